This design comes from an exercise in tuning for a short achievable clock period and few clock cycles on the open sky130 flow, not from production work. Function was checked by simulation only, so behaviour that the tests miss may differ from the original. The runs stand in the order in which they began. Some may have run side by side, so a run need not build on the results above it, and the first need not be the original design. Some runs may be left out. An edit can pass the tests and still lose a function that they never use. No activity file was given, so power comes from the tool's default toggle rates.

--- constraint.sdc ---
create_clock -name core_clock -period 6.0 [get_ports {CLK}]
set_input_delay 1.2000 -clock core_clock [delete_from_list [all_inputs] [get_ports {CLK}]]
set_output_delay 1.2000 -clock core_clock [all_outputs]
set_load 0.01 [all_outputs]
--- design.v ---
package dcachePkg;
  typedef logic [32-1:0] memWord;
  typedef enum logic [1:0] {
    lineInvalid,
    lineShared,
    lineModified
  } lineState;
  typedef enum logic [2:0] {
    stIdle,       
    stWriteBack,  
    stFetch,      
    stUpgrade,    
    stSnoopWb,    
    stFlushScan,  
    stFlushWb,    
    stHalted      
  } ctrlState;
endpackage
import dcachePkg::*;
module dcacheStore (
  input  logic                  CLK,
  input  logic                  rstN,
  input  dcachePkg::memWord     lookupAddr,
  output logic                  hitValid,
  output logic                  tagMatch,
  output dcachePkg::lineState   lineSt,
  output logic [26-1:0]  victimTag,
  output dcachePkg::memWord     rdWord,
  input  logic [3-1:0]  scanIdx,
  input  logic                  useScan,
  input  logic                  wrEn,
  input  dcachePkg::memWord     wrWord,
  input  logic                  setTag,
  input  logic                  stEn,
  input  dcachePkg::lineState   stNext
);
  logic [26-1:0] tagArr [0:8-1];
  logic [1:0]           stArr [0:8-1];
  logic [32-1:0] dataArr [0:8-1][0:1];
  logic [3-1:0] idx;
  logic                 wsel;
  logic [26-1:0] reqTag;
  assign idx    = useScan ? scanIdx : lookupAddr[3 +: 3];
  assign wsel   = lookupAddr[2];
  assign reqTag = lookupAddr[32-1 -: 26];
  assign lineSt    = dcachePkg::lineState'(stArr[idx]);
  assign victimTag = tagArr[idx];      
  assign tagMatch  = (tagArr[idx] == reqTag);
  assign hitValid  = tagMatch && (stArr[idx] != lineInvalid);
  assign rdWord    = dataArr[idx][wsel];
  always_ff @(posedge CLK or negedge rstN)
  begin
    if (!rstN)
    begin
      for (int i = 0; i < 8; i++)
        stArr[i] <= lineInvalid;
    end
    else if (stEn)
    begin
      stArr[idx] <= stNext;
    end
  end
  always_ff @(posedge CLK)
  begin
    if (setTag)
      tagArr[idx] <= reqTag;   
    if (wrEn)
      dataArr[idx][wsel] <= wrWord;
  end
endmodule
import dcachePkg::*;
module dcacheCtrl (
  input  logic                  CLK,
  input  logic                  rstN,
  input  logic                  dmemRen,
  input  logic                  dmemWen,
  input  dcachePkg::memWord     dmemAddr,
  input  dcachePkg::memWord     dmemStore,
  input  logic                  halt,
  output logic                  dHit,
  output logic                  flushed,
  output logic                  memRen,
  output logic                  memWen,
  output dcachePkg::memWord     memAddr,
  input  dcachePkg::memWord     memLoad,
  input  logic                  memWait,
  output logic                  ccTrans,
  output logic                  ccWrite,
  output logic                  ccDone,
  input  logic                  ccWait,
  input  logic                  ccInv,
  input  dcachePkg::memWord     ccSnoopAddr,
  output dcachePkg::memWord     lookupAddr,
  input  logic                  hitValid,
  input  logic                  tagMatch,
  input  dcachePkg::lineState   lineSt,
  input  logic [26-1:0]  victimTag,
  output logic [3-1:0]  scanIdx,
  output logic                  useScan,
  output logic                  wrEn,
  output dcachePkg::memWord     wrWord,
  output logic                  setTag,
  output logic                  stEn,
  output dcachePkg::lineState   stNext
);
  dcachePkg::ctrlState  state, nextState;
  logic                 beat, nextBeat;        
  logic [3-1:0] scanCnt, nextScan;     
  logic                 nextDone;
  logic                 snoopReq;
  logic                 loadHit, storeHit;
  logic                 lastSet;
  logic                 beatDone;
  logic [3-1:0] reqIdx;
  assign reqIdx   = dmemAddr[3 +: 3];
  assign snoopReq = ccWait && !ccDone;    
  assign loadHit  = dmemRen && hitValid;
  assign storeHit = dmemWen && hitValid && (lineSt == lineModified);
  assign lastSet  = (scanCnt == 3'(8 - 1));
  assign beatDone = !memWait;             
  assign dHit    = (state == stIdle) && !ccWait && (loadHit || storeHit);
  assign memRen  = (state == stFetch);
  assign memWen  = (state == stWriteBack) || (state == stSnoopWb) || (state == stFlushWb);
  assign ccTrans = (state == stWriteBack) || (state == stFetch) || (state == stUpgrade);
  assign ccWrite = ccTrans && dmemWen;    
  assign flushed = (state == stHalted);
  assign useScan = (state == stFlushScan) || (state == stFlushWb);
  assign scanIdx = scanCnt;
  always_comb
  begin
    lookupAddr = {dmemAddr[32-1:3], beat, 2'b00};
    if (state == stIdle)
      lookupAddr = ccWait ? ccSnoopAddr : dmemAddr;    
    else if (state == stSnoopWb)
      lookupAddr = {ccSnoopAddr[32-1:3], beat, 2'b00};
    else if (useScan)
      lookupAddr = {{(32 - 3){1'b0}}, beat, 2'b00};    
  end
  always_comb
  begin
    case (state)
      stWriteBack: memAddr = {victimTag, reqIdx, beat, 2'b00};
      stFlushWb:   memAddr = {victimTag, scanCnt, beat, 2'b00};
      default:     memAddr = lookupAddr;
    endcase
  end
  always_comb
  begin
    nextState = state;
    nextBeat  = beat;
    nextScan  = scanCnt;
    nextDone  = 1'b0;
    wrEn      = 1'b0;
    wrWord    = dmemStore;
    setTag    = 1'b0;
    stEn      = 1'b0;
    stNext    = lineInvalid;
    case (state)
      stIdle:
      begin
        nextBeat = 1'b0;
        if (ccWait)
        begin
          if (snoopReq)
          begin
            if (hitValid && (lineSt == lineModified))
              nextState = stSnoopWb;
            else
            begin
              stEn     = ccInv && hitValid;    
              nextDone = 1'b1;
            end
          end
        end
        else if (dmemRen || dmemWen)
        begin
          if (loadHit || storeHit)
            wrEn = dmemWen;                    
          else if (dmemWen && tagMatch && (lineSt == lineShared))
            nextState = stUpgrade;
          else if (lineSt == lineModified)
            nextState = stWriteBack;           
          else
            nextState = stFetch;
        end
        else if (halt)
          nextState = stFlushScan;
      end
      stWriteBack:
        if (beatDone)
        begin
          nextBeat = !beat;
          if (beat)
          begin
            stEn      = 1'b1;                  
            nextState = stFetch;
          end
        end
      stFetch:
        if (beatDone)
        begin
          wrEn     = 1'b1;
          wrWord   = memLoad;
          nextBeat = !beat;
          if (beat)
          begin
            setTag    = 1'b1;
            stEn      = 1'b1;
            stNext    = dmemWen ? lineModified : lineShared;
            nextState = stIdle;                
          end
        end
      stUpgrade:
        if (beatDone)
        begin
          stEn      = 1'b1;
          stNext    = lineModified;
          nextState = stIdle;
        end
      stSnoopWb:
        if (beatDone)
        begin
          nextBeat = !beat;
          if (beat)
          begin
            stEn      = 1'b1;
            stNext    = ccInv ? lineInvalid : lineShared;
            nextDone  = 1'b1;
            nextState = stIdle;
          end
        end
      stFlushScan:
        if (lineSt == lineModified)
          nextState = stFlushWb;
        else if (lastSet)
          nextState = stHalted;
        else
          nextScan = scanCnt + 1'b1;
      stFlushWb:
        if (beatDone)
        begin
          nextBeat = !beat;
          if (beat)
          begin
            stEn   = 1'b1;
            stNext = lineShared;               
            if (lastSet)
              nextState = stHalted;
            else
            begin
              nextScan  = scanCnt + 1'b1;
              nextState = stFlushScan;
            end
          end
        end
      stHalted:
        nextState = stHalted;                  
      default:
        nextState = stIdle;
    endcase
  end
  always_ff @(posedge CLK or negedge rstN)
  begin
    if (!rstN)
    begin
      state   <= stIdle;
      beat    <= 1'b0;
      scanCnt <= '0;
      ccDone  <= 1'b0;
    end
    else
    begin
      state   <= nextState;
      beat    <= nextBeat;
      scanCnt <= nextScan;
      ccDone  <= nextDone;     
    end
  end
endmodule
import dcachePkg::*;
module dcacheTop (
  input  logic              CLK,
  input  logic              rstN,
  input  logic              dmemRen,
  input  logic              dmemWen,
  input  logic              halt,
  input  logic              memWait,
  input  logic              ccWait,
  input  logic              ccInv,
  input  dcachePkg::memWord dmemAddr,
  input  dcachePkg::memWord dmemStore,
  input  dcachePkg::memWord memLoad,
  input  dcachePkg::memWord ccSnoopAddr,
  output dcachePkg::memWord dmemLoad,
  output dcachePkg::memWord memAddr,
  output dcachePkg::memWord memStore,
  output logic              dHit,
  output logic              memRen,
  output logic              memWen,
  output logic              ccTrans,
  output logic              ccWrite,
  output logic              ccDone,
  output logic              flushed
);
  dcachePkg::memWord    lookupAddr;
  logic                 hitValid, tagMatch;
  dcachePkg::lineState  lineSt, stNext;
  logic [26-1:0] victimTag;
  dcachePkg::memWord    rdWord, wrWord;
  logic [3-1:0] scanIdx;
  logic                 useScan, wrEn, setTag, stEn;
  dcacheCtrl uCtrl (
    .CLK(CLK), .rstN(rstN),
    .dmemRen(dmemRen), .dmemWen(dmemWen), .dmemAddr(dmemAddr), .dmemStore(dmemStore),
    .halt(halt), .dHit(dHit), .flushed(flushed),
    .memRen(memRen), .memWen(memWen), .memAddr(memAddr), .memLoad(memLoad), .memWait(memWait),
    .ccTrans(ccTrans), .ccWrite(ccWrite), .ccDone(ccDone), .ccWait(ccWait), .ccInv(ccInv),
    .ccSnoopAddr(ccSnoopAddr),
    .lookupAddr(lookupAddr), .hitValid(hitValid), .tagMatch(tagMatch), .lineSt(lineSt),
    .victimTag(victimTag), .scanIdx(scanIdx), .useScan(useScan), .wrEn(wrEn), .wrWord(wrWord),
    .setTag(setTag), .stEn(stEn), .stNext(stNext)
  );
  dcacheStore uStore (
    .CLK(CLK), .rstN(rstN), .lookupAddr(lookupAddr), .hitValid(hitValid), .tagMatch(tagMatch),
    .lineSt(lineSt), .victimTag(victimTag), .rdWord(rdWord), .scanIdx(scanIdx), .useScan(useScan),
    .wrEn(wrEn), .wrWord(wrWord), .setTag(setTag), .stEn(stEn), .stNext(stNext)
  );
  assign dmemLoad = rdWord;
  assign memStore = rdWord;
endmodule
--- run.sh ---
#!/bin/bash
# synth_recipe.tcl (not shown) runs the flow's synth.tcl, then flattens the netlist and writes it again
# the make line also repeats each setting of config.mk as NAME=value (left out here)
make -C /OpenROAD-flow-scripts/flow DESIGN_CONFIG=/design/flow/config.mk WORK_HOME=/design/flow/orfs CLKGATE_MAP_FILE= SYNTH_SCRIPT=/design/flow/synth_recipe.tcl finish
--- config.mk ---
export PLATFORM = sky130hd
export DESIGN_NAME = dcacheTop
export DESIGN_NICKNAME = dcacheTop
export VERILOG_FILES = /design/flow/design.v
export SDC_FILE = /design/flow/constraint.sdc
export NUM_CORES = 4
export LEC_CHECK = 0
export CAP_MARGIN = 20
export CORE_MARGIN = 2
export CORE_UTILIZATION = 40
export SLEW_MARGIN = 20
==> results of run 1 <==
## flip-flops by register name, summed over array words and instances, names as in the netlist
name / flops
uStore.dataArr: 512
uStore.tagArr: 208
uStore.stArr: 16
uCtrl.scanCnt: 3
uCtrl.state: 3
uCtrl.beat: 1
uCtrl.ccDone: 1
## synth_stat cells, types with 10 or more instances
| master | n |
|---|---|
| nor3_1 | 49 |
| a22o_1 | 12 |
| edfxtp_1 | 720 |
| mux2i_1 | 13 |
| mux2_2 | 36 |
| o2111ai_1 | 30 |
| mux4_2 | 128 |
| a22oi_1 | 70 |
| inv_1 | 34 |
| xnor2_1 | 11 |
| o22ai_1 | 24 |
| o221ai_1 | 22 |
| buf_4 | 35 |
| clkbuf_1 | 73 |
| buf_1 | 16 |
| o21ai_0 | 55 |
| nor2_1 | 72 |
| nand2_1 | 128 |
| nand3_1 | 41 |
| nor3_2 | 10 |
| dfrtp_1 | 24 |
| a21oi_1 | 33 |
| buf_2 | 19 |
## area by class of cell
type	instances	area, µm²	share of cell area
clock buffers	93	1970	0.0500
inverters	34	135	0.00344
clock inverters	39	462	0.0117
well taps	1040	1300	0.0331
flip-flops and latches	744	22200	0.565
multi-input cells	901	8170	0.208
repair buffers	513	5080	0.129
## per-layer routing
metal / share of wire / vias up
met2: 0.49 / 757
met3: 0.062 / 122
met4: 0.020 / 0
li1: - / 8284
met1: 0.42 / 9832
met5: 0 / -
## worst min-delay path, cell delays in order (launching register included)
cell      delay (ps)
dfrtp_1          370
o21ai_0           90
o221ai_1          70
## metrics by stage
stage	instances	instance area (µm²)
floorplan	1830	31100
global placement	3225	36700
detailed placement	3225	36700
CTS	3361	39300
global route	3364	39300
finish	3364	39300
## cell families after synthesis
kind of cell / after synthesis / synth area share
simple gates: 371 / 0.0589
fa+ha+maj: 2 / 0.000806
compound gates: 330 / 0.0794
mux: 177 / 0.110
buf+inv: 185 / 0.0293
xor+xnor: 21 / 0.00616
flops: 744 / 0.715
## report_power, final
group	switching, mW	internal, mW
logic	4.85	4.31
clock network	2.02	2.58
registers	0.107	6.23
total	6.97	13.1
## timing repair
item / in CTS / in global routing
endpoints found under the setup margin: 3 / 54
cloned: 1 / 1
gates resized for setup: 19 / 13
setup buffers: 3 / 2
pin swaps: 9 / 6
## worst max-delay path by stage
stage / startpoint / endpoint / cells past startpoint
after global routing: ccSnoopAddr[5] / dHit / 15
final: ccSnoopAddr[3] / memAddr[16] / 13
after detailed placement: ccWait / dHit / 15
after CTS: ccWait / memStore[4] / 11
after global placement: ccWait / dHit / 17
after floorplan: ccWait / uStore.dataArr[8][0] / 15
==> summary.md, run 1 <==
| Metric | Value |
|---|---|
| Hold EP | uStore.stArr[4][0] |
| HP Start | uStore.stArr[4][0] |
| Critical path's slowest cell | or4b_2 |
| Core Area | 77,200 µm² |
| CTS root buf | clkbuf_16 |
| WP data arrival | 4680 ps |
| Largest net degree at the start of global routing | 84 |
| Mapped Area | 31,100 µm² |
| Worst hold path type | reg -> reg |
| Tot GR Track Use | 0.212 |
| Global route hottest layer | met2 |
| Max-cap viol count | 0 |
| Die Span Y | 283 µm |
| First-pass GRT wire length | 125 mm |
| Delay of the slowest cell on the worst path | 690 ps |
| RSZ-0062 raised after global routing | false |
| # setup viols final | 0 |
| Asr flop ratio synth | 0.0323 |
| Leading cell type in the layout, fill and taps excluded | edfxtp_1 |
| Pleak | 13.1 nW |
| Die ar. | 79,900 µm² |
| Num rows | 102 |
| Fraction of layout cells with a size suffix above 1 | 0.271 |
| Worst skew pair latency | 660 ps |
| Leading area contributor after synthesis | edfxtp_1 |
| Post-Route Skew | 47.1 ps |
| R2R Setup Slk | 740 ps |
| DR WL/cell | 25.4 µm |
| Cts bufs inserted | 76 |
| Hold_buf cts | 0 |
| Area Growth Syn to Fin | 26.6% |
| Yosys top cell area share | 0.696 |
| Utilization after layout | 0.509 |
| Final Max Tran Viols | 0 |
| Largest delay share family, worst path | buffers and inverters |
| WHS Path Cells | 2 |
| Worst Hold Slack | 557 ps |
| Yosys warns | 3 |
| GPL Wtd Cong | 0.874 |
| GRT overflow | 0 |
| DR vias/cell | 5.65 |
| Max VDD drop | 0.398 mV |
| DRT iter0 DRCs | 1,957 |
| Worst-margin pin slew | 1160 ps |
| M2 GR Usage | 0.357 |
| # diodes | 0 |
| Synth top area cells | edfxtp_1, mux4_2, dfrtp_1 |
| CP required | 4800 ps |
| Initial core utilization | 0.402 |
| FF+latch count, synth | 744 |
| Crit-path max FO | 5 |
| Io pins | 239 |
| Syn_area_per_cell | 17.0 µm² |
| CP Launch Type | input pin |
| Final Hold Viols | 0 |
| Most frequent cells in the layout | edfxtp_1, clkdlybuf4s50_1, buf_4 |
| Total power | 20.1 mW |
| Vias post-DR | 19,000 |
| CP endpoint kind | output pin |
| Antenna-violating nets left | 0 |
| Seq/Total Area, Yosys | 0.715 |
| Filler cell count | 6,332 |
| Worst reg2reg path startpoint | uCtrl.state[1] |
| Clock tree buffer depth | 3 |
| CP dominant cell by count | buf_4 |
| PD cells | 511 nW/µm² |
| Sum Neg Setup Slack | 0 ps |
| Met3 Resource Use GR | 0.0303 |
| Ys flop type | edfxtp_1 |
| Synth cell types | 80 |
| Die width | 283 µm |
| FF-to-FF path depth | 18 |
| Status | finished clean |
| Antenna violations before repair | 0 |
| Final wirelength | 85.4 mm |
| DR pass1 iterations | 5 |
| RR Endpoint | uStore.dataArr[8][28] |
| Final min period | 5880 ps |
| Post-synth EDFFs | 720 |
| TritonCTS clock tree | done |
| H-tree Lvls | 3 |
| DRC | 0 |
| Final period util | 0.979 |
| DP Wirelength | 53.1 mm |
| Vias in the first global route | 19,100 |
| CTS Sinks | 744 |
| Port Buffer Count | 238 |
| Syn Inst Count | 1,830 |
| Pre-CTS setup slack | -651 ps |
| Clock transition at path regs | 60 ps |
| Slew headroom | 0.223 |
| CP Class | in -> out |
| Setup ws final | 124 ps |
| Worst path cell trace | clkdlybuf4s50_1, mux2i_1, a21oi_2, o211ai_1, buf_4, buf_4, buf_6, nand3_1, o22ai_1, or4b_2, o21ai_0, buf_4, clkdlybuf4s50_1 |
| Max Freq | 170 MHz |
| NumNets Final | 2,408 |
| Grt met1 use | 0.292 |
| Worst Path Buf+Inv | 6 |
Testbench counts, summed over its fixed seeds: cycles 13,434.
==> run 2, diff against run 1 <==
==> design.v (replaced) <==
package dcachePkg;
  typedef logic [32-1:0] memWord;
  typedef enum logic [1:0] {
    lineInvalid,
    lineShared,
    lineModified
  } lineState;
  typedef enum logic [2:0] {
    stIdle,       
    stWriteBack,  
    stFetch,      
    stUpgrade,    
    stSnoopWb,    
    stFlushScan,  
    stFlushWb,    
    stHalted      
  } ctrlState;
endpackage
import dcachePkg::*;
module dcacheTop (
  input  logic              CLK,
  input  logic              rstN,
  input  logic              dmemRen,
  input  logic              dmemWen,
  input  logic              halt,
  input  logic              memWait,
  input  logic              ccWait,
  input  logic              ccInv,
  input  dcachePkg::memWord dmemAddr,
  input  dcachePkg::memWord dmemStore,
  input  dcachePkg::memWord memLoad,
  input  dcachePkg::memWord ccSnoopAddr,
  output dcachePkg::memWord dmemLoad,
  output dcachePkg::memWord memAddr,
  output dcachePkg::memWord memStore,
  output logic              dHit,
  output logic              memRen,
  output logic              memWen,
  output logic              ccTrans,
  output logic              ccWrite,
  output logic              ccDone,
  output logic              flushed
);
  localparam int NS = 8;
  localparam int TW = 26;
  localparam int IW = 3;
  localparam int WW = 32;
  localparam int LW = WW - 3;    
  localparam logic [3:0] S_IDLE = 4'd0;    
  localparam logic [3:0] S_DONE = 4'd1;    
  localparam logic [3:0] S_WB0  = 4'd2;    
  localparam logic [3:0] S_WB1  = 4'd3;
  localparam logic [3:0] S_RD0  = 4'd4;    
  localparam logic [3:0] S_RD1  = 4'd5;
  localparam logic [3:0] S_UPG  = 4'd6;    
  localparam logic [3:0] S_SWB0 = 4'd7;    
  localparam logic [3:0] S_SWB1 = 4'd8;
  localparam logic [3:0] S_FWB0 = 4'd9;    
  localparam logic [3:0] S_FWB1 = 4'd10;
  localparam logic [3:0] S_HALT = 4'd11;   
  localparam logic [3:0] S_FBEG = 4'd12;   
  logic [TW-1:0] tagArr [0:NS-1];
  logic [WW-1:0] w0Arr  [0:NS-1];
  logic [WW-1:0] w1Arr  [0:NS-1];
  logic [NS-1:0] vld, drt;
  logic [3:0]    st;
  logic [IW-1:0] fIdx;                       
  logic [IW-1:0] fFirstR, fNextR;            
  logic          anyDirtyR, anyRestR;
  logic          memRenR, memWenR, ccTransR, ccWriteR;
  logic          dHitR, ccDoneR, flushedR;
  logic          cLastR, sLastR, fLastR;     
  logic          fwdR;                       
  logic          doStoreR, doInvR;           
  logic [WW-1:0] memAddrR, memStoreR, dLoadR;
  logic [IW-1:0] cIdx, sIdx;
  logic          cW, cpuReq;
  logic [LW-1:0] cLine, sLine;
  logic [NS-1:0] cEq, sEq;
  logic          cHit, cDirty, sHit, sDirty;
  assign cIdx   = dmemAddr[3 +: IW];
  assign sIdx   = ccSnoopAddr[3 +: IW];
  assign cW     = dmemAddr[2];
  assign cLine  = dmemAddr[WW-1:3];
  assign sLine  = ccSnoopAddr[WW-1:3];
  assign cpuReq = dmemRen | dmemWen;
  always_comb
  begin
    for (int s = 0; s < NS; s++)
    begin
      cEq[s] = ({tagArr[s], IW'(s)} == cLine);
      sEq[s] = ({tagArr[s], IW'(s)} == sLine);
    end
  end
  assign cHit   = |(cEq & vld);
  assign sHit   = |(sEq & vld);
  assign cDirty = drt[cIdx];
  assign sDirty = drt[sIdx];
  logic [NS-1:0] drtRest;
  logic [IW-1:0] fFirst, fNext;
  logic          anyDirty, anyRest;
  always_comb
  begin
    drtRest = drt;
    drtRest[fIdx] = 1'b0;
    fFirst = '0;
    fNext  = '0;
    for (int s = NS - 1; s >= 0; s--)
    begin
      if (drt[s])
        fFirst = IW'(s);
      if (drtRest[s])
        fNext = IW'(s);
    end
  end
  assign anyDirty = |drt;
  assign anyRest  = |drtRest;
  assign memRen   = memRenR;
  assign memWen   = memWenR;
  assign ccTrans  = ccTransR;
  assign ccWrite  = ccWriteR;
  assign memAddr  = memAddrR;
  assign memStore = memStoreR;
  assign dHit     = dHitR || (cLastR && !memWait);
  assign ccDone   = ccDoneR || (sLastR && !memWait);
  assign flushed  = flushedR || (fLastR && !memWait);
  assign dmemLoad = ({WW{fwdR}} & memLoad) | dLoadR;
  logic [3:0]    stN;
  logic [IW-1:0] fIdxN;
  logic          memRenN, memWenN, ccTransN, ccWriteN;
  logic          dHitN, ccDoneN, flushedN;
  logic          cLastN, sLastN, fLastN, fwdN, doStoreN, doInvN;
  logic [WW-1:0] memAddrN, memStoreN, dLoadN;
  always_comb
  begin
    stN       = st;
    fIdxN     = fIdx;
    memRenN   = memRenR;
    memWenN   = memWenR;
    ccTransN  = ccTransR;
    ccWriteN  = ccWriteR;
    dHitN     = 1'b0;
    ccDoneN   = 1'b0;
    flushedN  = flushedR;
    cLastN    = cLastR;
    sLastN    = sLastR;
    fLastN    = fLastR;
    fwdN      = fwdR;
    doStoreN  = 1'b0;
    doInvN    = 1'b0;
    memAddrN  = memAddrR;
    memStoreN = memStoreR;
    dLoadN    = dLoadR;
    case (st)
      S_IDLE:
      begin
        dLoadN = cW ? w1Arr[cIdx] : w0Arr[cIdx];
        if (cpuReq)
        begin
          memAddrN  = cDirty ? {tagArr[cIdx], cIdx, 3'b000} : {cLine, 3'b000};
          memStoreN = w0Arr[cIdx];
          ccWriteN  = dmemWen;
          if (cHit && (dmemRen || cDirty))
          begin
            stN      = S_DONE;                 
            dHitN    = 1'b1;
            doStoreN = dmemWen;
          end
          else if (cHit)
          begin
            stN      = S_UPG;                  
            ccTransN = 1'b1;
            cLastN   = 1'b1;
          end
          else if (cDirty)
          begin
            stN      = S_WB0;
            memWenN  = 1'b1;
            ccTransN = 1'b1;
          end
          else
          begin
            stN      = S_RD0;
            memRenN  = 1'b1;
            ccTransN = 1'b1;
          end
        end
        else if (ccWait)
        begin
          memAddrN  = {sLine, 3'b000};
          memStoreN = w0Arr[sIdx];
          ccWriteN  = 1'b0;
          if (sHit && sDirty)
          begin
            stN     = S_SWB0;
            memWenN = 1'b1;
          end
          else
          begin
            stN     = S_DONE;
            ccDoneN = 1'b1;
            doInvN  = sHit && ccInv;
          end
        end
        else if (halt)
          stN = S_FBEG;                        
      end
      S_FBEG:
      begin
        memAddrN  = {tagArr[fFirstR], fFirstR, 3'b000};
        memStoreN = w0Arr[fFirstR];
        ccWriteN  = 1'b0;
        fIdxN     = fFirstR;
        if (anyDirtyR)
        begin
          stN     = S_FWB0;
          memWenN = 1'b1;
        end
        else
        begin
          stN      = S_HALT;
          flushedN = 1'b1;
        end
      end
      S_DONE:
        stN = S_IDLE;
      S_WB0:
        if (!memWait)
        begin
          stN          = S_WB1;
          memAddrN[2] = 1'b1;
          memStoreN    = w1Arr[cIdx];
        end
      S_WB1:
        if (!memWait)
        begin
          stN      = S_RD0;
          memWenN  = 1'b0;
          memRenN  = 1'b1;
          memAddrN = {cLine, 3'b000};
        end
      S_RD0:
        if (!memWait)
        begin
          stN      = S_RD1;
          memAddrN[2] = 1'b1;
          cLastN   = 1'b1;
          fwdN     = dmemRen && cW;
          dLoadN   = (dmemRen && !cW) ? memLoad : '0;
        end
      S_RD1:
        if (!memWait)
        begin
          stN      = S_IDLE;
          memRenN  = 1'b0;
          ccTransN = 1'b0;
          cLastN   = 1'b0;
          fwdN     = 1'b0;
        end
      S_UPG:
        if (!memWait)
        begin
          stN      = S_IDLE;
          ccTransN = 1'b0;
          cLastN   = 1'b0;
        end
      S_SWB0:
        if (!memWait)
        begin
          stN       = S_SWB1;
          memAddrN[2] = 1'b1;
          memStoreN = w1Arr[sIdx];
          sLastN    = 1'b1;
        end
      S_SWB1:
        if (!memWait)
        begin
          stN     = S_IDLE;
          memWenN = 1'b0;
          sLastN  = 1'b0;
        end
      S_FWB0:
        if (!memWait)
        begin
          stN       = S_FWB1;
          memAddrN[2] = 1'b1;
          memStoreN = w1Arr[fIdx];
          fLastN    = !anyRestR;
        end
      S_FWB1:
        if (!memWait)
        begin
          memAddrN  = {tagArr[fNextR], fNextR, 3'b000};
          memStoreN = w0Arr[fNextR];
          fIdxN     = fNextR;
          if (anyRestR)
            stN = S_FWB0;
          else
          begin
            stN      = S_HALT;
            memWenN  = 1'b0;
            fLastN   = 1'b0;
            flushedN = 1'b1;
          end
        end
      S_HALT:
        stN = S_HALT;
      default:
        stN = S_IDLE;
    endcase
  end
  always_ff @(posedge CLK or negedge rstN)
  begin
    if (!rstN)
    begin
      st        <= S_IDLE;
      fIdx      <= '0;
      fFirstR   <= '0;
      fNextR    <= '0;
      anyDirtyR <= 1'b0;
      anyRestR  <= 1'b0;
      memRenR   <= 1'b0;
      memWenR   <= 1'b0;
      ccTransR  <= 1'b0;
      ccWriteR  <= 1'b0;
      dHitR     <= 1'b0;
      ccDoneR   <= 1'b0;
      flushedR  <= 1'b0;
      cLastR    <= 1'b0;
      sLastR    <= 1'b0;
      fLastR    <= 1'b0;
      fwdR      <= 1'b0;
      doStoreR  <= 1'b0;
      doInvR    <= 1'b0;
      memAddrR  <= '0;
      memStoreR <= '0;
      dLoadR    <= '0;
    end
    else
    begin
      st        <= stN;
      fIdx      <= fIdxN;
      fFirstR   <= fFirst;
      fNextR    <= fNext;
      anyDirtyR <= anyDirty;
      anyRestR  <= anyRest;
      memRenR   <= memRenN;
      memWenR   <= memWenN;
      ccTransR  <= ccTransN;
      ccWriteR  <= ccWriteN;
      dHitR     <= dHitN;
      ccDoneR   <= ccDoneN;
      flushedR  <= flushedN;
      cLastR    <= cLastN;
      sLastR    <= sLastN;
      fLastR    <= fLastN;
      fwdR      <= fwdN;
      doStoreR  <= doStoreN;
      doInvR    <= doInvN;
      memAddrR  <= memAddrN;
      memStoreR <= memStoreN;
      dLoadR    <= dLoadN;
    end
  end
  always_ff @(posedge CLK or negedge rstN)
  begin
    if (!rstN)
    begin
      vld <= '0;
      drt <= '0;
    end
    else
    begin
      if (st == S_DONE && doInvR)
        vld[sIdx] <= 1'b0;                     
      if (st == S_WB1 && !memWait)
      begin
        vld[cIdx] <= 1'b0;                     
        drt[cIdx] <= 1'b0;
      end
      if (st == S_RD1 && !memWait)
      begin
        vld[cIdx] <= 1'b1;
        drt[cIdx] <= dmemWen;
      end
      if (st == S_UPG && !memWait)
        drt[cIdx] <= 1'b1;
      if (st == S_SWB1 && !memWait)
      begin
        vld[sIdx] <= !ccInv;
        drt[sIdx] <= 1'b0;
      end
      if (st == S_FWB1 && !memWait)
        drt[fIdx] <= 1'b0;                     
    end
  end
  logic wrStore;
  assign wrStore = (st == S_DONE && doStoreR) || (st == S_UPG && !memWait);
  always_ff @(posedge CLK)
  begin
    if (st == S_RD1 && !memWait)
      tagArr[cIdx] <= dmemAddr[WW-1 -: TW];
    if ((st == S_RD0 && !memWait) || (wrStore && !cW))
      w0Arr[cIdx] <= (dmemWen && !cW) ? dmemStore : memLoad;
    if ((st == S_RD1 && !memWait) || (wrStore && cW))
      w1Arr[cIdx] <= (dmemWen && cW) ? dmemStore : memLoad;
  end
endmodule
==> flow/run.sh (new file) <==
#!/bin/bash
# Standard ORFS layout, with two changes to how it sizes cells: port buffers
# are real buffers (not the delay cells buffer_ports picks by default) and
# repair may swap a cell for one of another footprint.
set -euo pipefail
bash standard.sh synth > synth.log 2>&1
bash standard.sh MATCH_CELL_FOOTPRINT=0 \
  "BUFFER_PORTS_ARGS=-buffer_cell sky130_fd_sc_hd__buf_4" finish > layout.log 2>&1
==> standard.sh (new file) <==
#!/bin/bash
# synth_recipe.tcl (not shown) runs the flow's synth.tcl, then flattens the netlist and writes it again
# the make line also repeats each setting of config.mk as NAME=value (left out here)
make -C /OpenROAD-flow-scripts/flow DESIGN_CONFIG=/design/flow/config.mk WORK_HOME=/design/flow/orfs CLKGATE_MAP_FILE= SYNTH_SCRIPT=/design/flow/synth_recipe.tcl "${@:-finish}"
--- a/config.mk
+++ b/config.mk
@@ -8,4 +8,5 @@
 export CAP_MARGIN = 20
 export CORE_MARGIN = 2
-export CORE_UTILIZATION = 40
+export CORE_UTILIZATION = 30
+export SETUP_SLACK_MARGIN = 3.5
 export SLEW_MARGIN = 20
removed: run.sh
==> run 2 against run 1 <==
  * Highest routed layer is now met5
  * Final area up 77%
  * Utilization down 11 points
  * Critical path depth down 10
  * Worst setup slack better by 2900 ps
  * Power up 24%
  * Clock power up 36%
  * Combinational power up 18%
  * Non-clock buffer count up 181
  * First-iteration DRC count rose to 4.5 times the previous value
  * Sequential power up 23%
  * Clock-buffer cell count up 37
==> summary.md, run 2 <==
| Metric | Value |
|---|---|
| Final wirelength | 259 mm |
| Final period util | 0.497 |
| Crit-path max FO | 32 |
| Max-cap viol count | 0 |
| Mapped Area | 53,100 µm² |
| Final min period | 2980 ps |
| Slew headroom | 0.125 |
| Initial core utilization | 0.302 |
| Largest regs | w0Arr x256, w1Arr x256, tagArr x208 |
| Port Buffer Count | 231 |
| Worst Hold Slack | 355 ps |
| Largest net degree at the start of global routing | 65 |
| Vias post-DR | 45,900 |
| Clock transition at path regs | 70 ps |
| Post-synth EDFFs | 720 |
| CTS root buf | clkbuf_16 |
| CP Class | reg -> out |
| Area Growth Syn to Fin | 31.3% |
| DRT iter0 DRCs | 8,823 |
| Max Freq | 335 MHz |
| Worst skew pair latency | 780 ps |
| GPL Wtd Cong | 1.04 |
| Setup ws final | 3020 ps |
| Io pins | 239 |
| Status | finished clean |
| Hold_buf cts | 0 |
| Seq/Total Area, Yosys | 0.472 |
| CP endpoint kind | output pin |
| Core Area | 176,000 µm² |
| # setup viols final | 0 |
| Fraction of layout cells with a size suffix above 1 | 0.417 |
| Syn_area_per_cell | 13.0 µm² |
| WP data arrival | 1780 ps |
| Leading cell type in the layout, fill and taps excluded | edfxtp_1 |
| Ys flop type | edfxtp_1 |
| Yosys warns | 1 |
| RSZ-0062 raised after global routing | true |
| Worst hold path type | in -> async |
| DP Wirelength | 144 mm |
| Synth top area cells | edfxtp_1, mux4_2, xor2_1 |
| NumNets Final | 4,655 |
| Critical path's slowest cell | dfrtp_1 |
| Vias in the first global route | 43,000 |
| GRT overflow | 0 |
| Total power | 24.9 mW |
| FF+latch count, synth | 858 |
| Die ar. | 180,000 µm² |
| Filler cell count | 16,200 |
| DR WL/cell | 37.4 µm |
| Antenna violations before repair | 15 |
| TritonCTS clock tree | done |
| CTS Sinks | 858 |
| Tot GR Track Use | 0.264 |
| DR pass1 iterations | 10 |
| Utilization after layout | 0.396 |
| Clock tree buffer depth | 3 |
| Leading area contributor after synthesis | edfxtp_1 |
| Syn Inst Count | 4,079 |
| DRC | 0 |
| PD cells | 357 nW/µm² |
| CP required | 4800 ps |
| Asr flop ratio synth | 0.161 |
| Sum Neg Setup Slack | 0 ps |
| Worst path cell trace | buf_12, a21o_4, buf_4 |
| Synth cell types | 67 |
| Die width | 425 µm |
| Worst Path Buf+Inv | 2 |
| Count leader, synth | edfxtp_1 |
| Post-synth top cells | edfxtp_1, mux4_2, xor2_1, a22oi_1, mux2i_1 |
| Yosys top cell area share | 0.407 |
| Most frequent cells in the layout | edfxtp_1, mux4_2, buf_4 |
| Cts bufs inserted | 96 |
| Largest delay share family, worst path | flip-flops |
| Worst-margin pin slew | 1310 ps |
| Delay of the slowest cell on the worst path | 410 ps |
| Pre-CTS setup slack | 1460 ps |
| Pleak | 23.2 nW |
| Die Span Y | 425 µm |
| Final Hold Viols | 0 |
| Num rows | 154 |
| Max VDD drop | 0.301 mV |
| First-pass GRT wire length | 337 mm |
| CP Launch Type | register |
| Post-Route Skew | 65.0 ps |
| Antenna-violating nets left | 0 |
| Final Max Tran Viols | 0 |
| H-tree Lvls | 3 |
| DR vias/cell | 6.62 |
run 2: cell count changes after synthesis, moves of 96 or more:
cell / delta
xor2_1: +411
a22oi_1: +301
mux4_2: +298
mux2i_1: +200
clkbuf_1: +132
nor4_1: +121
dfrtp_1: +114
buf_2: +111
nor2_1: +97
a21oi_1: +96
run 2: routing by layer:
layer / up-vias / routed length (µm) / global-route usage / share of wire
li1: 17400 / - / - / -
met1: 23200 / 88900 / 0.333 / 0.34
met2: 4315 / 114000 / 0.409 / 0.44
met3: 1022 / 38300 / 0.0807 / 0.15
met4: 8 / 17700 / 0.137 / 0.068
met5: - / 149 / 0 / 0.00058
run 2: cell type report:
| type | instances | area (µm²) | area share |
|---|---|---|---|
| diodes | 8 | 20.0 | 0.000287 |
| clock buffers | 130 | 2640 | 0.0379 |
| clock inverters | 48 | 683 | 0.00980 |
| inverters | 19 | 154 | 0.00221 |
| multi-input cells | 2837 | 30400 | 0.436 |
| flip-flops and latches | 858 | 25100 | 0.360 |
| well taps | 2340 | 2930 | 0.0420 |
| repair buffers | 694 | 7760 | 0.111 |
| repair inverters | 1 | 7.51 | 0.000108 |
run 2: worst paths after layout:
| check | from | end | slack, ps | depth (start not counted) |
|---|---|---|---|---|
| worst max-delay path | fwdR | dmemLoad[14] | 3020 | 3 |
| worst min-delay path | rstN | memAddrR[21] | 360 | 1 |
| worst max register to register | tagArr[3][11] | memWenR | 3040 | 8 |
| worst min register to register | flushedR | flushedR | 480 | 1 |
| max in group asynchronous | rstN | fIdx[0] | 4170 | 2 |
| min in group core_clock | flushedR | flushedR | 480 | 1 |
run 2: per-stage QoR:
step           instances  instance area [µm²]
2_1_floorplan       4080                54200
3_3_place_gp        6380                58100
3_5_place_dp        6380                58100
4_1_cts             6780                66700
5_1_grt             6933                69700
6_report            6935                69700
run 2: report_power, final:
| group | internal, mW | switching, mW |
|---|---|---|
| sequential | 7.05 | 0.734 |
| combinational | 4.82 | 6.02 |
| clock | 3.59 | 2.68 |
run 2: kinds of logic (layout without fill, tap and decap cells):
group | after synthesis | in the layout | synth area share
other | 1 | 10 | 0.0000706
XOR/XNOR | 425 | 425 | 0.0701
multiplexers | 706 | 706 | 0.235
adder cells (fa/ha/maj) | 12 | 12 | 0.00283
flip-flops | 858 | 858 | 0.472
buffers and inverters | 402 | 892 | 0.0328
AO/OA/AOI/OAI | 933 | 935 | 0.119
AND/OR/NAND/NOR | 742 | 757 | 0.0680
run 2: worst reg2reg max path, delay by kind of cell (launching register included):
kind / cells / cell delay [ps]
and+or+nand+nor: 4 / 1140
DFF: 1 / 580
AOI/OAI and AO/OA: 2 / 520
muxes: 1 / 340
xor gates and xnor gates: 1 / 240
run 2: repair_timing:
| item | 4_1_cts | 5_1_grt |
|---|---|---|
| endpoints found under the hold margin | 0 | 0 |
| setup buffers | 184 | 120 |
| cloned | 38 | 27 |
| pin swaps | 137 | 200 |
| resized for setup | 570 | 321 |
| setup endpoints to repair | 930 | 521 |
Testbench counts for the RTL of run 2, summed over its fixed seeds: cycles 12,828.
==> run 3, diff against run 2 <==
==> design.v (replaced) <==
package dcachePkg;
  typedef logic [32-1:0] memWord;
  typedef enum logic [1:0] {
    lineInvalid,
    lineShared,
    lineModified
  } lineState;
  typedef enum logic [2:0] {
    stIdle,       
    stWriteBack,  
    stFetch,      
    stUpgrade,    
    stSnoopWb,    
    stFlushScan,  
    stFlushWb,    
    stHalted      
  } ctrlState;
endpackage
import dcachePkg::*;
module dcacheTop (
  input  logic              CLK,
  input  logic              rstN,
  input  logic              dmemRen,
  input  logic              dmemWen,
  input  logic              halt,
  input  logic              memWait,
  input  logic              ccWait,
  input  logic              ccInv,
  input  dcachePkg::memWord dmemAddr,
  input  dcachePkg::memWord dmemStore,
  input  dcachePkg::memWord memLoad,
  input  dcachePkg::memWord ccSnoopAddr,
  output dcachePkg::memWord dmemLoad,
  output dcachePkg::memWord memAddr,
  output dcachePkg::memWord memStore,
  output logic              dHit,
  output logic              memRen,
  output logic              memWen,
  output logic              ccTrans,
  output logic              ccWrite,
  output logic              ccDone,
  output logic              flushed
);
  localparam int NS = 8;
  localparam int TW = 26;
  localparam int IW = 3;
  localparam int WW = 32;
  localparam int LW = WW - 3;    
  logic [TW-1:0] tagArr [0:NS-1];
  logic [WW-1:0] w0Arr  [0:NS-1];
  logic [WW-1:0] w1Arr  [0:NS-1];
  logic [NS-1:0] vld, drt;
  logic sIdle;    
  logic sDone;    
  logic sWb0;     
  logic sWb1;
  logic sRd0;     
  logic sRd1;
  logic sUpg;     
  logic sSwb0;    
  logic sSwb1;
  logic sFbeg;    
  logic sFwb0;    
  logic sFwb1;
  logic sHalt;    
  logic [IW-1:0] fIdx;                       
  logic [IW-1:0] fFirstR, fNextR;            
  logic          anyDirtyR, anyRestR;
  logic          memRenR, memWenR, ccTransR, ccWriteR;
  logic          nDHitR, nCcDoneR, nFlushedR, nCLastR, nSLastR, nFLastR;
  logic          fwdR;                       
  logic          fwd2R;                      
  logic          doStoreR, doInvR;           
  logic [WW-1:0] memAddrR, memStoreR, dLoadR;
  logic [IW-1:0] cIdx, sIdx;
  logic          cW, cpuReq;
  logic [LW-1:0] cLine, sLine;
  logic [NS-1:0] cEq, sEq;
  logic          cHit, cDirty, sHit, sDirty;
  assign cIdx   = dmemAddr[3 +: IW];
  assign sIdx   = ccSnoopAddr[3 +: IW];
  assign cW     = dmemAddr[2];
  assign cLine  = dmemAddr[WW-1:3];
  assign sLine  = ccSnoopAddr[WW-1:3];
  assign cpuReq = dmemRen | dmemWen;
  always_comb
  begin
    for (int s = 0; s < NS; s++)
    begin
      cEq[s] = ({tagArr[s], IW'(s)} == cLine);
      sEq[s] = ({tagArr[s], IW'(s)} == sLine);
    end
  end
  assign cHit   = |(cEq & vld);
  assign sHit   = |(sEq & vld);
  assign cDirty = drt[cIdx];
  assign sDirty = drt[sIdx];
  logic [NS-1:0] drtRest;
  logic [IW-1:0] fFirst, fNext;
  always_comb
  begin
    drtRest = drt;
    drtRest[fIdx] = 1'b0;
    fFirst = '0;
    fNext  = '0;
    for (int s = NS - 1; s >= 0; s--)
    begin
      if (drt[s])
        fFirst = IW'(s);
      if (drtRest[s])
        fNext = IW'(s);
    end
  end
  assign memRen   = memRenR;
  assign memWen   = memWenR;
  assign ccTrans  = ccTransR;
  assign ccWrite  = ccWriteR;
  assign memAddr  = memAddrR;
  assign memStore = memStoreR;
  assign dHit     = !(nDHitR && (memWait || nCLastR));
  assign ccDone   = !(nCcDoneR && (memWait || nSLastR));
  assign flushed  = !(nFlushedR && (memWait || nFLastR));
  assign dmemLoad[WW/2-1:0]  = ({(WW/2){fwdR}}  & memLoad[WW/2-1:0])  | dLoadR[WW/2-1:0];
  assign dmemLoad[WW-1:WW/2] = ({(WW/2){fwd2R}} & memLoad[WW-1:WW/2]) | dLoadR[WW-1:WW/2];
  logic bDone;                      
  logic iC, iS, iH;                 
  logic cKeep, cUpg, cWb, cRd, sWb;
  logic lastDone;                   
  logic fMore, fEnd;                
  assign bDone    = !memWait;
  assign iC       = sIdle && cpuReq;
  assign iS       = sIdle && !cpuReq && ccWait;
  assign iH       = sIdle && !cpuReq && !ccWait && halt;
  assign cKeep    = cHit && (dmemRen || cDirty);    
  assign cUpg     = cHit && !dmemRen && !cDirty;    
  assign cWb      = !cHit && cDirty;
  assign cRd      = !cHit && !cDirty;
  assign sWb      = sHit && sDirty;
  assign lastDone = (sRd1 || sUpg) && bDone;
  assign fMore    = sFwb1 && bDone && anyRestR;
  assign fEnd     = sFwb1 && bDone && !anyRestR;
  logic sIdleN, sDoneN, sWb0N, sWb1N, sRd0N, sRd1N, sUpgN, sSwb0N, sSwb1N;
  logic sFbegN, sFwb0N, sFwb1N, sHaltN;
  logic dHitN, ccDoneN, flushedN, cLastN, sLastN, fLastN;
  logic memRenN, memWenN, ccTransN, ccWriteN, fwdN, fwd2N;
  logic aSet, hold;                 
  logic [WW-1:0] memAddrN, memStoreN, dLoadN;
  logic [IW-1:0] fIdxN;
  always_comb
  begin
    sIdleN = (sIdle && !cpuReq && !ccWait && !halt) || sDone ||
             ((sRd1 || sUpg || sSwb1) && bDone);
    sDoneN = (iC && cKeep) || (iS && !sWb);
    sUpgN  = (iC && cUpg) || (sUpg && !bDone);
    sWb0N  = (iC && cWb) || (sWb0 && !bDone);
    sWb1N  = (sWb0 && bDone) || (sWb1 && !bDone);
    sRd0N  = (iC && cRd) || (sWb1 && bDone) || (sRd0 && !bDone);
    sRd1N  = (sRd0 && bDone) || (sRd1 && !bDone);
    sSwb0N = (iS && sWb) || (sSwb0 && !bDone);
    sSwb1N = (sSwb0 && bDone) || (sSwb1 && !bDone);
    sFbegN = iH;
    sFwb0N = (sFbeg && anyDirtyR) || fMore || (sFwb0 && !bDone);
    sFwb1N = (sFwb0 && bDone) || (sFwb1 && !bDone);
    sHaltN = (sFbeg && !anyDirtyR) || fEnd || sHalt;
    dHitN    = iC && cKeep;
    ccDoneN  = iS && !sWb;
    flushedN = !nFlushedR || (sFbeg && !anyDirtyR) || fEnd;
    cLastN   = (!nCLastR && !lastDone) || (iC && cUpg) || (sRd0 && bDone);
    sLastN   = (!nSLastR && !(sSwb1 && bDone)) || (sSwb0 && bDone);
    fLastN   = (!nFLastR && !(sFwb1 && bDone)) || (sFwb0 && bDone && !anyRestR);
    memRenN  = (memRenR && !(sRd1 && bDone)) || (iC && cRd) || (sWb1 && bDone);
    memWenN  = (memWenR && !((sWb1 || sSwb1) && bDone) && !fEnd) ||
               (iC && cWb) || (iS && sWb) || (sFbeg && anyDirtyR);
    ccTransN = (ccTransR && !lastDone) || (iC && !cKeep);
    ccWriteN = sIdle ? (cpuReq && dmemWen) : ccWriteR;
    fwdN     = (sRd0 && bDone && dmemRen && cW) || (sRd1 && !bDone && fwdR);
    fwd2N    = (((iC && cRd) || (sWb1 && bDone)) && dmemRen && cW) ||
               ((sRd0 || (sRd1 && !bDone)) && fwd2R);
    aSet = (sWb0 || sRd0 || sSwb0 || sFwb0) && bDone;    
    hold = !(iC || iS || sFbeg || fMore || (sWb1 && bDone) || aSet ||
             (sSwb0 && bDone) || (sWb0 && bDone) || (sFwb0 && bDone));
    memAddrN = ({WW{iC && cDirty}}  & {tagArr[cIdx], cIdx, 3'b000}) |
               ({WW{iC && !cDirty}} & {cLine, 3'b000}) |
               ({WW{iS}}            & {sLine, 3'b000}) |
               ({WW{sFbeg}}         & {tagArr[fFirstR], fFirstR, 3'b000}) |
               ({WW{fMore}}         & {tagArr[fNextR], fNextR, 3'b000}) |
               ({WW{sWb1 && bDone}} & {cLine, 3'b000}) |
               ({WW{aSet}}          & (memAddrR | WW'(4))) |
               ({WW{hold}}          & memAddrR);
    memStoreN = ({WW{iC}}             & w0Arr[cIdx]) |
                ({WW{iS}}             & w0Arr[sIdx]) |
                ({WW{sFbeg}}          & w0Arr[fFirstR]) |
                ({WW{fMore}}          & w0Arr[fNextR]) |
                ({WW{sWb0 && bDone}}  & w1Arr[cIdx]) |
                ({WW{sSwb0 && bDone}} & w1Arr[sIdx]) |
                ({WW{sFwb0 && bDone}} & w1Arr[fIdx]) |
                ({WW{hold || (sWb1 && bDone) || (sRd0 && bDone)}} & memStoreR);
    dLoadN = ({WW{sIdle}}                   & (cW ? w1Arr[cIdx] : w0Arr[cIdx])) |
             ({WW{sRd0 && bDone && dmemRen && !cW}} & memLoad) |
             ({WW{!sIdle && !(sRd0 && bDone)}}      & dLoadR);
    fIdxN = sFbeg ? fFirstR : (fMore ? fNextR : fIdx);
  end
  always_ff @(posedge CLK or negedge rstN)
  begin
    if (!rstN)
    begin
      sIdle     <= 1'b1;
      sDone     <= 1'b0;
      sWb0      <= 1'b0;
      sWb1      <= 1'b0;
      sRd0      <= 1'b0;
      sRd1      <= 1'b0;
      sUpg      <= 1'b0;
      sSwb0     <= 1'b0;
      sSwb1     <= 1'b0;
      sFbeg     <= 1'b0;
      sFwb0     <= 1'b0;
      sFwb1     <= 1'b0;
      sHalt     <= 1'b0;
      fIdx      <= '0;
      fFirstR   <= '0;
      fNextR    <= '0;
      anyDirtyR <= 1'b0;
      anyRestR  <= 1'b0;
      memRenR   <= 1'b0;
      memWenR   <= 1'b0;
      ccTransR  <= 1'b0;
      ccWriteR  <= 1'b0;
      nDHitR    <= 1'b1;
      nCcDoneR  <= 1'b1;
      nFlushedR <= 1'b1;
      nCLastR   <= 1'b1;
      nSLastR   <= 1'b1;
      nFLastR   <= 1'b1;
      doStoreR  <= 1'b0;
      doInvR    <= 1'b0;
    end
    else
    begin
      sIdle     <= sIdleN;
      sDone     <= sDoneN;
      sWb0      <= sWb0N;
      sWb1      <= sWb1N;
      sRd0      <= sRd0N;
      sRd1      <= sRd1N;
      sUpg      <= sUpgN;
      sSwb0     <= sSwb0N;
      sSwb1     <= sSwb1N;
      sFbeg     <= sFbegN;
      sFwb0     <= sFwb0N;
      sFwb1     <= sFwb1N;
      sHalt     <= sHaltN;
      fIdx      <= fIdxN;
      fFirstR   <= fFirst;
      fNextR    <= fNext;
      anyDirtyR <= |drt;
      anyRestR  <= |drtRest;
      memRenR   <= memRenN;
      memWenR   <= memWenN;
      ccTransR  <= ccTransN;
      ccWriteR  <= ccWriteN;
      nDHitR    <= !dHitN;
      nCcDoneR  <= !ccDoneN;
      nFlushedR <= !flushedN;
      nCLastR   <= !cLastN;
      nSLastR   <= !sLastN;
      nFLastR   <= !fLastN;
      doStoreR  <= iC && cKeep && dmemWen;
      doInvR    <= iS && !sWb && sHit && ccInv;
    end
  end
  always_ff @(posedge CLK)
  begin
    memAddrR  <= memAddrN;
    memStoreR <= memStoreN;
    dLoadR    <= dLoadN;
    fwdR      <= fwdN;
    fwd2R     <= fwd2N;
  end
  always_ff @(posedge CLK or negedge rstN)
  begin
    if (!rstN)
    begin
      vld <= '0;
      drt <= '0;
    end
    else
    begin
      if (sDone && doInvR)
        vld[sIdx] <= 1'b0;                     
      if (sWb1 && bDone)
      begin
        vld[cIdx] <= 1'b0;                     
        drt[cIdx] <= 1'b0;
      end
      if (sRd1 && bDone)
      begin
        vld[cIdx] <= 1'b1;
        drt[cIdx] <= dmemWen;
      end
      if (sUpg && bDone)
        drt[cIdx] <= 1'b1;
      if (sSwb1 && bDone)
      begin
        vld[sIdx] <= !ccInv;
        drt[sIdx] <= 1'b0;
      end
      if (sFwb1 && bDone)
        drt[fIdx] <= 1'b0;                     
    end
  end
  logic wrStore;
  assign wrStore = (sDone && doStoreR) || (sUpg && bDone);
  always_ff @(posedge CLK)
  begin
    if (sRd1 && bDone)
      tagArr[cIdx] <= dmemAddr[WW-1 -: TW];
    if ((sRd0 && bDone) || (wrStore && !cW))
      w0Arr[cIdx] <= (dmemWen && !cW) ? dmemStore : memLoad;
    if ((sRd1 && bDone) || (wrStore && cW))
      w1Arr[cIdx] <= (dmemWen && cW) ? dmemStore : memLoad;
  end
endmodule
--- a/config.mk
+++ b/config.mk
@@ -8,5 +8,5 @@
 export CAP_MARGIN = 20
 export CORE_MARGIN = 2
-export CORE_UTILIZATION = 30
+export CORE_UTILIZATION = 55
 export SETUP_SLACK_MARGIN = 3.5
 export SLEW_MARGIN = 20
==> run 3 against run 2 <==
  * Clock power increased by 3%
  * Synthesized cell count decreased by 4.9%
  * Final area decreased by 6.8%
  * Sequential power decreased by 1%
  * Sequential share of layout area increased by 2.3 points
  * Critical path type is now in -> out
  * Cell count decreased by 20%
  * Worst hold slack improved by 120 ps
  * Synthesized area decreased by 1.2%
  * Utilization increased by 29 points
  * Sequential cell count increased by 11
  * Register-to-register slack improved by 340 ps
==> summary.md, run 3 <==
| Metric | Value |
|---|---|
| Post-synth top cells | edfxtp_1, mux4_2, xor2_1, a22oi_1, o22ai_1 |
| Setup ws final | 3130 ps |
| First-pass GRT wire length | 334 mm |
| Initial core utilization | 0.554 |
| CP required | 4800 ps |
| DRT iter0 DRCs | 8,256 |
| Port Buffer Count | 233 |
| Worst hold path type | reg -> reg |
| TritonCTS clock tree | done |
| CP Launch Type | input pin |
| Seq/Total Area, Yosys | 0.474 |
| Filler cell count | 6,368 |
| Antenna-violating nets left | 0 |
| Asr flop ratio synth | 0.0587 |
| CTS root buf | clkbuf_16 |
| Io pins | 239 |
| Area Growth Syn to Fin | 23.9% |
| Final period util | 0.479 |
| # setup viols final | 0 |
| Sum Neg Setup Slack | 0 ps |
| Status | finished clean |
| Mapped Area | 52,500 µm² |
| Most frequent cells in the layout | edfxtp_1, mux4_2, buf_4 |
| Final Max Tran Viols | 0 |
| CTS Sinks | 869 |
| RSZ-0062 raised after global routing | true |
| Vias post-DR | 45,100 |
| Post-Route Skew | 43.0 ps |
| WP data arrival | 1670 ps |
| Vias in the first global route | 43,900 |
| CP endpoint kind | output pin |
| Cts bufs inserted | 97 |
| Syn Inst Count | 3,880 |
| Syn_area_per_cell | 13.5 µm² |
| Die ar. | 97,900 µm² |
| Antenna violations before repair | 6 |
| Slew headroom | 0.235 |
| Leading area contributor after synthesis | edfxtp_1 |
| Clock tree buffer depth | 3 |
| Max-cap viol count | 0 |
| DR pass1 iterations | 10 |
| Hold_buf cts | 0 |
| Synth cell types | 75 |
| Ys flop type | edfxtp_1 |
| Final min period | 2870 ps |
| Count leader, synth | edfxtp_1 |
| CP Class | in -> out |
| Mux cell area share after synthesis | 0.240 |
| Tot GR Track Use | 0.490 |
| Fraction of layout cells with a size suffix above 1 | 0.376 |
| GRT overflow | 0 |
| Placed inst area | 55,600 µm² |
| Post-synthesis adder-cell area fraction | 0.00286 |
| Pre-CTS setup slack | 1680 ps |
| GPL Wtd Cong | 1.06 |
| Crit-path max FO | 2 |
| FF+latch count, synth | 869 |
| Max VDD drop | 0.351 mV |
| Yosys warns | 1 |
| H-tree Lvls | 3 |
| Worst skew pair latency | 720 ps |
| Total power | 21.5 mW |
| Compound-cell area share of the yosys netlist | 0.110 |
| Post-synth EDFFs | 720 |
| Final Hold Viols | 0 |
| Largest regs | w0Arr x256, w1Arr x256, tagArr x208 |
| DRC | 0 |
| Simple-gate share of the synthesized area | 0.0696 |
| Largest net degree at the start of global routing | 64 |
| Pleak | 22.0 nW |
| DR WL/cell | 44.9 µm |
| NumNets Final | 4,355 |
| Synth top area cells | edfxtp_1, mux4_2, xor2_1 |
| PD cells | 331 nW/µm² |
| Xor/xnor share of the synthesized area | 0.0705 |
| DR vias/cell | 8.11 |
| Max Freq | 348 MHz |
| DP Wirelength | 141 mm |
| Final wirelength | 250 mm |
| Core Area | 94,700 µm² |
| Post-route design area | 65,000 µm² |
| Clock transition at path regs | 70 ps |
| Yosys top cell area share | 0.412 |
| Die width | 313 µm |
| Largest family of logic cells by synthesized area | multiplexers |
| Leading cell type in the layout, fill and taps excluded | edfxtp_1 |
| Num rows | 113 |
| Die Span Y | 313 µm |
| Worst-margin pin slew | 1140 ps |
run 3: cell types whose count changed after synthesis, moves of 43 or more:
cell | previous run | this run
clkbuf_1 | 205 | 129
o21ai_1 | 54 | 11
o22ai_1 | 76 | 169
a21oi_1 | 129 | 83
mux2_2 | 66 | 118
dfrtp_1 | 138 | 44
a22oi_1 | 371 | 281
nand2_1 | 211 | 145
a31oi_1 | 46 | 2
mux2i_1 | 213 | 162
dfxtp_1 | 0 | 98
run 3: area by class of cell:
class | count | area, µm² | share of cell area
antenna | 9 | 22.5 | 0.000347
clock inverter | 68 | 860 | 0.0132
tap | 1265 | 1580 | 0.0244
clock buffer | 115 | 2570 | 0.0395
inverter | 18 | 116 | 0.00179
timing repair buffer | 565 | 6590 | 0.101
multi-input combinational | 2656 | 28300 | 0.436
sequential | 869 | 24900 | 0.383
run 3: repair_timing:
action	in CTS	in global routing
cloned	24	16
endpoints found under the setup margin	1143	439
resized for setup	458	144
setup buffers	128	73
pin swaps	77	83
run 3: stage by stage:
step	hold WS, ps	utilization	instances
4_1_cts	480	0.667	5467
3_3_place_gp	449	0.587	5132
6_report	479	0.686	5565
2_1_floorplan	435	-	3880
3_5_place_dp	457	0.587	5132
5_1_grt	501	0.686	5561
run 3: final timing paths:
path | start | end | slack [ps] | depth (start not counted)
setup / recovery | memLoad[0] | dmemLoad[0] | 3130 | 3
hold / removal | memAddrR[5] | memAddrR[5] | 480 | 2
setup reg to reg | tagArr[1][6] | memRenR | 3380 | 8
hold reg to reg | memAddrR[5] | memAddrR[5] | 480 | 2
min in group asynchronous | rstN | vld[4] | 530 | 1
max in group asynchronous | rstN | fNextR[0] | 4930 | 1
run 3: power by group:
| part | internal (mW) | switching (mW) | leakage [nW] | total, mW |
|---|---|---|---|---|
| Clock | 3.74 | 2.71 | 1.65 | 6.45 |
| Sequential | 7.03 | 0.640 | 7.93 | 7.67 |
| Combinational | 3.55 | 3.84 | 12.4 | 7.39 |
run 3: cell families after synthesis:
family,count (synthesis)
compound gates,812
xor+xnor,422
fa+ha+maj,12
buf+inv,360
flops,869
mux,707
simple gates,698
run 3: layer usage:
metal	vias up	GRT usage	share of wire
li1	16600	-	-
met1	22000	0.573	0.30
met2	5030	0.749	0.44
met3	1560	0.159	0.15
met4	0	0.387	0.11
met5	-	0	0
run 3: critical path, stage by stage:
cell and delay, ps:
buf_12 110, a21o_4 230, buf_6 120
Testbench counts for the RTL of run 3, summed over its fixed seeds: cycles 12,828.
==> run 4, diff against run 3 <==
--- a/design.v
+++ b/design.v
@@ -72,5 +72,5 @@
   logic          fwd2R;                      
   logic          doStoreR, doInvR;           
-  logic [WW-1:0] memAddrR, memStoreR, dLoadR;
+  logic [WW-1:0] memAddrR, memStoreR, nDLoadR;    
   logic [IW-1:0] cIdx, sIdx;
   logic          cW, cpuReq;
@@ -121,6 +121,6 @@
   assign ccDone   = !(nCcDoneR && (memWait || nSLastR));
   assign flushed  = !(nFlushedR && (memWait || nFLastR));
-  assign dmemLoad[WW/2-1:0]  = ({(WW/2){fwdR}}  & memLoad[WW/2-1:0])  | dLoadR[WW/2-1:0];
-  assign dmemLoad[WW-1:WW/2] = ({(WW/2){fwd2R}} & memLoad[WW-1:WW/2]) | dLoadR[WW-1:WW/2];
+  assign dmemLoad[WW/2-1:0]  = ~(~({(WW/2){fwdR}}  & memLoad[WW/2-1:0])  & nDLoadR[WW/2-1:0]);
+  assign dmemLoad[WW-1:WW/2] = ~(~({(WW/2){fwd2R}} & memLoad[WW-1:WW/2]) & nDLoadR[WW-1:WW/2]);
   logic bDone;                      
   logic iC, iS, iH;                 
@@ -198,5 +198,5 @@
     dLoadN = ({WW{sIdle}}                   & (cW ? w1Arr[cIdx] : w0Arr[cIdx])) |
              ({WW{sRd0 && bDone && dmemRen && !cW}} & memLoad) |
-             ({WW{!sIdle && !(sRd0 && bDone)}}      & dLoadR);
+             ({WW{!sIdle && !(sRd0 && bDone)}}      & ~nDLoadR);
     fIdxN = sFbeg ? fFirstR : (fMore ? fNextR : fIdx);
   end
@@ -274,5 +274,5 @@
     memAddrR  <= memAddrN;
     memStoreR <= memStoreN;
-    dLoadR    <= dLoadN;
+    nDLoadR   <= ~dLoadN;
     fwdR      <= fwdN;
     fwd2R     <= fwd2N;
--- a/config.mk
+++ b/config.mk
@@ -8,5 +8,5 @@
 export CAP_MARGIN = 20
 export CORE_MARGIN = 2
-export CORE_UTILIZATION = 55
+export CORE_UTILIZATION = 65
 export SETUP_SLACK_MARGIN = 3.5
 export SLEW_MARGIN = 20
==> run 4 against run 3 <==
  * The run now fails in 5_1_grt
  * Synthesized cell count about the same
  * Synthesized area shrank 0.60%
==> summary.md, run 4 <==
| Metric | Value |
|---|---|
| Initial core utilization | 0.658 |
| Leading area contributor after synthesis | edfxtp_1 |
| Num rows | 103 |
| Ys flop type | edfxtp_1 |
| Simple-gate share of the synthesized area | 0.0758 |
| Post-synth EDFFs | 720 |
| H-tree Lvls | 3 |
| Clock tree buffer depth | 3 |
| Die Span Y | 287 µm |
| Mux cell area share after synthesis | 0.240 |
| Synth top area cells | edfxtp_1, mux4_2, xor2_1 |
| Largest family of logic cells by synthesized area | multiplexers |
| Port Buffer Count | 233 |
| DP Wirelength | 144 mm |
| Synth cell types | 67 |
| Syn_area_per_cell | 13.4 µm² |
| Seq/Total Area, Yosys | 0.477 |
| Io pins | 239 |
| Yosys top cell area share | 0.415 |
| Syn Inst Count | 3,882 |
| Count leader, synth | edfxtp_1 |
| Die width | 287 µm |
| Cts bufs inserted | 91 |
| CTS root buf | clkbuf_16 |
| Compound-cell area share of the yosys netlist | 0.104 |
| Hold_buf cts | 0 |
| Mapped Area | 52,100 µm² |
| GRT overflow | 659 |
| GPL Wtd Cong | 1.10 |
| Xor/xnor share of the synthesized area | 0.0709 |
| Failing step | 5_1_grt |
| CTS Sinks | 869 |
| Post-synth top cells | edfxtp_1, mux4_2, xor2_1, nand2_1, a22oi_1 |
| Yosys warns | 1 |
| Largest net degree at the start of global routing | 56 |
| Asr flop ratio synth | 0.0587 |
| Post-synthesis adder-cell area fraction | 0.00288 |
| Status | did not finish |
| Tool error | [ERROR GRT-0232] Routing congestion too high. Check the congestion heatmap in the GUI. |
| Tot GR Track Use | 0.869 |
| FF+latch count, synth | 869 |
[run 4: cell types whose count changed after synthesis, moves of 24 or more]
cell | before | now
a21o_1 | 36 | 4
a21oi_1 | 83 | 51
a221oi_1 | 41 | 65
a22oi_1 | 281 | 245
buf_4 | 41 | 5
mux2_2 | 118 | 89
mux2i_1 | 162 | 190
nand2_1 | 145 | 269
o21ai_0 | 61 | 26
[run 4: repair_timing]
action,in CTS
cloned,38
resized for setup,336
setup buffers,169
setup endpoints to repair,1124
pin swaps,119
[run 4: how the worst max path moves through the flow]
stage / start / slack, ps / to / depth (start not counted)
4_1_cts: memWait / 3100 / ccDone / 3
3_5_place_dp: ccSnoopAddr[4] / 1410 / memStoreR[7] / 7
3_3_place_gp: ccSnoopAddr[4] / 1480 / memStoreR[7] / 7
2_1_floorplan: dmemAddr[3] / 2990 / memAddrR[11] / 9
[run 4: stage by stage]
stage	total power [mW]	cells	hold WS [ps]	setup WS, ps	cell area, µm²
after floorplan	11.7	3882	463	2990	53800
after global placement	13.6	4935	434	1480	56000
after detailed placement	13.9	4940	430	1410	56100
after CTS	20.5	5317	468	3100	63300
[run 4: logic make-up after synthesis]
group	after synthesis
compound gates	727
xor+xnor	422
fa+ha+maj	12
buf+inv	354
flops	869
mux	706
simple gates	792
[run 4: power groups by stage]
| stage | registers [mW] | logic [mW] | clock network (mW) |
|---|---|---|---|
| 4_1_cts | 7.69 | 6.96 | 5.84 |
| 3_3_place_gp | 8.04 | 5.58 | 0 |
| 2_1_floorplan | 7.49 | 4.25 | 0 |
| 3_5_place_dp | 8.07 | 5.81 | 0 |
[run 4: metal layers]
layer	global-route usage	GRT overflow
met1	0.876	68
met2	0.957	284
met3	0.805	87
met4	0.828	212
met5	0.599	8
Testbench counts for the RTL of run 4, summed over its fixed seeds: cycles 12,828.
==> run 5, diff against run 4 <==
--- a/config.mk
+++ b/config.mk
@@ -8,5 +8,5 @@
 export CAP_MARGIN = 20
 export CORE_MARGIN = 2
-export CORE_UTILIZATION = 65
+export CORE_UTILIZATION = 55
 export SETUP_SLACK_MARGIN = 3.5
 export SLEW_MARGIN = 20
==> run 5 against run 4 <==
  * Now clean on timing, DRC and antenna
  * Synthesized cell count did not move
  * Synthesized area did not move
==> summary.md, run 5 <==
| Metric | Value |
|---|---|
| Simple-gate share of the synthesized area | 0.0758 |
| Antenna-violating nets left | 0 |
| Yosys top cell area share | 0.415 |
| Worst Hold Slack | 459 ps |
| CP Launch Type | register |
| Setup ws final | 3100 ps |
| Filler cell count | 5,774 |
| Io pins | 239 |
| Post-Route Skew | 24.9 ps |
| Core Area | 93,600 µm² |
| NumNets Final | 4,496 |
| CP Class | reg -> out |
| # setup viols final | 0 |
| Hold_buf cts | 0 |
| GRT overflow | 0 |
| Pre-CTS setup slack | 1500 ps |
| R2R Setup Slk | 3320 ps |
| Ys flop type | edfxtp_1 |
| CP required | 4800 ps |
| CP endpoint kind | output pin |
| Most frequent cells in the layout | edfxtp_1, mux4_2, buf_4 |
| Slew headroom | 0.125 |
| Worst hold path type | reg -> reg |
| RSZ-0062 raised after global routing | true |
| Pleak | 23.1 nW |
| Max VDD drop | 0.410 mV |
| Initial core utilization | 0.557 |
| Crit-path max FO | 7 |
| Die Span Y | 312 µm |
| Post-synth top cells | edfxtp_1, mux4_2, xor2_1, nand2_1, a22oi_1 |
| Max Freq | 344 MHz |
| DP Wirelength | 149 mm |
| WP data arrival | 1700 ps |
| Post-placement cell count | 5,154 |
| DR pass1 iterations | 12 |
| Final Max Tran Viols | 0 |
| First-pass GRT wire length | 337 mm |
| H-tree Lvls | 3 |
| Max-cap viol count | 0 |
| Num rows | 112 |
| HP Start | memStoreR[11] |
| PD cells | 323 nW/µm² |
| CTS Sinks | 869 |
| Area Growth Syn to Fin | 29.5% |
| Mapped Area | 52,100 µm² |
| Final Non-Filler Cells | 5,693 |
| DRC | 0 |
| Largest regs | w0Arr x256, w1Arr x256, tagArr x208 |
| Multi-input logic area | 29,600 µm² |
| Storage cell area | 24,900 µm² |
| TritonCTS clock tree | done |
| Largest family of logic cells by synthesized area | multiplexers |
| Antenna violations before repair | 18 |
| Syn_area_per_cell | 13.4 µm² |
| Post-synthesis adder-cell area fraction | 0.00288 |
| Placed inst area | 56,300 µm² |
| Worst skew pair latency | 720 ps |
| FF+latch count, synth | 869 |
| Synth cell types | 67 |
| Clock tree buffer depth | 3 |
| DR vias/cell | 8.46 |
| Seq/Total Area, Yosys | 0.477 |
| Status | finished clean |
| CTS root buf | clkbuf_16 |
| Cts bufs inserted | 96 |
| Fraction of layout cells with a size suffix above 1 | 0.430 |
| Count leader, synth | edfxtp_1 |
| Yosys warns | 1 |
| Worst reg2reg path startpoint | sFbeg |
| Tot GR Track Use | 0.495 |
| Sum Neg Setup Slack | 0 ps |
| Asr flop ratio synth | 0.0587 |
| GPL Wtd Cong | 1.08 |
| Die width | 312 µm |
| Final min period | 2900 ps |
| Leading area contributor after synthesis | edfxtp_1 |
| Clock transition at path regs | 60 ps |
| Total power | 21.8 mW |
| Worst-margin pin slew | 1310 ps |
| Largest net degree at the start of global routing | 54 |
| Final period util | 0.484 |
| Leading cell type in the layout, fill and taps excluded | edfxtp_1 |
| Final Hold Viols | 0 |
| Compound-cell area share of the yosys netlist | 0.104 |
| Hold EP | memStoreR[11] |
| Xor/xnor share of the synthesized area | 0.0709 |
| Mux cell area share after synthesis | 0.240 |
| Die ar. | 97,300 µm² |
| Final wirelength | 267 mm |
| Synth top area cells | edfxtp_1, mux4_2, xor2_1 |
| Post-route design area | 67,500 µm² |
| RR Endpoint | memStoreR[6] |
| WHS Path Cells | 2 |
| Utilization after layout | 0.721 |
| Port Buffer Count | 233 |
| FF-to-FF path depth | 6 |
| Vias in the first global route | 44,200 |
| Post-synth EDFFs | 720 |
| Syn Inst Count | 3,882 |
| DR WL/cell | 47.0 µm |
| DRT iter0 DRCs | 10,800 |
| Vias post-DR | 48,100 |
==> run 5: cell counts after synthesis <==
Identical to the previous run, type by type.
==> run 5: final cells by class <==
type	count	share of cell area
Timing Repair inverter	1	0.000111
Clock buffer	126	0.0395
Clock inverter	52	0.0101
Multi-Input combinational cell	2671	0.439
Antenna cell	11	0.000408
Timing Repair Buffer	693	0.117
Inverter	16	0.00133
Sequential cell	869	0.369
Tap cell	1254	0.0232
==> run 5: how the worst max path moves through the flow <==
stage / from / end / cells after the start
3_3_place_gp: dmemAddr[3] / fwd2R / 10
2_1_floorplan: dmemAddr[3] / memAddrR[11] / 9
4_1_cts: fwd2R / dmemLoad[18] / 4
6_report: fwdR / dmemLoad[1] / 4
5_1_grt: fwdR / dmemLoad[1] / 4
3_5_place_dp: dmemAddr[3] / fwd2R / 10
==> run 5: power by group <==
group	total (mW)	internal [mW]	switching [mW]
clock	6.39	3.70	2.69
combinational	7.66	3.61	4.04
sequential	7.74	7.03	0.711
total	21.8	14.3	7.44
==> run 5: repair_timing <==
item / CTS / global route
gates resized for setup: 334 / 411
setup buffers: 150 / 138
pin swaps: 106 / 205
setup endpoints to repair: 787 / 424
cloned: 24 / 38
==> run 5: logic make-up after synthesis <==
group,after synthesis
AOI/OAI and AO/OA,727
xor gates and xnor gates,422
adders and majority gates,12
buffers and inverters,354
DFF,869
muxes,706
and+or+nand+nor,792
==> run 5: worst max-delay path: stages, from the launching register on <==
cell,delay [ps]
dfxtp_4,550
buf_12,220
nand2_8,60
nand2_4,50
buf_6,100
==> run 5: per-layer routing <==
| metal | GRT usage | share of wire | vias to the layer above |
|---|---|---|---|
| met4 | 0.334 | 0.10 | 32 |
| met2 | 0.704 | 0.40 | 5937 |
| li1 | - | - | 16900 |
| met5 | 0 | 0.0022 | - |
| met3 | 0.223 | 0.19 | 1939 |
| met1 | 0.606 | 0.30 | 23300 |

==> separate check: timing with driven ports <==
The flow's constraints put no driver on any port. The routed layouts listed below were extracted and timed again, unchanged, in two steps.
Step 1 (the two cells are an assumption about what drives the block):
set clk [get_ports {CLK}]
set_driving_cell -lib_cell sky130_fd_sc_hd__clkbuf_16 $clk
set_driving_cell -lib_cell sky130_fd_sc_hd__buf_2 [delete_from_list [all_inputs] $clk]
Step 2 adds t to the input delays and takes it off the output delays; t is the mean of the earliest and latest rising clock arrival at the registers after step 1. Input paths then give back, and output paths get back, about the clock's delay inside the block.
a / b / c = no drivers / after step 1 / after step 2; a / b = the first two.
run | t (ns) | slack for setup (ns) | worst setup path at the end
run 1 | 0.699 | 0.124 / 0.091 / -0.031 | input to register
run 2 | 0.832 | 3.018 / 2.915 / 2.156 | input to register
run 3 | 0.776 | 3.128 / 3.060 / 2.374 | input to register
run 5 | 0.788 | 3.095 / 3.017 / 2.356 | input to register
With both steps, setup timing fails in run 1, where it was met with ideal ports. For run 2, which loses most, drivers alone change the setup slack by -0.103 ns; drivers and shift together by -0.862 ns.
